What follows belongs to an exercise in optimizing a design on an open flow for small area and a short achievable clock period; a production flow would make more cautious choices. The RTL was checked by simulation tests, not by an equivalence proof against the original design. The runs stand in the order in which they began. Some may have run side by side, so a run need not build on the results above it, and the first need not be the original design. Some runs may be left out. An edit can pass the tests and still lose a function that they never use. The clock port is modelled as an ideal driver; clocking choices that lean on that would not hold on a real chip. Power is estimated from default activity; no workload was simulated.

==> flow/design.v <==
package btb_pkg;
    localparam logic [1:0] CNT_SNT   = 2'b00;
    localparam logic [1:0] CNT_WNT   = 2'b01;
    localparam logic [1:0] CNT_WT    = 2'b10;
    localparam logic [1:0] CNT_ST    = 2'b11;
    localparam logic [1:0] CNT_ALLOC = CNT_WT;
    localparam int unsigned ENTRY_TAG_W  = 10;
    localparam int unsigned ENTRY_ADDR_W = 32;
    typedef struct packed {
        logic                    valid;
        logic [ENTRY_TAG_W-1:0]  tag;
        logic [ENTRY_ADDR_W-1:0] target;
        logic [1:0]              cnt;
    } btb_entry_t;
    function automatic logic [1:0] sat_inc(input logic [1:0] c);
        sat_inc = (c == CNT_ST) ? CNT_ST : c + 2'd1;
    endfunction
    function automatic logic [1:0] sat_dec(input logic [1:0] c);
        sat_dec = (c == CNT_SNT) ? CNT_SNT : c - 2'd1;
    endfunction
endpackage
module btb_way #(
    parameter  int unsigned SETS   = 32,
    parameter  int unsigned TAG_W  = 10,
    parameter  int unsigned ADDR_W = 32,
    localparam int unsigned IDX_W  = $clog2(SETS)
) (
    input  logic              clk,
    input  logic              reset_n,
    input  logic [IDX_W-1:0]  i_rd_idx,
    output logic              o_rd_valid,
    output logic [TAG_W-1:0]  o_rd_tag,
    output logic [ADDR_W-1:0] o_rd_target,
    output logic [1:0]        o_rd_cnt,
    input  logic [IDX_W-1:0]  i_wr_idx,
    output logic              o_wr_valid,
    output logic [TAG_W-1:0]  o_wr_tag,
    output logic [1:0]        o_wr_cnt,
    input  logic              i_wr_valid_en,
    input  logic              i_wr_tag_en,
    input  logic              i_wr_target_en,
    input  logic              i_wr_cnt_en,
    input  logic [TAG_W-1:0]  i_wr_tag,
    input  logic [ADDR_W-1:0] i_wr_target,
    input  logic [1:0]        i_wr_cnt,
    input  logic              i_clr_valid
);
    logic [SETS-1:0]   r_valid;
    logic [1:0]        r_cnt    [SETS];
    logic [TAG_W-1:0]  r_tag    [SETS];
    logic [ADDR_W-1:0] r_target [SETS];
    always_comb begin
        o_rd_valid  = r_valid[i_rd_idx];
        o_rd_tag    = r_tag[i_rd_idx];
        o_rd_target = r_target[i_rd_idx];
        o_rd_cnt    = r_cnt[i_rd_idx];
        o_wr_valid  = r_valid[i_wr_idx];
        o_wr_tag    = r_tag[i_wr_idx];
        o_wr_cnt    = r_cnt[i_wr_idx];
    end
    always_ff @(posedge clk or negedge reset_n) begin
        if (!reset_n) begin
            r_valid <= '0;
        end else if (i_clr_valid) begin
            r_valid <= '0;
        end else if (i_wr_valid_en) begin
            r_valid[i_wr_idx] <= 1'b1;
        end
    end
    always_ff @(posedge clk or negedge reset_n) begin
        if (!reset_n) begin
            for (int i = 0; i < int'(SETS); i++) begin
                r_cnt[i] <= btb_pkg::CNT_SNT;
            end
        end else if (i_wr_cnt_en && !i_clr_valid) begin
            r_cnt[i_wr_idx] <= i_wr_cnt;
        end
    end
    always_ff @(posedge clk) begin
        if (i_wr_tag_en && !i_clr_valid) begin
            r_tag[i_wr_idx] <= i_wr_tag;
        end
        if (i_wr_target_en && !i_clr_valid) begin
            r_target[i_wr_idx] <= i_wr_target;
        end
    end
endmodule
module btb_assoc #(
    parameter int unsigned SETS   = 32,
    parameter int unsigned TAG_W  = 10,
    parameter int unsigned ADDR_W = 32
) (
    input  logic              clk,
    input  logic              reset_n,
    input  logic              lookup_en,
    input  logic [ADDR_W-1:0] lookup_pc,
    output logic              hit,
    output logic              predict_taken,
    output logic [ADDR_W-1:0] predict_target,
    output logic [1:0]        counter_state,
    input  logic              upd_en,
    input  logic [ADDR_W-1:0] upd_pc,
    input  logic              upd_taken,
    input  logic [ADDR_W-1:0] upd_target,
    input  logic              flush
);
    localparam int unsigned IDX_W = $clog2(SETS);
    logic [IDX_W-1:0]  w_lk_idx;
    logic [TAG_W-1:0]  w_lk_tag;
    logic [IDX_W-1:0]  w_upd_idx;
    logic [TAG_W-1:0]  w_upd_tag;
    logic [1:0]        w_lk_valid;
    logic [TAG_W-1:0]  w_lk_tag_q    [2];
    logic [ADDR_W-1:0] w_lk_target_q [2];
    logic [1:0]        w_lk_cnt_q    [2];
    logic [1:0]        w_u_valid;
    logic [TAG_W-1:0]  w_u_tag_q     [2];
    logic [1:0]        w_u_cnt_q     [2];
    logic [1:0]        w_lk_hit;
    logic              w_lk_way;
    logic [1:0]        w_u_hit;
    logic              w_u_hit_any;
    logic              w_victim;
    logic              w_sel;
    logic              w_alloc;
    logic              w_do_upd;
    logic [1:0]        w_new_cnt;
    logic [1:0]        w_wr_en;
    logic              w_unused_pc;
    logic [SETS-1:0]   r_lru;
    assign w_lk_idx    = lookup_pc[IDX_W+1:2];
    assign w_lk_tag    = lookup_pc[IDX_W+1+TAG_W:IDX_W+2];
    assign w_upd_idx   = upd_pc[IDX_W+1:2];
    assign w_upd_tag   = upd_pc[IDX_W+1+TAG_W:IDX_W+2];
    assign w_unused_pc = ^{lookup_pc, upd_pc};
    for (genvar g = 0; g < 2; g++) begin : g_way
        btb_way #(
            .SETS   (SETS),
            .TAG_W  (TAG_W),
            .ADDR_W (ADDR_W)
        ) u_way (
            .clk            (clk),
            .reset_n        (reset_n),
            .i_rd_idx       (w_lk_idx),
            .o_rd_valid     (w_lk_valid[g]),
            .o_rd_tag       (w_lk_tag_q[g]),
            .o_rd_target    (w_lk_target_q[g]),
            .o_rd_cnt       (w_lk_cnt_q[g]),
            .i_wr_idx       (w_upd_idx),
            .o_wr_valid     (w_u_valid[g]),
            .o_wr_tag       (w_u_tag_q[g]),
            .o_wr_cnt       (w_u_cnt_q[g]),
            .i_wr_valid_en  (w_wr_en[g] && w_alloc),
            .i_wr_tag_en    (w_wr_en[g] && w_alloc),
            .i_wr_target_en (w_wr_en[g] && upd_taken),
            .i_wr_cnt_en    (w_wr_en[g]),
            .i_wr_tag       (w_upd_tag),
            .i_wr_target    (upd_target),
            .i_wr_cnt       (w_new_cnt),
            .i_clr_valid    (flush)
        );
    end
    always_comb begin
        for (int g = 0; g < 2; g++) begin
            w_lk_hit[g] = lookup_en && w_lk_valid[g] && (w_lk_tag_q[g] == w_lk_tag);
        end
        w_lk_way = !w_lk_hit[0];
        hit            = |w_lk_hit;
        predict_target = '0;
        counter_state  = btb_pkg::CNT_SNT;
        if (|w_lk_hit) begin
            predict_target = w_lk_target_q[w_lk_way];
            counter_state  = w_lk_cnt_q[w_lk_way];
        end
        predict_taken = hit && counter_state[1];
    end
    always_comb begin
        for (int g = 0; g < 2; g++) begin
            w_u_hit[g] = w_u_valid[g] && (w_u_tag_q[g] == w_upd_tag);
        end
        w_u_hit_any = |w_u_hit;
        if (!w_u_valid[0]) begin
            w_victim = 1'b0;
        end else if (!w_u_valid[1]) begin
            w_victim = 1'b1;
        end else begin
            w_victim = r_lru[w_upd_idx];
        end
        w_sel    = w_u_hit_any ? !w_u_hit[0] : w_victim;
        w_alloc  = !w_u_hit_any && upd_taken;
        w_do_upd = upd_en && !flush && (w_u_hit_any || upd_taken);
        if (!w_u_hit_any) begin
            w_new_cnt = btb_pkg::CNT_ALLOC;
        end else if (upd_taken) begin
            w_new_cnt = btb_pkg::sat_inc(w_u_cnt_q[w_sel]);
        end else begin
            w_new_cnt = btb_pkg::sat_dec(w_u_cnt_q[w_sel]);
        end
        w_wr_en = w_do_upd ? {w_sel, !w_sel} : 2'b00;
    end
    always_ff @(posedge clk or negedge reset_n) begin
        if (!reset_n) begin
            r_lru <= '0;
        end else if (flush) begin
            r_lru <= '0;
        end else if (w_do_upd) begin
            r_lru[w_upd_idx] <= !w_sel;
        end
    end
endmodule
==> flow/run.sh <==
#!/bin/bash
# synth_recipe.tcl (not shown) runs the flow's synth.tcl, then flattens the netlist and writes it again
# the make line also repeats each setting of config.mk as NAME=value (left out here)
make -C /OpenROAD-flow-scripts/flow DESIGN_CONFIG=/design/flow/config.mk WORK_HOME=/design/flow/orfs CLKGATE_MAP_FILE= SYNTH_SCRIPT=/design/flow/synth_recipe.tcl finish
==> flow/config.mk <==
export PLATFORM = sky130hd
export DESIGN_NAME = btb_assoc
export DESIGN_NICKNAME = btb_assoc
export VERILOG_FILES = /design/flow/design.v
export SDC_FILE = /design/flow/constraint.sdc
export NUM_CORES = 4
export LEC_CHECK = 0
export CAP_MARGIN = 20
export CORE_MARGIN = 2
export CORE_UTILIZATION = 40
export SETUP_SLACK_MARGIN = 0.3
export SLEW_MARGIN = 20
==> flow/constraint.sdc <==
create_clock -name core_clock -period 7.5 [get_ports {clk}]
set_input_delay 1.5000 -clock core_clock [delete_from_list [all_inputs] [get_ports {clk}]]
set_output_delay 1.5000 -clock core_clock [all_outputs]
set_load 0.01 [all_outputs]
==> summary.txt, run 1 <==
GRT Residual Overflow 0; Min-Delay Startpoint r_lru[15]; Initial Util 40.2%; Critical R2R Launch g_way[0].u_way.r_tag[23][4]; maxcap violations 0; Pre-antenna DRT Iters 7; maximum clock path buffer count 4; drc violations 0; worst hold-check path type flop to flop; crit path time final slightly above 7 ns; first-pass GRT wire length 487 mm; Layout area overhead 16.0%; Highest Clock Rate 140 MHz; initial antenna violation count 12; CTS clock-pin slew for the worst setup and hold paths 0.06 ns; crit path from lookup_pc[2]; Die ar. 308000 µm²; critical path fanouts, max 18; Setup-failing EPs final 0; clk sinks 2912; Die Ht 555 µm; Final Hold Fails 0; RSZ-0062 raised after global routing yes; simple logic cell fraction of the synthesized area 2.79%; Worst Skew 0.0752 ns; Worst path max stage delay roughly 0.56 ns; H-Tree Depth 5; global placement routability congestion about 0.9; Fin Hold WS 0.522 ns; power per cell area 247 nW/µm²; core region area between 300000 and 400000 µm²; post-synthesis compound-gate area fraction 2.91%; WP data required ~6.0 ns; mux contribution to synthesized area 21.1%; LEAKAGE 0.0455 µW; fin crit share 95.5%; asr flop ratio synth between 7 and 8%; #FFs+latches synth 2912; Post-synth top flop edfxtp_1; Layout Nets 6525; critical path arrival between 5 and 6 ns; syn nets 6099; Die Wd 555 µm; Unique masters post-synth 82; CTS Buf Count 304; peak supply drop 0.000314 V; Startpoint Class input pin; Top Family by Delay on Critical Path buffers and inverters; Total GRT Usage 22.0%; detailed placement HPWL 204 mm; placed inst area 130000 µm²; Initial DRC Count around 8100; via count roughly 64000; Vias/cell 6.06; Setup crit end kind output pin; Layout fillers 25000; clock latency (worst-skew pair) 0.89 ns; largest family of logic cells by synthesized area multiplexers; sequential-to-total area share from yosys stat ~71%; worst slew pin tran between 1 and 1.5 ns; vias in the first global route 65100; Final Cell Area 141000 µm²; CTS root buf clkbuf_16; CTS tree built; number of synthesized flops with an enable pin 2688; outcome timing/DRC/antenna clean; crit-path cells buf_12 -> buf_16 -> buf_4 -> buf_16 -> mux4_2 -> mux4_2 -> mux2i_1 -> buf_4 -> xor2_1 -> nand3_1 -> nor3_1 -> a41o_2 -> buf_12 -> buf_12 -> buf_4 -> o21a_1 -> clkdlybuf4s50_1; synthesized instance count 5991; row count 202; Routed WL 343 mm; count of input and output buffers between 100 and 150; fin. max-slew vios 0; post-route ant nets 0; xor-xnor portion of the synthesized cell area less than 1%; Worst Path Buf+Inv 9; largest net degree at the start of global routing 146; mapped cell area about 120000 µm²; critical path class input pin to output pin; post-synthesis adder-cell area fraction 0.0947%; Syn Area/Cell 20.3 µm²; Synth Warn # 8; Slowest-stage cell, CP mux4_2; fraction of layout cells with a size suffix above 1 32.8%; Relative slew margins 24.2%; Routed WL per cell between 30 and 40 µm; io pins roughly 140
-- flip-flops by register name, indices dropped and copies added, names as in the netlist --
register,count
g_way.u_way.r_valid,64
g_way.u_way.r_target,2048
g_way.u_way.r_tag,640
r_lru,32
g_way.u_way.r_cnt,128
-- final cells by class --
cell class | instances | area (µm²) | share of cell area (%)
flip-flops and latches | 2912 | 86300 | 61.3
clock buffers | 378 | 8010 | 5.68
multi-input cells | 2590 | 33700 | 23.9
repair buffers | 523 | 5860 | 4.16
clock inverters | 164 | 1760 | 1.25
diodes | 5 | 12.5 | 0.00888
well taps | 3978 | 4980 | 3.53
inverters | 86 | 328 | 0.233
-- through the flow --
step           power (µW)  util (%)  cells  setup slack [ns]  setup TNS (ns)
6_report            34800      46.6  10600             0.336               0
5_1_grt             35800      46.6  10600             0.164               0
4_1_cts             35000      46.5  10600             0.113               0
3_5_place_dp        20100      43.1  10100            -0.264          -0.793
3_3_place_gp        20100      43.1  10100            -0.289          -0.977
2_1_floorplan       19300         -   5991              1.16               0
-- synthesized netlist by cell type (14+ instances only) --
cell / number / area share (%)
o211ai_1: 33 / 0.20
nor2_1: 200 / 0.62
nand2_1: 337 / 1.0
nand2b_1: 16 / 0.082
and2_1: 19 / 0.098
edfxtp_1: 2688 / 66
a22oi_1: 54 / 0.33
nor3_1: 26 / 0.11
a21oi_1: 62 / 0.26
xnor2_1: 21 / 0.15
buf_4: 37 / 0.23
xor2_1: 18 / 0.13
o22ai_1: 84 / 0.43
clkbuf_1: 182 / 0.56
o21a_1: 36 / 0.22
dfrtp_1: 224 / 4.6
mux2_2: 164 / 1.5
mux4_2: 999 / 19
o21ai_0: 29 / 0.12
nand4_1: 19 / 0.098
inv_1: 84 / 0.26
nor2b_1: 22 / 0.11
a221oi_1: 35 / 0.25
mux2i_1: 127 / 1.0
buf_2: 142 / 0.58
a21boi_1: 27 / 0.17
nand3b_1: 14 / 0.086
nand3_1: 70 / 0.29
buf_1: 37 / 0.11
a22o_1: 19 / 0.14
-- logic make-up (layout without fill, tap and decap cells) --
group / Yosys count / in the layout
mux: 1290 / 1290
buf+inv: 489 / 1151
fa+ha+maj: 10 / 10
flops: 2912 / 2912
simple gates: 763 / 763
other cells: 0 / 5
compound gates: 488 / 488
xor+xnor: 39 / 39
-- final timing paths --
check / to / slack [ns] / cells after the start
worst min-delay path: r_lru[15] / 0.52 / 1
worst min register to register: r_lru[15] / 0.52 / 1
max in group asynchronous: g_way[1].u_way.r_valid[0] / 5.33 / 3
worst max-delay path: predict_target[21] / 0.34 / 17
worst max register to register: g_way[0].u_way.r_target[19][14] / 2.91 / 14
min in group asynchronous: g_way[0].u_way.r_cnt[27][0] / 0.58 / 1
-- power by group --
part	internal [µW]	total, µW	switching (µW)
Sequential	17800	17800	39.3
Clock	8720	15000	6300
Combinational	787	1980	1190
Total	27300	34800	7530
-- placed cells by master (no fill, tap or decap), types with 70 or more instances in the layout --
| master | count |
|---|---|
| buf_12 | 124 |
| buf_4 | 309 |
| clkbuf_16 | 311 |
| dfrtp_1 | 224 |
| edfxtp_1 | 2688 |
| inv_1 | 83 |
| mux2_2 | 164 |
| mux2i_1 | 123 |
| mux4_2 | 999 |
| nand2_1 | 335 |
| nand3_1 | 70 |
| nor2_1 | 136 |
| o22ai_1 | 84 |
-- layer usage --
layer  vias up  global-route usage [%]  share of wire (%)
met4         2                    6.32                3.0
met3       520                    3.48                8.0
li1      25900                       -                  -
met1     35000                    31.0                 41
met2      2978                    35.5                 48
met5         -                       0             0.0038
-- timing repair --
| action | CTS | global route |
|---|---|---|
| hold buffers | 0 | 0 |
| setup buffers | 12 | 10 |
| pin swaps | 4 | 2 |
| resized for setup | 64 | 39 |
| cloned | 3 | 3 |
| endpoints found under the setup margin | 36 | 36 |
==> inputs of run 2 (changes only) <==
==> flow/design.v (replaced) <==
package btb_pkg;
    localparam logic [1:0] CNT_SNT   = 2'b00;
    localparam logic [1:0] CNT_WNT   = 2'b01;
    localparam logic [1:0] CNT_WT    = 2'b10;
    localparam logic [1:0] CNT_ST    = 2'b11;
    localparam logic [1:0] CNT_ALLOC = CNT_WT;
    localparam int unsigned ENTRY_TAG_W  = 10;
    localparam int unsigned ENTRY_ADDR_W = 32;
    typedef struct packed {
        logic                    valid;
        logic [ENTRY_TAG_W-1:0]  tag;
        logic [ENTRY_ADDR_W-1:0] target;
        logic [1:0]              cnt;
    } btb_entry_t;
    function automatic logic [1:0] sat_inc(input logic [1:0] c);
        sat_inc = (c == CNT_ST) ? CNT_ST : c + 2'd1;
    endfunction
    function automatic logic [1:0] sat_dec(input logic [1:0] c);
        sat_dec = (c == CNT_SNT) ? CNT_SNT : c - 2'd1;
    endfunction
endpackage
module btb_way #(
    parameter  int unsigned SETS   = 32,
    parameter  int unsigned TAG_W  = 10,
    parameter  int unsigned ADDR_W = 32,
    localparam int unsigned IDX_W  = $clog2(SETS)
) (
    input  logic              clk,
    input  logic [SETS-1:0]   i_lk_sel,
    input  logic [SETS-1:0]   i_lk_valid,
    input  logic [TAG_W-1:0]  i_lk_tag,
    output logic              o_lk_hit,
    output logic [ADDR_W-1:0] o_lk_target,
    output logic [1:0]        o_lk_cnt,
    input  logic [IDX_W-1:0]  i_wr_idx,
    output logic [TAG_W-1:0]  o_wr_tag,
    output logic [1:0]        o_wr_cnt,
    input  logic              i_wr_tag_en,
    input  logic              i_wr_target_en,
    input  logic              i_wr_cnt_en,
    input  logic [TAG_W-1:0]  i_wr_tag,
    input  logic [ADDR_W-1:0] i_wr_target,
    input  logic [1:0]        i_wr_cnt
);
    logic [1:0]        r_cnt    [SETS];
    logic [TAG_W-1:0]  r_tag    [SETS];
    logic [ADDR_W-1:0] r_target [SETS];
    logic [SETS-1:0]   w_match;
    always_comb begin
        o_lk_target = '0;
        o_lk_cnt    = '0;
        for (int s = 0; s < int'(SETS); s++) begin
            w_match[s]  = i_lk_sel[s] && i_lk_valid[s] && (r_tag[s] == i_lk_tag);
            o_lk_target = o_lk_target | ({ADDR_W{w_match[s]}} & r_target[s]);
            o_lk_cnt    = o_lk_cnt    | ({2{w_match[s]}} & r_cnt[s]);
        end
        o_lk_hit = |w_match;
        o_wr_tag = r_tag[i_wr_idx];
        o_wr_cnt = r_cnt[i_wr_idx];
    end
    always_ff @(posedge clk) begin
        for (int s = 0; s < int'(SETS); s++) begin
            if (i_wr_idx == IDX_W'(s)) begin
                if (i_wr_cnt_en)    r_cnt[s]    <= i_wr_cnt;
                if (i_wr_tag_en)    r_tag[s]    <= i_wr_tag;
                if (i_wr_target_en) r_target[s] <= i_wr_target;
            end
        end
    end
endmodule
module btb_assoc #(
    parameter int unsigned SETS   = 32,
    parameter int unsigned TAG_W  = 10,
    parameter int unsigned ADDR_W = 32
) (
    input  logic              clk,
    input  logic              reset_n,
    input  logic              lookup_en,
    input  logic [ADDR_W-1:0] lookup_pc,
    output logic              hit,
    output logic              predict_taken,
    output logic [ADDR_W-1:0] predict_target,
    output logic [1:0]        counter_state,
    input  logic              upd_en,
    input  logic [ADDR_W-1:0] upd_pc,
    input  logic              upd_taken,
    input  logic [ADDR_W-1:0] upd_target,
    input  logic              flush
);
    localparam int unsigned IDX_W = $clog2(SETS);
    logic [IDX_W-1:0]  w_lk_idx;
    logic [TAG_W-1:0]  w_lk_tag;
    logic [IDX_W-1:0]  w_upd_idx;
    logic [TAG_W-1:0]  w_upd_tag;
    logic [1:0]        r_st [SETS];
    logic [SETS-1:0]   w_lk_sel;
    logic [SETS-1:0]   w_v0;
    logic [SETS-1:0]   w_v1;
    logic [1:0]        w_lk_hit;
    logic [ADDR_W-1:0] w_lk_target [2];
    logic [1:0]        w_lk_cnt    [2];
    logic [1:0]        w_st;
    logic              w_u_v0;
    logic              w_u_v1;
    logic [TAG_W-1:0]  w_u_tag_q [2];
    logic [1:0]        w_u_cnt_q [2];
    logic [1:0]        w_u_hit;
    logic              w_u_hit_any;
    logic              w_victim;
    logic              w_sel;
    logic              w_go;
    logic              w_alloc;
    logic [1:0]        w_old_cnt;
    logic [1:0]        w_new_cnt;
    logic [1:0]        w_new_st;
    logic [1:0]        w_wr_en;
    logic              w_unused_pc;
    assign w_lk_idx    = lookup_pc[IDX_W+1:2];
    assign w_lk_tag    = lookup_pc[IDX_W+1+TAG_W:IDX_W+2];
    assign w_upd_idx   = upd_pc[IDX_W+1:2];
    assign w_upd_tag   = upd_pc[IDX_W+1+TAG_W:IDX_W+2];
    assign w_unused_pc = ^{lookup_pc, upd_pc};
    always_comb begin
        for (int s = 0; s < int'(SETS); s++) begin
            w_lk_sel[s] = lookup_en && (w_lk_idx == IDX_W'(s));
            w_v0[s]     = |r_st[s];
            w_v1[s]     = r_st[s][1];
        end
    end
    for (genvar g = 0; g < 2; g++) begin : g_way
        btb_way #(
            .SETS   (SETS),
            .TAG_W  (TAG_W),
            .ADDR_W (ADDR_W)
        ) u_way (
            .clk            (clk),
            .i_lk_sel       (w_lk_sel),
            .i_lk_valid     ((g == 0) ? w_v0 : w_v1),
            .i_lk_tag       (w_lk_tag),
            .o_lk_hit       (w_lk_hit[g]),
            .o_lk_target    (w_lk_target[g]),
            .o_lk_cnt       (w_lk_cnt[g]),
            .i_wr_idx       (w_upd_idx),
            .o_wr_tag       (w_u_tag_q[g]),
            .o_wr_cnt       (w_u_cnt_q[g]),
            .i_wr_tag_en    (w_wr_en[g] && w_alloc),
            .i_wr_target_en (w_wr_en[g] && upd_taken),
            .i_wr_cnt_en    (w_wr_en[g]),
            .i_wr_tag       (w_upd_tag),
            .i_wr_target    (upd_target),
            .i_wr_cnt       (w_new_cnt)
        );
    end
    always_comb begin
        hit            = |w_lk_hit;
        predict_target = w_lk_target[0] | w_lk_target[1];
        counter_state  = w_lk_cnt[0] | w_lk_cnt[1];
        predict_taken  = counter_state[1];
    end
    always_comb begin
        w_st        = r_st[w_upd_idx];
        w_u_v0      = |w_st;
        w_u_v1      = w_st[1];
        w_u_hit[0]  = w_u_v0 && (w_u_tag_q[0] == w_upd_tag);
        w_u_hit[1]  = w_u_v1 && (w_u_tag_q[1] == w_upd_tag);
        w_u_hit_any = |w_u_hit;
        w_victim    = w_u_v1 ? w_st[0] : w_u_v0;
        w_sel       = w_u_hit_any ? w_u_hit[1] : w_victim;
        w_alloc     = !w_u_hit_any && upd_taken;
        w_go        = upd_en && !flush && (w_u_hit_any || upd_taken);
        w_old_cnt   = w_u_hit[1] ? w_u_cnt_q[1] : w_u_cnt_q[0];
        if (!w_u_hit_any) begin
            w_new_cnt = btb_pkg::CNT_ALLOC;
        end else if (upd_taken) begin
            w_new_cnt = btb_pkg::sat_inc(w_old_cnt);
        end else begin
            w_new_cnt = btb_pkg::sat_dec(w_old_cnt);
        end
        w_new_st = (!w_u_v1 && !w_sel) ? 2'b01 : {1'b1, !w_sel};
        w_wr_en  = w_go ? {w_sel, !w_sel} : 2'b00;
    end
    always_ff @(posedge clk or negedge reset_n) begin
        if (!reset_n) begin
            for (int s = 0; s < int'(SETS); s++) r_st[s] <= 2'b00;
        end else if (flush) begin
            for (int s = 0; s < int'(SETS); s++) r_st[s] <= 2'b00;
        end else if (w_go) begin
            r_st[w_upd_idx] <= w_new_st;
        end
    end
endmodule
==> run 2 against run 1 <==
Global-route usage is 16 points higher. Count of clock-buffer cells in the layout increased by 13. Total power is 2.0% lower. Sequential share of layout area grew 0.57 points. Worst setup slack worse by 0.19 ns. Register-to-register slack worse by 0.99 ns. Sequential power barely moved. Via count rose by 31%. Final cell count grew 11%. Cell area down 1.1%. Non-clock buffer count up 351. Critical endpoint is now counter_state[0]. Largest cell class unchanged.
==> summary.txt, run 2 <==
Initial DRC Count 19300 (+140%); Synth top cells by count 2816 x edfxtp_1, 571 x a22o_1, 557 x a221oi_1; Layout area overhead 21.5%; Non-Filler Instances 11800 (+11%); CTS root buf clkbuf_16; largest net degree at the start of global routing 67 (-54%); placed inst area 129000 µm² (-0.95%); io pins 138 (unchanged); mapped cell area 115000 µm² (-5.6%); Hold Path Stages 2 (+1); clock latency (worst-skew pair) 0.99 ns (+0.10 ns); first-pass GRT wire length 742 mm (+52%); Die Ht 540 µm (-2.8%); #FFs+latches synth 2880 (-1.1%); FF/Latch Area 86200 µm² (-0.19%); clk sinks 2880 (-1.1%); global placement routability congestion 1.02 (+14%); Min-Delay Startpoint r_st[14][0]; Final Cell Area 139000 µm² (-1.1%); critical path fanouts, max 21 (+3); fraction of layout cells with a size suffix above 1 18.5% (-14 points); leading area contributor after synthesis edfxtp_1; Slowest-stage cell, CP nor3_2; most frequent cell after synthesis edfxtp_1; synthesized instance count 6977 (+16%); Worst Hold End r_st[14][0]; critical path class input pin to output pin; Top Family by Delay on Critical Path simple AND/OR/NAND/NOR gates; fin. max-slew vios 0 (unchanged); Reg2Reg Setup Slack 1.92 ns (-0.99 ns); critical path arrival 5.86 ns (+0.20 ns); outcome timing/DRC/antenna clean; Worst path max stage delay 0.68 ns (+0.12 ns); crit-path cells clkdlybuf4s50_1 -> buf_4 -> nand2_1 -> nor2_1 -> nand2_1 -> nor3_2 -> buf_12 -> a22o_1 -> a221oi_1 -> nand4_1 -> or4_1 -> buf_12 -> clkdlybuf4s50_1; GRT Residual Overflow 0 (unchanged); top post-synthesis cells by area edfxtp_1 74%, a22o_1 4.4%, a221oi_1 4.3%; CTS clock-pin slew for the worst setup and hold paths 0.06 ns (about the same); Highest Clock Rate 136 MHz (-2.6%); RSZ-0062 raised after global routing yes; CTS tree built; initial antenna violation count 58 (+46); post-CTS setup buffers 0 (-12); crit path from lookup_pc[5]; power per cell area 245 nW/µm² (-0.88%); Syn Area/Cell 16.4 µm² (-19%); Inst Count DP 11200 (+11%); core region area 285000 µm² (-5.7%); Vias/cell 7.16 (+18%); Layout fillers 23700 (-5.1%); LEAKAGE 0.0446 µW (-2.0%); post-route ant nets 0 (unchanged); Setup-failing EPs final 0 (unchanged); Top reg by flops g_way.u_way.r_target; Critical R2R Launch g_way[1].u_way.r_tag[8][9]; most common cell after layout, fill and taps aside edfxtp_1; row count 196 (-3.0%); Worst Skew 0.100 ns (+0.0250 ns); Unique masters post-synth 83 (+1.2%); commonest cells after routing, fill and taps aside 2816 x edfxtp_1, 571 x a22o_1, 556 x a221oi_1; top cell type's share of synthesized area 73.7% (+7.3 points); crit path time final 7.36 ns (+0.193 ns); R2R Path End g_way[1].u_way.r_target[15][3]; Setup crit end kind output pin; Post-synth top flop edfxtp_1; drc violations 0 (unchanged); Synth Warn # 11 (+3); vias in the first global route 77200 (+19%); maxcap violations 0 (unchanged); WP data required 6.00 ns (about the same); fin crit share 98.1% (+2.6 points); Largest register FFs 2048 (unchanged); Relative slew margins 16.9% (-7.3 points); Multi-input gate area 27700 µm² (-18%); Worst Path Buf+Inv 5 (-4); r2r worst-path depth 18 (+4); peak supply drop 0.000203 V (-35%); Die Wd 540 µm (-2.8%); worst hold-check path type flop to flop; syn nets 7079 (+16%); Routed WL 573 mm (+67%); Largest regs g_way.u_way.r_target x2048, g_way.u_way.r_tag x640, g_way.u_way.r_cnt x128; asr flop ratio synth 2.22% (-5.5 points); Total GRT Usage 38.3% (+16 points); H-Tree Depth 5 (unchanged); count of input and output buffers 103 (unchanged); number of synthesized flops with an enable pin 2816 (+4.8%); Final Hold Fails 0 (unchanged); hold-fix buffers at CTS 0 (unchanged); Initial Util 40.2% (+0.055 points); Pre-antenna DRT Iters 6 (-1); sequential-to-total area share from yosys stat 75.1% (+4.1 points); detailed placement HPWL 357 mm (+75%); via count 84200 (+31%); CTS Buf Count 310 (+2.0%); TNS Setup 0 ns (unchanged); Startpoint Class input pin; Die ar. 291000 µm² (-5.6%); maximum clock path buffer count 4 (unchanged); worst slew pin tran 1.24 ns (+0.114 ns); Routed WL per cell 48.7 µm (+51%); Layout Nets 7817 (+20%)
run 2: tightest hold or removal path: cells and delay by family, from the launching register on:
| kind | cells | cell delay, ns |
|---|---|---|
| AO/OA/AOI/OAI | 2 | 0.15 |
| flip-flops | 1 | 0.40 |
run 2: layout make-up:
class,instances,share of cell area (%)
well taps,3762,3.38
diodes,35,0.0628
clock inverters,168,1.28
flip-flops and latches,2880,61.8
clock buffers,391,5.82
multi-input cells,3626,19.9
inverters,23,0.0619
repair buffers,874,7.68
run 2: stage by stage:
step | setup WS [ns] | util, % | hold WS (ns) | power [µW]
6_report | 0.142 | 48.9 | 0.596 | 34100
5_1_grt | 0.225 | 48.8 | 0.632 | 34700
4_1_cts | 0.302 | 48.8 | 0.586 | 34000
3_5_place_dp | 0.0588 | 45.3 | 0.577 | 19200
3_3_place_gp | -0.0505 | 45.3 | 0.567 | 19200
2_1_floorplan | 0.911 | - | 0.534 | 18500
run 2: where the power goes:
part | leakage (µW) | total [µW] | internal, µW | switching [µW]
Clock | 0.00479 | 15200 | 8380 | 6830
Sequential | 0.0265 | 17700 | 17700 | 9.72
Combinational | 0.0133 | 1240 | 314 | 927
run 2: how the worst max path moves through the flow:
stage | endpoint | cells past startpoint
finish | counter_state[0] | 13
global route | counter_state[0] | 13
CTS | counter_state[0] | 12
detailed placement | predict_taken | 13
global placement | g_way[1].u_way.r_tag[21][7] | 18
floorplan | g_way[0].u_way.r_cnt[0][0] | 16
run 2: logic make-up (layout without fill, tap and decap cells):
| logic type | Yosys count | after routing | synth area share, % |
|---|---|---|---|
| xor+xnor | 656 | 656 | 5.01 |
| other cells | 0 | 35 | 0 |
| buf+inv | 471 | 1456 | 1.68 |
| compound gates | 1536 | 1536 | 11.2 |
| fa+ha+maj | 1 | 1 | 0.00982 |
| flops | 2880 | 2880 | 75.1 |
| mux | 56 | 56 | 0.503 |
| simple gates | 1377 | 1377 | 6.49 |
run 2: metal layers:
| metal | wire, µm | global-route usage (%) | vias up |
|---|---|---|---|
| met5 | 385 | 0.296 | - |
| met4 | 45400 | 24.7 | 37 |
| met3 | 90600 | 11.8 | 2012 |
| li1 | - | - | 30400 |
| met1 | 196000 | 50.3 | 42700 |
| met2 | 241000 | 54.9 | 9155 |
run 2: what timing repair did:
action                                  in CTS  in global routing
gates resized for setup                      7                  7
pin swaps                                    1                  0
endpoints found under the setup margin       4                 15
==> inputs of run 3 (changes only) <==
--- a/flow/config.mk
+++ b/flow/config.mk
@@ -6,7 +6,9 @@
 export NUM_CORES = 4
 export LEC_CHECK = 0
+export ABC_CLOCK_PERIOD_IN_PS = 2500
 export CAP_MARGIN = 20
 export CORE_MARGIN = 2
-export CORE_UTILIZATION = 40
-export SETUP_SLACK_MARGIN = 0.3
+export CORE_UTILIZATION = 55
+export SETUP_SLACK_MARGIN = 2.5
 export SLEW_MARGIN = 20
+export TNS_END_PERCENT = 20
==> run 3 against run 2 <==
Cell area is 8.9% higher. Synthesized cell count is the same. Count of clock-buffer cells in the layout shrank 20. Final cell count decreased by 2.9%. Register-to-register slack better by 0.83 ns. Non-clock buffer count grew 601. Flip-flop and latch count is the same. Critical path type unchanged. Largest power group unchanged.
==> summary.txt, run 3 <==
count of input and output buffers 103 (unchanged); io pins 138 (unchanged); Routed WL per cell 55.4 µm (+14%); largest net degree at the start of global routing 67 (unchanged); fin crit share 85.3% (-13 points); Pre-antenna DRT Iters 10 (+4); Largest register FFs 2048 (unchanged); clock latency (worst-skew pair) 1.01 ns (+0.02 ns); Final Hold Fails 0 (unchanged); Min-Delay Startpoint r_st[29][0]; Setup crit end kind output pin; Worst Skew 0.106 ns (+0.00538 ns); WP data required 6.00 ns (about the same); Die Wd 461 µm (-15%); Routed WL 632 mm (+10%); core region area 207000 µm² (-27%); Synth Warn # 11 (unchanged); post-route ant nets 0 (unchanged); Highest Clock Rate 156 MHz (+15%); CTS clock-pin slew for the worst setup and hold paths 0.06 ns (about the same); outcome timing/DRC/antenna clean; peak supply drop 0.000317 V (+56%); Max Used Layer met5; #FFs+latches synth 2880 (unchanged); Largest regs g_way.u_way.r_target x2048, g_way.u_way.r_tag x640, g_way.u_way.r_cnt x128; H-Tree Depth 5 (unchanged); metal3 WL 140 mm (+55%); Worst Hold End r_st[29][0]; crit path from lookup_pc[10]; Pwr Total 34400 µW (+0.81%); drc violations 0 (unchanged); Startpoint Class input pin; r2r worst-path depth 18 (unchanged); Top reg by flops g_way.u_way.r_target; critical path class input pin to output pin; Unique masters post-synth 83 (unchanged); DRT met1 WL 197 mm (+0.26%); Vias/cell 8.32 (+16%); Initial DRC Count 24300 (+25%); Total GRT Usage 56.8% (+18 points); via count 95000 (+13%); initial antenna violation count 70 (+21%); GRT Residual Overflow 0 (unchanged); sequential-to-total area share from yosys stat 75.1% (unchanged); maximum clock path buffer count 4 (unchanged); detailed placement HPWL 349 mm (-2.1%); R2R Path End g_way[1].u_way.r_target[13][19]; Layout area overhead 32.3%; CTS Buf Count 307 (-0.97%); commonest cells after routing, fill and taps aside 2816 x edfxtp_1, 627 x buf_4, 565 x a22o_1; maxcap violations 0 (unchanged); power per cell area 227 nW/µm² (-7.4%); Relative slew margins 14.7% (-2.2 points); row count 167 (-15%); Die Ht 461 µm (-15%); Hold Path Stages 2 (unchanged); clk sinks 2880 (unchanged); leading area contributor after synthesis edfxtp_1; first-pass GRT wire length 778 mm (+4.9%); critical path fanouts, max 6 (-71%); most frequent cell after synthesis edfxtp_1; Setup-failing EPs final 0 (unchanged); RSZ-0062 raised after global routing yes; critical path arrival 4.90 ns (-0.96 ns); number of synthesized flops with an enable pin 2816 (unchanged); fin. max-slew vios 0 (unchanged); Layout Nets 8420 (+7.7%); worst hold-check path type flop to flop; crit path time final 6.40 ns (-0.956 ns); Post-synth top flop edfxtp_1; metal2 WL 233 mm (-3.2%); asr flop ratio synth 2.22% (unchanged); Synth top cells by count 2816 x edfxtp_1, 571 x a22o_1, 557 x a221oi_1; LEAKAGE 0.0513 µW (+15%); CTS tree built; Fin Hold WS 0.587 ns (-0.00891 ns); top post-synthesis cells by area edfxtp_1 74%, a22o_1 4.4%, a221oi_1 4.3%; fraction of layout cells with a size suffix above 1 30.6% (+12 points); Reg2Reg Setup Slack 2.75 ns (+0.83 ns); syn nets 7079 (unchanged); Syn Area/Cell 16.4 µm² (unchanged); TNS Setup 0 ns (unchanged); Layout fillers 12500 (-47%); worst slew pin tran 1.28 ns (+0.0349 ns); top cell type's share of synthesized area 73.7% (unchanged); Initial Util 55.3% (+15 points); Die ar. 212000 µm² (-27%); synthesized instance count 6977 (unchanged); vias in the first global route 81200 (+5.1%); Critical R2R Launch r_st[14][1]; CTS root buf clkbuf_16; most common cell after layout, fill and taps aside edfxtp_1; mapped cell area 115000 µm² (unchanged); global placement routability congestion 1.05 (+2.2%)
-- run 3: cell types whose count changed in the layout (fill, tap and decap cells not counted), moves of 41 or more --
| cell | previous run | this run |
|---|---|---|
| nor3_4 | 9 | 66 |
| clkbuf_16 | 311 | 352 |
| buf_16 | 1 | 99 |
| buf_6 | 2 | 159 |
| buf_12 | 328 | 439 |
| buf_4 | 460 | 627 |
| a221oi_1 | 556 | 302 |
| a221oi_2 | 1 | 237 |
| diode_2 | 35 | 101 |
| clkdlybuf4s50_1 | 43 | 2 |
| nor3_2 | 73 | 21 |
-- run 3: stage by stage --
step | cells | cell area (µm²) | utilization [%] | setup WS (ns)
2_1_floorplan | 6977 | 117000 | - | 2.28
3_3_place_gp | 10200 | 128000 | 61.8 | 0.300
3_5_place_dp | 10200 | 128000 | 61.8 | 0.305
4_1_cts | 11100 | 146000 | 70.7 | 1.38
5_1_grt | 11300 | 152000 | 73.1 | 1.26
6_report | 11400 | 152000 | 73.2 | 1.10
-- run 3: timing repair --
item	4_1_cts	5_1_grt
endpoints found under the setup margin	3044	1854
hold buffers	0	0
gates cloned	71	44
pin swaps	223	206
setup buffers	325	200
gates resized for setup	873	358
-- run 3: layer usage --
metal / global-route usage [%] / up-vias
li1: - / 31700
met4: 38.1 / 72
met2: 71.0 / 13300
met5: 2.00 / -
met3: 35.6 / 3677
met1: 71.5 / 46200
-- run 3: final cells by class --
type                            count  area (µm²)  share of cell area, %
Clock buffer                      371        8070                   5.32
Clock inverter                    153        1480                  0.975
Tap cell                         2788        3490                   2.30
Timing Repair Buffer             1475       20500                   13.5
Antenna cell                      101         253                  0.167
Sequential cell                  2880       86200                   56.8
Inverter                           23        88.8                 0.0586
Multi-Input combinational cell   3631       31700                   20.9
-- run 3: cells by family (layout without fill, tap and decap cells) --
group | Yosys count | in the layout | share of synthesized area (%)
AND/OR/NAND/NOR | 1377 | 1382 | 6.49
buffers and inverters | 471 | 2022 | 1.68
multiplexers | 56 | 56 | 0.503
adder cells (fa/ha/maj) | 1 | 1 | 0.00982
other | 0 | 101 | 0
flip-flops | 2880 | 2880 | 75.1
XOR/XNOR | 656 | 656 | 5.01
AO/OA/AOI/OAI | 1536 | 1536 | 11.2
-- run 3: power by group --
part / switching (µW) / total (µW) / internal (µW)
sequential: 11.2 / 17700 / 17700
combinational: 1110 / 1640 / 527
clock: 6500 / 15100 / 8590
-- run 3: critical path, cell delays in order --
cell	delay (ns)
buf_16	0.16
buf_16	0.21
buf_8	0.16
xor2_4	0.18
nor4_1	0.07
nand4_1	0.32
nor3_4	0.07
buf_12	0.20
buf_4	0.22
a22o_1	0.26
a221oi_2	0.24
nand4_1	0.46
or4_4	0.61
buf_6	0.14
-- run 3: worst max path at each step --
stage | end | slack [ns] | cells after the start
finish | predict_target[17] | 1.10 | 14
global route | predict_target[20] | 1.26 | 16
CTS | predict_target[20] | 1.38 | 13
detailed placement | predict_target[3] | 0.30 | 12
global placement | predict_target[3] | 0.30 | 12
floorplan | counter_state[1] | 2.28 | 12
==> inputs of run 4 (changes only) <==
--- a/flow/design.v
+++ b/flow/design.v
@@ -33,5 +33,5 @@
     output logic [ADDR_W-1:0] o_lk_target,
     output logic [1:0]        o_lk_cnt,
-    input  logic [IDX_W-1:0]  i_wr_idx,
+    input  logic [SETS-1:0]   i_wr_sel,
     output logic [TAG_W-1:0]  o_wr_tag,
     output logic [1:0]        o_wr_cnt,
@@ -50,16 +50,18 @@
         o_lk_target = '0;
         o_lk_cnt    = '0;
+        o_wr_tag    = '0;
+        o_wr_cnt    = '0;
         for (int s = 0; s < int'(SETS); s++) begin
             w_match[s]  = i_lk_sel[s] && i_lk_valid[s] && (r_tag[s] == i_lk_tag);
-            o_lk_target = o_lk_target | ({ADDR_W{w_match[s]}} & r_target[s]);
-            o_lk_cnt    = o_lk_cnt    | ({2{w_match[s]}} & r_cnt[s]);
+            o_lk_target = o_lk_target | ({ADDR_W{i_lk_sel[s]}} & r_target[s]);
+            o_lk_cnt    = o_lk_cnt    | ({2{i_lk_sel[s]}} & r_cnt[s]);
+            o_wr_tag    = o_wr_tag    | ({TAG_W{i_wr_sel[s]}} & r_tag[s]);
+            o_wr_cnt    = o_wr_cnt    | ({2{i_wr_sel[s]}} & r_cnt[s]);
         end
         o_lk_hit = |w_match;
-        o_wr_tag = r_tag[i_wr_idx];
-        o_wr_cnt = r_cnt[i_wr_idx];
     end
     always_ff @(posedge clk) begin
         for (int s = 0; s < int'(SETS); s++) begin
-            if (i_wr_idx == IDX_W'(s)) begin
+            if (i_wr_sel[s]) begin
                 if (i_wr_cnt_en)    r_cnt[s]    <= i_wr_cnt;
                 if (i_wr_tag_en)    r_tag[s]    <= i_wr_tag;
@@ -95,4 +97,5 @@
     logic [1:0]        r_st [SETS];
     logic [SETS-1:0]   w_lk_sel;
+    logic [SETS-1:0]   w_u_sel;
     logic [SETS-1:0]   w_v0;
     logic [SETS-1:0]   w_v1;
@@ -124,4 +127,5 @@
         for (int s = 0; s < int'(SETS); s++) begin
             w_lk_sel[s] = lookup_en && (w_lk_idx == IDX_W'(s));
+            w_u_sel[s]  = (w_upd_idx == IDX_W'(s));
             w_v0[s]     = |r_st[s];
             w_v1[s]     = r_st[s][1];
@@ -141,5 +145,5 @@
             .o_lk_target    (w_lk_target[g]),
             .o_lk_cnt       (w_lk_cnt[g]),
-            .i_wr_idx       (w_upd_idx),
+            .i_wr_sel       (w_u_sel),
             .o_wr_tag       (w_u_tag_q[g]),
             .o_wr_cnt       (w_u_cnt_q[g]),
@@ -154,10 +158,15 @@
     always_comb begin
         hit            = |w_lk_hit;
-        predict_target = w_lk_target[0] | w_lk_target[1];
-        counter_state  = w_lk_cnt[0] | w_lk_cnt[1];
+        predict_target = ({ADDR_W{w_lk_hit[0]}} & w_lk_target[0])
+                       | ({ADDR_W{w_lk_hit[1]}} & w_lk_target[1]);
+        counter_state  = ({2{w_lk_hit[0]}} & w_lk_cnt[0])
+                       | ({2{w_lk_hit[1]}} & w_lk_cnt[1]);
         predict_taken  = counter_state[1];
     end
     always_comb begin
-        w_st        = r_st[w_upd_idx];
+        w_st        = '0;
+        for (int s = 0; s < int'(SETS); s++) begin
+            w_st = w_st | ({2{w_u_sel[s]}} & r_st[s]);
+        end
         w_u_v0      = |w_st;
         w_u_v1      = w_st[1];
@@ -186,5 +195,7 @@
             for (int s = 0; s < int'(SETS); s++) r_st[s] <= 2'b00;
         end else if (w_go) begin
-            r_st[w_upd_idx] <= w_new_st;
+            for (int s = 0; s < int'(SETS); s++) begin
+                if (w_u_sel[s]) r_st[s] <= w_new_st;
+            end
         end
     end
--- a/flow/config.mk
+++ b/flow/config.mk
@@ -6,8 +6,9 @@
 export NUM_CORES = 4
 export LEC_CHECK = 0
-export ABC_CLOCK_PERIOD_IN_PS = 2500
 export CAP_MARGIN = 20
 export CORE_MARGIN = 2
-export CORE_UTILIZATION = 55
+export CORE_UTILIZATION = 45
+export CTS_BUF_LIST = sky130_fd_sc_hd__clkbuf_8
+export CTS_CLUSTER_SIZE = 30
 export SETUP_SLACK_MARGIN = 2.5
 export SLEW_MARGIN = 20
==> run 4 against run 3 <==
Critical path depth up 2. Combinational power up 4%. Die area up 23%. Worst setup slack better by 0.44 ns. Area after synthesis up 0.90%. Via count down 12%. Cell area down 5.3%.
==> summary.txt, run 4 <==
Relative slew margins 16.9% (+2.2 points); Routed WL per cell 44.6 µm (-19%); number of synthesized flops with an enable pin 2816 (unchanged); CTS tree built; maximum clock path buffer count 4 (unchanged); CTS Buf Count 468 (+52%); Largest register FFs 2048 (unchanged); hold-fix buffers at CTS 0 (unchanged); Largest regs g_way.u_way.r_target x2048, g_way.u_way.r_tag x640, g_way.u_way.r_cnt x128; fraction of layout cells with a size suffix above 1 25.2% (-5.4 points); core region area 256000 µm² (+24%); Top Family by Delay on Critical Path buffers and inverters; Syn Area/Cell 16.3 µm² (-0.94%); clock latency (worst-skew pair) 1.23 ns (+0.22 ns); outcome timing/DRC/antenna clean; Inst Count DP 10900 (+7.1%); syn nets 7208 (+1.8%); most common cell after layout, fill and taps aside edfxtp_1; commonest cells after routing, fill and taps aside 2816 x edfxtp_1, 609 x buf_4, 567 x a22oi_1; drc violations 0 (unchanged); Post-synth top flop edfxtp_1; RSZ-0062 raised after global routing yes; maxcap violations 0 (unchanged); top cell type's share of synthesized area 73.1% (-0.65 points); crit path time final 5.96 ns (-0.441 ns); Worst path max stage delay 0.51 ns (-0.10 ns); asr flop ratio synth 2.22% (unchanged); Startpoint Class input pin; via count 83800 (-12%); mapped cell area 116000 µm² (+0.90%); Non-Filler Instances 12000 (+4.9%); Layout area overhead 24.1%; Die Wd 511 µm (+11%); Final Cell Area 144000 µm² (-5.3%); TNS Setup 0 ns (unchanged); power per cell area 224 nW/µm² (-1.3%); most frequent cell after synthesis edfxtp_1; synthesized instance count 7106 (+1.8%); crit-path cells buf_16 -> buf_16 -> buf_4 -> xnor2_1 -> nand4_1 -> o22ai_1 -> nor4_1 -> nand4_1 -> buf_6 -> buf_6 -> buf_12 -> buf_16 -> o41ai_4 -> nand2_1 -> buf_12 -> buf_6; Layout Nets 8329 (-1.1%); first-pass GRT wire length 703 mm (-9.6%); Pre-antenna DRT Iters 6 (-4); H-Tree Depth 5 (unchanged); global placement routability congestion 1.04 (-0.89%); Highest Clock Rate 168 MHz (+7.4%); top post-synthesis cells by area edfxtp_1 73%, a22oi_1 3.7%, xor2_1 2.9%; Worst Path Buf+Inv 9 (+3); Top reg by flops g_way.u_way.r_target; vias in the first global route 78400 (-3.5%); CTS root buf clkbuf_8; detailed placement HPWL 330 mm (-5.4%); fin. max-slew vios 0 (unchanged); Vias/cell 6.99 (-16%); Slowest-stage cell, CP nand4_1; Initial Util 45.2% (-10 points); worst hold-check path type flop to flop; peak supply drop 0.000193 V (-39%); worst slew pin tran 1.24 ns (-0.0397 ns); Synth Warn # 11 (unchanged); clk sinks 2880 (unchanged); io pins 138 (unchanged); largest net degree at the start of global routing 69 (+3.0%); LEAKAGE 0.0489 µW (-4.7%); CTS clock-pin slew for the worst setup and hold paths 0.06 ns (about the same); count of input and output buffers 103 (unchanged); WP data required 6.00 ns (about the same); sequential-to-total area share from yosys stat 74.4% (-0.67 points); initial antenna violation count 40 (-43%); Routed WL 535 mm (-15%); Worst Skew 0.171 ns (+0.0657 ns); placed inst area 129000 µm² (+0.86%); critical path fanouts, max 13 (+7); leading area contributor after synthesis edfxtp_1; post-route ant nets 0 (unchanged); row count 186 (+11%); Setup-failing EPs final 0 (unchanged); fin crit share 79.5% (-5.9 points); #FFs+latches synth 2880 (unchanged); Die Ht 511 µm (+11%); Final WS setup 1.54 ns (+0.441 ns); Final Hold Fails 0 (unchanged); pre-CTS WS 0.228 ns (-0.0768 ns); Initial DRC Count 16000 (-34%); critical path arrival 4.46 ns (-0.44 ns); critical path class input pin to output pin; Die ar. 261000 µm² (+23%); Synth top cells by count 2816 x edfxtp_1, 571 x a22oi_1, 387 x xor2_1; fin util 56.1% (-17 points); GRT Residual Overflow 0 (unchanged); Unique masters post-synth 85 (+2.4%); Setup crit end kind output pin; Total GRT Usage 39.9% (-17 points)
-- run 4: changes by cell type after synthesis, moves of 34 or more --
cell / previous run / this run
a221oi_1: 557 / 356
a22o_1: 571 / 371
a22oi_1: 155 / 571
and2_1: 3 / 69
buf_1: 67 / 101
mux2i_1: 43 / 101
nand2b_1: 24 / 76
nor2_1: 251 / 159
o22ai_1: 5 / 39
or4_1: 43 / 2
xnor2_1: 390 / 262
xor2_1: 266 / 387
-- run 4: metal layers --
metal  global-route usage [%]  wire length [µm]
met5                    0.365               266
met4                     19.6             30200
met3                     14.4             83400
met2                     56.4            224000
met1                     54.4            197000
-- run 4: repair_timing --
action,CTS,global route
setup buffers,194,42
gates cloned,26,4
endpoints found under the setup margin,3005,2633
gates resized for setup,622,159
pin swaps,142,76
-- run 4: cells by family after synthesis --
logic type	synth area share [%]
fa+ha+maj	0.0259
buf+inv	1.84
simple gates	6.50
compound gates	11.2
xor+xnor	4.91
mux	1.12
flops	74.4
-- run 4: report_power, final --
| group | internal (µW) | leakage, µW | switching, µW |
|---|---|---|---|
| Sequential | 17700 | 0.0265 | 14.1 |
| Clock | 6310 | 0.00489 | 6430 |
| Combinational | 510 | 0.0175 | 1200 |
-- run 4: path summary, 6_finish.rpt --
path,endpoint,cells past startpoint,slack [ns],from
worst max register to register,g_way[0].u_way.r_target[5][30],14,2.88,g_way[1].u_way.r_tag[18][2]
worst min-delay path,r_st[5][0],2,0.58,r_st[5][0]
worst min register to register,r_st[5][0],2,0.58,r_st[5][0]
min in group asynchronous,r_st[8][1],2,0.66,reset_n
worst max-delay path,predict_target[30],16,1.54,lookup_pc[13]
max in group asynchronous,r_st[14][0],2,6.16,reset_n
-- run 4: area by class of cell --
type,count,area (µm²)
Inverter,14,52.6
Clock inverter,361,1900
Clock buffer,472,6500
Multi-Input combinational cell,3723,30600
Timing Repair Buffer,1140,14200
Antenna cell,12,30.0
Tap cell,3384,4230
Sequential cell,2880,86200
Fill cell,20000,113000
-- run 4: worst register-to-register path, stage by stage (launching register included) --
cell and delay (ns):
edfxtp_1 0.52, mux2i_1 0.47, o32ai_1 0.23, a21oi_1 0.29, nor4b_2 0.60, xnor2_1 0.23
nor4_1 0.10, buf_4 0.15, and2_1 0.18, buf_12 0.15, buf_4 0.13, or2_4 0.32
buf_12 0.20, nor3_4 0.30, buf_12 0.30
-- run 4: through the flow --
step | hold WS [ns] | total power [µW]
finish | 0.576 | 32100
floorplan | 0.528 | 18600
detailed placement | 0.570 | 19400
global placement | 0.557 | 19400
global route | 0.604 | 32800
CTS | 0.579 | 32000
==> inputs of run 5 (changes only) <==
--- a/flow/design.v
+++ b/flow/design.v
@@ -101,4 +101,5 @@
     logic [SETS-1:0]   w_v1;
     logic [1:0]        w_lk_hit;
+    logic [1:0]        w_lk_hit_en;
     logic [ADDR_W-1:0] w_lk_target [2];
     logic [1:0]        w_lk_cnt    [2];
@@ -126,5 +127,5 @@
     always_comb begin
         for (int s = 0; s < int'(SETS); s++) begin
-            w_lk_sel[s] = lookup_en && (w_lk_idx == IDX_W'(s));
+            w_lk_sel[s] = (w_lk_idx == IDX_W'(s));
             w_u_sel[s]  = (w_upd_idx == IDX_W'(s));
             w_v0[s]     = |r_st[s];
@@ -157,9 +158,10 @@
     end
     always_comb begin
-        hit            = |w_lk_hit;
-        predict_target = ({ADDR_W{w_lk_hit[0]}} & w_lk_target[0])
-                       | ({ADDR_W{w_lk_hit[1]}} & w_lk_target[1]);
-        counter_state  = ({2{w_lk_hit[0]}} & w_lk_cnt[0])
-                       | ({2{w_lk_hit[1]}} & w_lk_cnt[1]);
+        w_lk_hit_en    = {2{lookup_en}} & w_lk_hit;
+        hit            = |w_lk_hit_en;
+        predict_target = ({ADDR_W{w_lk_hit_en[0]}} & w_lk_target[0])
+                       | ({ADDR_W{w_lk_hit_en[1]}} & w_lk_target[1]);
+        counter_state  = ({2{w_lk_hit_en[0]}} & w_lk_cnt[0])
+                       | ({2{w_lk_hit_en[1]}} & w_lk_cnt[1]);
         predict_taken  = counter_state[1];
     end
==> flow/flow/run.sh (new file) <==
#!/bin/bash
# The standard layout, with two additions: port buffers are buf_4 cells, resizing may change
# a cell's footprint, and after CTS and after global route a greedy sizer (gsize.tcl) works
# the worst setup paths. Each step's full output is in orfs/logs; make's own output in
# standard.log.
set -euo pipefail
F=$(cd "$(dirname "$0")" && pwd)
export GS_ROUNDS_CTS=1000
export GS_ROUNDS_GRT=400
bash standard.sh MATCH_CELL_FOOTPRINT=0 "BUFFER_PORTS_ARGS=-buffer_cell sky130_fd_sc_hd__buf_4" \
  POST_CTS_TCL=$F/post_cts.tcl POST_GLOBAL_ROUTE_TCL=$F/post_grt.tcl finish > standard.log 2>&1
==> flow/flow/gsize.tcl (new file) <==
# Greedy sizing of the cells on the worst setup paths. Each round takes the worst path,
# tries every other drive strength of each cell on it (and smaller sizes of the other
# cells its nets drive), and keeps the change that most improves that path's slack without
# lowering the design's worst slack. An endpoint that no change improves is set aside.
proc gs_family {master} {
  if {![regexp {^(sky130_fd_sc_hd__[a-z0-9]+?)_(\d+)$} $master -> base sz]} { return {} }
  set out {}
  foreach c [get_lib_cells */${base}_*] {
    set n [get_name $c]
    if {[regexp "^${base}_\\d+\$" $n] && ![get_property $c dont_use]} { lappend out $n }
  }
  return $out
}
proc gs_area {name} { return [get_property [get_lib_cells */$name] area] }
proc gs_wns {} { return [expr {[sta::worst_slack_cmd max] * 1e9}] }
proc gs_next_up {cur} {
  set ca [gs_area $cur]; set best ""; set ba 1e9
  foreach c [gs_family $cur] {
    set a [gs_area $c]
    if {$a > $ca && $a < $ba} { set best $c; set ba $a }
  }
  return $best
}
proc gs_skip {cur} { return [regexp {__(df|dl|edf|sdf|clkbuf_16$|conb|tap|fill|decap)} $cur] }
set gs_patience 150
proc gs_run {max_rounds {max_off 8}} {
  set wns [gs_wns]
  puts "gsize: start wns $wns"
  set stuck {}
  set moves 0
  set last_gain 0
  for {set r 0} {$r < $max_rounds} {incr r} {
    set pe ""
    foreach p [find_timing_paths -path_delay max -sort_by_slack -group_path_count 50 -endpoint_path_count 1] {
      set epn [get_full_name [get_property $p endpoint]]
      if {[lsearch -exact $stuck $epn] < 0} { set pe $p; break }
    }
    if {$pe eq ""} { puts "gsize: all worst endpoints stuck"; break }
    set ep [get_property $pe endpoint]
    set eslack [get_property $ep slack_max]
    set insts {}
    set offs {}
    foreach pin [[$pe path] pins] {
      set inst [$pin instance]
      if {$inst eq "NULL" || [$inst parent] eq "NULL"} continue
      if {[lsearch -exact $insts $inst] < 0} { lappend insts $inst }
    }
    foreach pin [[$pe path] pins] {
      if {[get_property $pin direction] ne "output"} continue
      set n 0
      foreach ld [get_pins -of_objects [get_nets -of_objects $pin] -filter "direction==input"] {
        set li [$ld instance]
        if {[lsearch -exact $insts $li] >= 0 || [lsearch -exact $offs $li] >= 0} continue
        lappend offs $li
        if {[incr n] >= $max_off} break
      }
    }
    set bgain 0.0005; set bmove {}
    foreach inst [concat $insts $offs] {
      set off [expr {[lsearch -exact $offs $inst] >= 0}]
      set cur [get_name [$inst liberty_cell]]
      if {[gs_skip $cur]} continue
      set ca [gs_area $cur]
      foreach cand [gs_family $cur] {
        if {$cand eq $cur} continue
        if {$off && [gs_area $cand] >= $ca} continue
        replace_cell $inst [get_lib_cells */$cand]
        set w [gs_wns]
        set e [get_property $ep slack_max]
        replace_cell $inst [get_lib_cells */$cur]
        if {$w < $wns - 1e-6} continue
        set g [expr {($w - $wns) * 10.0 + ($e - $eslack)}]
        if {$g > $bgain} { set bgain $g; set bmove [list $inst $cand] }
      }
    }
    # Pairs of neighbouring cells on the path, each one size up, to get past a driver
    # that is too weak for a larger load.
    if {$bmove eq {}} {
      for {set i 1} {$i < [llength $insts]} {incr i} {
        set a [lindex $insts [expr {$i-1}]]; set b [lindex $insts $i]
        set ca [get_name [$a liberty_cell]]; set cb [get_name [$b liberty_cell]]
        if {[gs_skip $ca] || [gs_skip $cb]} continue
        set ua [gs_next_up $ca]; set ub [gs_next_up $cb]
        if {$ua eq "" || $ub eq ""} continue
        replace_cell $a [get_lib_cells */$ua]; replace_cell $b [get_lib_cells */$ub]
        set w [gs_wns]
        set e [get_property $ep slack_max]
        replace_cell $a [get_lib_cells */$ca]; replace_cell $b [get_lib_cells */$cb]
        if {$w < $wns - 1e-6} continue
        set g [expr {($w - $wns) * 10.0 + ($e - $eslack)}]
        if {$g > $bgain} { set bgain $g; set bmove [list $a $ua $b $ub] }
      }
    }
    if {$bmove eq {}} { lappend stuck [get_full_name $ep]; continue }
    foreach {i c} $bmove { replace_cell $i [get_lib_cells */$c] }
    incr moves
    set nw [gs_wns]
    if {$nw > $wns + 0.001} { set last_gain $r }
    set wns $nw
    if {$r - $last_gain > $::gs_patience} { puts "gsize: no gain in $::gs_patience rounds"; break }
  }
  puts "gsize: end wns $wns after $r rounds, $moves moves, [llength $stuck] endpoints set aside"
}
==> flow/flow/post_cts.tcl (new file) <==
# After CTS and its repair: size the cells on the worst paths, then legalize.
source [file join [file dirname [info script]] gsize.tcl]
gs_run $::env(GS_ROUNDS_CTS)
detailed_placement
check_placement -verbose
==> flow/flow/post_grt.tcl (new file) <==
# After global route: size again with global-route parasitics, legalize, reroute the
# changed nets and rewrite the route guides for detailed routing.
source [file join [file dirname [info script]] gsize.tcl]
global_route -start_incremental
gs_run $::env(GS_ROUNDS_GRT)
detailed_placement
global_route -end_incremental
check_placement -verbose
estimate_parasitics -global_routing
report_worst_slack -max
write_guides $::env(RESULTS_DIR)/route.guide
==> flow/standard.sh (new file) <==
#!/bin/bash
# synth_recipe.tcl (not shown) runs the flow's synth.tcl, then flattens the netlist and writes it again
# the make line also repeats each setting of config.mk as NAME=value (left out here)
make -C /OpenROAD-flow-scripts/flow DESIGN_CONFIG=/design/flow/config.mk WORK_HOME=/design/flow/orfs CLKGATE_MAP_FILE= SYNTH_SCRIPT=/design/flow/synth_recipe.tcl "${@:-finish}"
--- a/flow/config.mk
+++ b/flow/config.mk
@@ -10,6 +10,7 @@
 export CORE_UTILIZATION = 45
 export CTS_BUF_LIST = sky130_fd_sc_hd__clkbuf_8
-export CTS_CLUSTER_SIZE = 30
+export CTS_CLUSTER_DIAMETER = 70
+export CTS_CLUSTER_SIZE = 12
 export SETUP_SLACK_MARGIN = 2.5
 export SLEW_MARGIN = 20
-export TNS_END_PERCENT = 20
+export TNS_END_PERCENT = 2
removed: flow/run.sh
==> run 5 against run 4 <==
The flow now stops in clock tree synthesis. Synthesized cell count decreased by 0.38%. Area after synthesis decreased by 0.37%.
==> summary.txt, run 5 <==
outcome did not finish; Last stage clock tree synthesis; First Err Error: cts.tcl, 90 can't read "::gs_patience": no such variable; mapped cell area 115000 µm² (-0.37%); syn nets 7181 (-0.37%); Initial Util 45.3% (+0.16 points); Synth top cells by count 2816 x edfxtp_1, 455 x a22o_1, 441 x a221oi_1; Synth Warn # 11 (unchanged); most frequent cell after synthesis edfxtp_1; Post-synth top flop edfxtp_1; #FFs+latches synth 2880 (unchanged); simple logic cell fraction of the synthesized area 5.86% (-0.64 points); count of input and output buffers 103 (unchanged); largest family of logic cells by synthesized area compound AO/OA/AOI/OAI gates; io pins 138 (unchanged); global placement routability congestion 1.05 (+1.5%); top cell type's share of synthesized area 73.3% (+0.27 points); leading area contributor after synthesis edfxtp_1; synthesized instance count 7079 (-0.38%); row count 185 (-0.54%); post-synthesis adder-cell area fraction 0.0174% (-0.0086 points); detailed placement HPWL 329 mm (-0.31%); sequential-to-total area share from yosys stat 74.7% (+0.27 points); mux contribution to synthesized area 0.959% (-0.16 points); Die Ht 510 µm (-0.18%); asr flop ratio synth 2.22% (unchanged); Unique masters post-synth 85 (unchanged); number of synthesized flops with an enable pin 2816 (unchanged); xor-xnor portion of the synthesized cell area 4.89% (-0.020 points); clk sinks 2880 (unchanged); Die Wd 510 µm (-0.18%); top post-synthesis cells by area edfxtp_1 73%, a22o_1 3.5%, a221oi_1 3.3%; post-synthesis compound-gate area fraction 11.7% (+0.55 points); Syn Area/Cell 16.3 µm² (about the same); Inst Count DP 10800 (-0.75%)
run 5: changes by cell type after synthesis, sizes merged, moves of 56 or more:
cell    change
nand2      +63
nand3     -105
clkbuf     +56
and2       -66
buf        -62
nor3       -68
a22oi     -165
a22o       +84
a221oi     +85
nor2      +116
nand2b     -69
run 5: how the worst max path moves through the flow:
stage	endpoint	slack, ns
after floorplan	g_way[1].u_way.r_target[6][0]	1.81
after global placement	g_way[0].u_way.r_target[13][7]	0.43
after detailed placement	g_way[0].u_way.r_target[13][23]	0.45
run 5: cell families after synthesis:
kind of cell | count (synthesis)
AOI/OAI and AO/OA | 1664
xor gates and xnor gates | 644
adders and majority gates | 2
buffers and inverters | 511
DFF | 2880
muxes | 108
and+or+nand+nor | 1270
run 5: per-stage QoR:
step / area [µm²] / hold WS, ns / setup WS (ns) / power (µW)
detailed placement: 128000 / 0.598 / 0.452 / 19500
global placement: 128000 / 0.588 / 0.427 / 19500
floorplan: 116000 / 0.493 / 1.81 / 18600
run 5: power by group through the flow:
stage	registers, µW	logic [µW]	clock network [µW]
3_5_place_dp	18000	1500	0
3_3_place_gp	18000	1490	0
2_1_floorplan	18000	610	0
==> inputs of run 6 (changes only) <==
==> flow/run.sh (new file) <==
#!/bin/bash
# synth_recipe.tcl (not shown) runs the flow's synth.tcl, then flattens the netlist and writes it again
# the make line also repeats each setting of config.mk as NAME=value (left out here)
make -C /OpenROAD-flow-scripts/flow DESIGN_CONFIG=/design/flow/config.mk WORK_HOME=/design/flow/orfs CLKGATE_MAP_FILE= SYNTH_SCRIPT=/design/flow/synth_recipe.tcl finish
--- a/flow/config.mk
+++ b/flow/config.mk
@@ -8,9 +8,10 @@
 export CAP_MARGIN = 20
 export CORE_MARGIN = 2
-export CORE_UTILIZATION = 45
+export CORE_UTILIZATION = 62
 export CTS_BUF_LIST = sky130_fd_sc_hd__clkbuf_8
 export CTS_CLUSTER_DIAMETER = 70
 export CTS_CLUSTER_SIZE = 12
+export PLACE_DENSITY = 0.72
 export SETUP_SLACK_MARGIN = 2.5
 export SLEW_MARGIN = 20
-export TNS_END_PERCENT = 2
+export TNS_END_PERCENT = 20
removed: flow/flow/run.sh
removed: flow/flow/gsize.tcl
removed: flow/flow/post_cts.tcl
removed: flow/flow/post_grt.tcl
removed: flow/standard.sh
==> run 6 against run 5 <==
Now clean on timing, DRC and antenna. Synthesized cell count did not move. Area after synthesis is the same.
==> summary.txt, run 6 <==
outcome timing/DRC/antenna clean; most common cell after layout, fill and taps aside edfxtp_1; commonest cells after routing, fill and taps aside 2816 x edfxtp_1, 486 x buf_4, 455 x a22o_1; maximum clock path buffer count 4; CTS tree built; Syn Area/Cell 16.3 µm² (unchanged); first-pass GRT wire length 671 mm; fin. max-slew vios 0; hold-fix buffers at CTS 0; met1 usage in global routing 69.7%; fraction of layout cells with a size suffix above 1 between 20% and 30%; Initial DRC Count 19400; TNS Setup 0 ns; crit path time final between 6 and 7 ns; power per cell area about 210 nW/µm²; fin util between 70% and 80%; Layout fillers approximately 11000; CTS root buf clkbuf_8; GRT Residual Overflow 0; synthesized instance count 7079 (unchanged); Post-synth top flop edfxtp_1; core region area 185000 µm²; worst slew pin tran 1.31 ns; Die Wd 435 µm (-15%); Initial Util 62.3% (+17 points); #FFs+latches synth 2880 (unchanged); asr flop ratio synth 2.22% (unchanged); fin crit share 82.1%; Top reg by flops g_way.u_way.r_target; Layout Nets 7930; Setup crit end kind output pin; top cell type's share of synthesized area 73.3% (unchanged); CTS Buf Count 294; Global Route met2 Usage 70.8%; count of input and output buffers 103 (unchanged); Pre-antenna DRT Iters 7; H-Tree Depth 5; initial antenna violation count 40; number of synthesized flops with an enable pin 2816 (unchanged); Setup-failing EPs final 0; clk sinks 2880 (unchanged); FF/Latch Area approximately 86000 µm²; grt met3 use 26.4%; gr busiest metal met2; RSZ-0062 raised after global routing yes; pre-CTS WS 0.313 ns (-0.139 ns); critical path fanouts, max 7; clock latency (worst-skew pair) 1.10 ns; vias in the first global route 77700; xor-xnor portion of the synthesized cell area 4.89% (unchanged); Largest regs g_way.u_way.r_target x2048, g_way.u_way.r_tag x640, g_way.u_way.r_cnt x128; Die ar. 189000 µm²; Highest Clock Rate 162 MHz; Largest register FFs around 2000; row count 158 (-15%); peak supply drop about 0.00022 V; drc violations 0; Vias/cell 8.10; io pins 138 (unchanged); largest family of logic cells by synthesized area compound AO/OA/AOI/OAI gates; post-synthesis compound-gate area fraction 11.7% (unchanged); Unique masters post-synth 85 (unchanged); Pwr Total 28300 µW; mapped cell area 115000 µm² (unchanged); Layout area overhead 17.0%; largest net degree at the start of global routing 69; global placement routability congestion 1.12 (+6.1%); post-synthesis adder-cell area fraction 0.0174% (unchanged); maxcap violations 0; Final WS setup 1.34 ns; Final Hold Fails 0; critical path class input pin to output pin; Startpoint Class input pin; worst hold-check path type flop to flop; mux contribution to synthesized area 0.959% (unchanged); most frequent cell after synthesis edfxtp_1; syn nets 7181 (unchanged); WP data required 6.00 ns; Worst Skew around 0.099 ns; detailed placement HPWL 308 mm (-6.6%); Relative slew margins 12.5%; post-route ant nets 0; Die Ht 435 µm (-15%); Routed WL between 500 and 600 mm; CTS clock-pin slew for the worst setup and hold paths approximately 0.09 ns; via count 84000; leading area contributor after synthesis edfxtp_1; simple logic cell fraction of the synthesized area 5.86% (unchanged); Synth top cells by count 2816 x edfxtp_1, 455 x a22o_1, 441 x a221oi_1; Total GRT Usage 53.0%; critical path arrival 4.66 ns; top post-synthesis cells by area edfxtp_1 73%, a22o_1 3.5%, a221oi_1 3.3%; LEAKAGE about 0.044 µW; Routed WL per cell 49.1 µm; sequential-to-total area share from yosys stat 74.7% (unchanged); Multi-input gate area 29700 µm²; Synth Warn # 11 (unchanged)
[run 6: cell counts after synthesis]
No cell type changed its count.
[run 6: logic make-up (layout without fill, tap and decap cells)]
group                    count (synthesis)  count (layout)
XOR/XNOR                               644             644
adder cells (fa/ha/maj)                  2               2
AND/OR/NAND/NOR                       1270            1272
AO/OA/AOI/OAI                         1664            1664
flip-flops                            2880            2880
other                                    0              26
multiplexers                           108             108
buffers and inverters                  511            1296
[run 6: path summary, 6_finish.rpt]
kind / cells past startpoint / start / end / slack, ns
max: 18 / lookup_pc[16] / predict_target[30] / 1.34
min: 1 / r_st[5][0] / r_st[5][0] / 0.56
max reg2reg: 15 / g_way[0].u_way.r_tag[29][4] / g_way[0].u_way.r_target[17][14] / 2.74
min reg2reg: 1 / r_st[5][0] / r_st[5][0] / 0.56
max in group asynchronous: 2 / reset_n / r_st[28][0] / 6.14
min in group asynchronous: 2 / reset_n / r_st[31][1] / 0.64
[run 6: repair_timing]
action | CTS | global route
pin swaps | 135 | 56
gates resized for setup | 617 | 113
setup buffers | 128 | 31
setup endpoints to repair | 3044 | 2874
cloned | 26 | 4
[run 6: layout make-up]
class,count,share of cell area (%)
antenna,26,0.0482
clock buffer,300,3.06
clock inverter,34,0.137
inverter,27,0.0751
multi-input combinational,3690,22.0
sequential,2880,63.8
tap,2480,2.30
timing repair buffer,935,8.55
[run 6: per-stage QoR]
step / hold slack, ns / area (µm²) / instances
3_5_place_dp: 0.528 / 126000 / 9821
6_report: 0.562 / 135000 / 10400
4_1_cts: 0.546 / 134000 / 10300
5_1_grt: 0.580 / 135000 / 10400
3_3_place_gp: 0.516 / 126000 / 9821
2_1_floorplan: 0.493 / 116000 / 7079
[run 6: worst max-delay path, stage by stage]
cell and delay, ns:
buf_16 0.13, buf_16 0.18, buf_6 0.13, xor2_1 0.13
nor4_1 0.31, nand4_1 0.45, o22ai_4 0.43, nor4_4 0.07
a41oi_4 0.25, buf_12 0.15, buf_12 0.13, buf_16 0.13
buf_12 0.12, buf_6 0.10, o41ai_2 0.05, buf_4 0.17
nand2_4 0.07, buf_6 0.10
[run 6: metal layers]
metal / share of wire [%] / vias to the layer above
li1: - / 30400
met1: 32 / 41000
met2: 40 / 10300
met3: 20 / 2305
met4: 7.9 / 22
met5: 0.046 / -
[run 6: where the power goes]
| part | switching [µW] | internal [µW] |
|---|---|---|
| Clock | 5270 | 3620 |
| Sequential | 9.26 | 17600 |
| Combinational | 1280 | 511 |
| Total | 6560 | 21800 |
==> inputs of run 7 (changes only) <==
==> flow/flow/run.sh (new file) <==
#!/bin/bash
# The standard layout with two changes: the port buffers are buf_4 cells (the standard
# flow's choice is a slow delay cell), and resizing may change a cell's footprint.
# make's output goes to standard.log; each step's full log is in orfs/logs.
set -euo pipefail
bash standard.sh MATCH_CELL_FOOTPRINT=0 "BUFFER_PORTS_ARGS=-buffer_cell sky130_fd_sc_hd__buf_4" finish > standard.log 2>&1
==> flow/standard.sh (new file) <==
#!/bin/bash
# synth_recipe.tcl (not shown) runs the flow's synth.tcl, then flattens the netlist and writes it again
# the make line also repeats each setting of config.mk as NAME=value (left out here)
make -C /OpenROAD-flow-scripts/flow DESIGN_CONFIG=/design/flow/config.mk WORK_HOME=/design/flow/orfs CLKGATE_MAP_FILE= SYNTH_SCRIPT=/design/flow/synth_recipe.tcl "${@:-finish}"
removed: flow/run.sh
==> run 7 against run 6 <==
Sequential share of layout area hardly changed. Clock power increased by 2.4%. Flip-flop and latch count is the same. Critical endpoint is now predict_target[18]. Wire length is 0.73% higher. Synthesized cell count is the same. First-iteration DRC count rose by 0.33%. Utilization about the same. Highest routed layer unchanged.
==> summary.txt, run 7 <==
Non-Filler Instances 10400 (-0.14%); maximum clock path buffer count 4 (unchanged); power per cell area 211 nW/µm² (+0.57%); io pins 138 (unchanged); post-route ant nets 0 (unchanged); CP most frequent cell buf_16; r2r worst-path depth 14 (-1); largest net degree at the start of global routing 69 (unchanged); Routed WL 513 mm (+0.73%); core region area 185000 µm² (unchanged); Inst Count DP 9753 (-0.69%); fraction of layout cells with a size suffix above 1 20.7% (-0.11 points); top cell type's share of synthesized area 73.3% (unchanged); vias in the first global route 77300 (-0.55%); Layout Nets 7916 (-0.18%); Final WS setup 1.44 ns (+0.0995 ns); CTS Buf Count 295 (+0.34%); Setup crit end kind output pin; commonest cells after routing, fill and taps aside 2816 x edfxtp_1, 520 x buf_4, 455 x a22o_1; leading area contributor after synthesis edfxtp_1; LEAKAGE 0.0441 µW (about the same); Die Wd 435 µm (unchanged); Relative slew margins 23.0% (+10 points); critical path class input pin to output pin; pre-CTS WS 0.345 ns (+0.0321 ns); Critical R2R Launch g_way[0].u_way.r_tag[15][2]; critical path arrival 4.56 ns (-0.10 ns); syn nets 7181 (unchanged); TNS Setup 0 ns (unchanged); Reg2Reg Setup Slack 2.68 ns (-0.06 ns); Vias/cell 8.13 (+0.39%); fin. max-slew vios 0 (unchanged); top post-synthesis cells by area edfxtp_1 73%, a22o_1 3.5%, a221oi_1 3.3%; Worst path max stage delay 0.50 ns (+0.05 ns); R2R Path End g_way[0].u_way.r_target[12][28]; worst hold-check path type input pin to async pin; GRT Residual Overflow 0 (unchanged); most frequent cell after synthesis edfxtp_1; global placement routability congestion 1.08 (-3.3%); Total GRT Usage 52.3% (-0.63 points); initial antenna violation count 35 (-13%); clock latency (worst-skew pair) 1.12 ns (+0.02 ns); Die Ht 435 µm (unchanged); Die ar. 189000 µm² (unchanged); Unique masters post-synth 85 (unchanged); CTS tree built; row count 158 (unchanged); critical path fanouts, max 8 (+1); H-Tree Depth 5 (unchanged); #FFs+latches synth 2880 (unchanged); Startpoint Class input pin; RSZ-0062 raised after global routing yes; first-pass GRT wire length 664 mm (-1.2%); Routed WL per cell 49.6 µm (+0.87%); worst slew pin tran 1.15 ns (-0.154 ns); Synth top cells by count 2816 x edfxtp_1, 455 x a22o_1, 441 x a221oi_1; hold-fix buffers at CTS 0 (unchanged); Synth Warn # 11 (unchanged); number of synthesized flops with an enable pin 2816 (unchanged); Syn Area/Cell 16.3 µm² (unchanged); CTS clock-pin slew for the worst setup and hold paths 0.10 ns (about the same); count of input and output buffers 103 (unchanged); Highest Clock Rate 165 MHz (+1.6%); Layout fillers 11200 (-1.4%); Top reg by flops g_way.u_way.r_target; most common cell after layout, fill and taps aside edfxtp_1; crit-path cells buf_16 -> buf_16 -> xor2_1 -> nor4_1 -> nand4_1 -> o22ai_1 -> nor4_2 -> a41oi_4 -> buf_12 -> clkbuf_16 -> o41ai_1 -> nand2_1 -> buf_6; CTS root buf clkbuf_8; mapped cell area 115000 µm² (unchanged); Layout area overhead 17.1% (about the same); via count 84200 (+0.25%); Initial Util 62.3% (unchanged); asr flop ratio synth 2.22% (unchanged); fin crit share 80.8% (-1.3 points); drc violations 0 (unchanged); Final Hold Fails 0 (unchanged); Pwr Total 28500 µW (+0.59%); Setup-failing EPs final 0 (unchanged); Post-synth top flop edfxtp_1; Largest regs g_way.u_way.r_target x2048, g_way.u_way.r_tag x640, g_way.u_way.r_cnt x128; detailed placement HPWL 300 mm (-2.4%); peak supply drop 0.000216 V (-3.1%); outcome timing/DRC/antenna clean; maxcap violations 0 (unchanged); Slowest-stage cell, CP nand4_1; Worst Skew 0.124 ns (+0.0249 ns); synthesized instance count 7079 (unchanged); WP data required 6.00 ns (about the same); Largest register FFs 2048 (unchanged); clk sinks 2880 (unchanged); Pre-antenna DRT Iters 7 (unchanged); sequential-to-total area share from yosys stat 74.7% (unchanged); crit path time final 6.06 ns (-0.0995 ns); Initial DRC Count 19500 (+0.33%)
run 7: worst max path at each step:
| stage | end | start | slack, ns |
|---|---|---|---|
| after detailed placement | g_way[0].u_way.r_target[27][9] | upd_pc[5] | 0.34 |
| final | predict_target[18] | lookup_pc[16] | 1.44 |
| after global routing | predict_target[18] | lookup_pc[14] | 1.52 |
| after floorplan | g_way[1].u_way.r_target[6][0] | upd_pc[6] | 1.81 |
| after global placement | g_way[0].u_way.r_target[27][31] | upd_pc[5] | 0.34 |
| after CTS | predict_target[30] | lookup_pc[8] | 1.67 |
run 7: cell families after synthesis:
logic type               Yosys count  share of synthesized area, %
multiplexers                     108                         0.959
buffers and inverters            511                          1.84
flip-flops                      2880                          74.7
adder cells (fa/ha/maj)            2                        0.0174
AND/OR/NAND/NOR                 1270                          5.86
XOR/XNOR                         644                          4.89
AO/OA/AOI/OAI                   1664                          11.7
run 7: timing repair:
action | CTS | global route
gates cloned | 20 | 33
resized for setup | 341 | 180
pin swaps | 75 | 69
endpoints found under the hold margin | 0 | 0
setup endpoints to repair | 3039 | 2161
setup buffers | 109 | 81
run 7: final cells by class:
cell class | count | area [µm²] | area share [%]
flip-flops and latches | 2880 | 86200 | 63.8
diodes | 27 | 67.6 | 0.0500
clock buffers | 301 | 4140 | 3.07
inverters | 27 | 101 | 0.0751
repair buffers | 922 | 11700 | 8.64
clock inverters | 32 | 263 | 0.195
multi-input cells | 3688 | 29500 | 21.9
well taps | 2480 | 3100 | 2.30
run 7: routing by layer:
metal	track usage, %	wire [µm]
met5	0.580	648
met1	69.2	163000
met4	30.5	40100
met3	25.9	107000
met2	69.8	203000
run 7: through the flow:
step                      instance area (µm²)  util [%]  hold slack, ns
after floorplan                        116000         -           0.493
after global placement                 125000      67.6           0.547
after detailed placement               125000      67.6           0.559
after CTS                              132000      71.6           0.495
after global routing                   135000      72.9           0.600
final                                  135000      73.0           0.552
run 7: where the power goes:
part           total (µW)  switching (µW)  leakage [µW]  internal [µW]
registers           17600            9.82        0.0265          17600
clock network        9090            5360       0.00231           3730
logic                1760            1250        0.0152            506
total               28500            6620        0.0441          21900
run 7: worst max-delay path, delay by kind of cell:
kind / cells / cell delay [ns]
AND/OR/NAND/NOR: 4 / 1.05
buffers and inverters: 5 / 0.96
XOR/XNOR: 1 / 0.14
AO/OA/AOI/OAI: 3 / 0.87
==> inputs of run 8 (changes only) <==
--- a/flow/design.v
+++ b/flow/design.v
@@ -28,4 +28,5 @@
     input  logic              clk,
     input  logic [SETS-1:0]   i_lk_sel,
+    input  logic [SETS-1:0]   i_lk_rd_sel,
     input  logic [SETS-1:0]   i_lk_valid,
     input  logic [TAG_W-1:0]  i_lk_tag,
@@ -36,6 +37,5 @@
     output logic [TAG_W-1:0]  o_wr_tag,
     output logic [1:0]        o_wr_cnt,
-    input  logic              i_wr_tag_en,
-    input  logic              i_wr_target_en,
+    input  logic              i_wr_entry_en,
     input  logic              i_wr_cnt_en,
     input  logic [TAG_W-1:0]  i_wr_tag,
@@ -54,6 +54,6 @@
         for (int s = 0; s < int'(SETS); s++) begin
             w_match[s]  = i_lk_sel[s] && i_lk_valid[s] && (r_tag[s] == i_lk_tag);
-            o_lk_target = o_lk_target | ({ADDR_W{i_lk_sel[s]}} & r_target[s]);
-            o_lk_cnt    = o_lk_cnt    | ({2{i_lk_sel[s]}} & r_cnt[s]);
+            o_lk_target = o_lk_target | ({ADDR_W{i_lk_rd_sel[s]}} & r_target[s]);
+            o_lk_cnt    = o_lk_cnt    | ({2{i_lk_rd_sel[s]}} & r_cnt[s]);
             o_wr_tag    = o_wr_tag    | ({TAG_W{i_wr_sel[s]}} & r_tag[s]);
             o_wr_cnt    = o_wr_cnt    | ({2{i_wr_sel[s]}} & r_cnt[s]);
@@ -65,6 +65,8 @@
             if (i_wr_sel[s]) begin
                 if (i_wr_cnt_en)    r_cnt[s]    <= i_wr_cnt;
-                if (i_wr_tag_en)    r_tag[s]    <= i_wr_tag;
-                if (i_wr_target_en) r_target[s] <= i_wr_target;
+                if (i_wr_entry_en) begin
+                    r_tag[s]    <= i_wr_tag;
+                    r_target[s] <= i_wr_target;
+                end
             end
         end
@@ -97,9 +99,9 @@
     logic [1:0]        r_st [SETS];
     logic [SETS-1:0]   w_lk_sel;
+    logic [SETS-1:0]   w_lk_rd_sel;
     logic [SETS-1:0]   w_u_sel;
     logic [SETS-1:0]   w_v0;
     logic [SETS-1:0]   w_v1;
     logic [1:0]        w_lk_hit;
-    logic [1:0]        w_lk_hit_en;
     logic [ADDR_W-1:0] w_lk_target [2];
     logic [1:0]        w_lk_cnt    [2];
@@ -114,5 +116,4 @@
     logic              w_sel;
     logic              w_go;
-    logic              w_alloc;
     logic [1:0]        w_old_cnt;
     logic [1:0]        w_new_cnt;
@@ -127,5 +128,6 @@
     always_comb begin
         for (int s = 0; s < int'(SETS); s++) begin
-            w_lk_sel[s] = (w_lk_idx == IDX_W'(s));
+            w_lk_sel[s]    = (w_lk_idx == IDX_W'(s));
+            w_lk_rd_sel[s] = lookup_en && w_lk_sel[s];
             w_u_sel[s]  = (w_upd_idx == IDX_W'(s));
             w_v0[s]     = |r_st[s];
@@ -141,4 +143,5 @@
             .clk            (clk),
             .i_lk_sel       (w_lk_sel),
+            .i_lk_rd_sel    (w_lk_rd_sel),
             .i_lk_valid     ((g == 0) ? w_v0 : w_v1),
             .i_lk_tag       (w_lk_tag),
@@ -149,6 +152,5 @@
             .o_wr_tag       (w_u_tag_q[g]),
             .o_wr_cnt       (w_u_cnt_q[g]),
-            .i_wr_tag_en    (w_wr_en[g] && w_alloc),
-            .i_wr_target_en (w_wr_en[g] && upd_taken),
+            .i_wr_entry_en  (w_wr_en[g] && upd_taken),
             .i_wr_cnt_en    (w_wr_en[g]),
             .i_wr_tag       (w_upd_tag),
@@ -158,10 +160,9 @@
     end
     always_comb begin
-        w_lk_hit_en    = {2{lookup_en}} & w_lk_hit;
-        hit            = |w_lk_hit_en;
-        predict_target = ({ADDR_W{w_lk_hit_en[0]}} & w_lk_target[0])
-                       | ({ADDR_W{w_lk_hit_en[1]}} & w_lk_target[1]);
-        counter_state  = ({2{w_lk_hit_en[0]}} & w_lk_cnt[0])
-                       | ({2{w_lk_hit_en[1]}} & w_lk_cnt[1]);
+        hit            = lookup_en && (|w_lk_hit);
+        predict_target = ({ADDR_W{w_lk_hit[0]}} & w_lk_target[0])
+                       | ({ADDR_W{w_lk_hit[1]}} & w_lk_target[1]);
+        counter_state  = ({2{w_lk_hit[0]}} & w_lk_cnt[0])
+                       | ({2{w_lk_hit[1]}} & w_lk_cnt[1]);
         predict_taken  = counter_state[1];
     end
@@ -178,5 +179,4 @@
         w_victim    = w_u_v1 ? w_st[0] : w_u_v0;
         w_sel       = w_u_hit_any ? w_u_hit[1] : w_victim;
-        w_alloc     = !w_u_hit_any && upd_taken;
         w_go        = upd_en && !flush && (w_u_hit_any || upd_taken);
         w_old_cnt   = w_u_hit[1] ? w_u_cnt_q[1] : w_u_cnt_q[0];
==> flow/flow/run.sh (replaced) <==
#!/bin/bash
# The standard layout with three changes: the port buffers are buf_4 cells (the standard
# flow's choice is a slow delay cell), resizing may change a cell's footprint, and io.tcl
# puts the lookup port's pins on the bottom edge and the update port's on the top edge.
# make's output goes to standard.log; each step's full log is in orfs/logs.
set -euo pipefail
F=$(cd "$(dirname "$0")" && pwd)
bash standard.sh MATCH_CELL_FOOTPRINT=0 "BUFFER_PORTS_ARGS=-buffer_cell sky130_fd_sc_hd__buf_4" \
  IO_CONSTRAINTS=$F/io.tcl finish > standard.log 2>&1
==> flow/flow/io.tcl (new file) <==
# Pin sides: the lookup port (its inputs and all four outputs) on the bottom edge, so the
# same-cycle lookup path starts and ends on one side; the update port on the top edge.
set_io_pin_constraint -pin_names {lookup_en lookup_pc[*] hit predict_taken predict_target[*] counter_state[*]} -region bottom:*
set_io_pin_constraint -pin_names {upd_en upd_pc[*] upd_taken upd_target[*] flush reset_n} -region top:*
==> run 8 against run 7 <==
Die area shrank 0.17%. Fmax down 2.8%. Sequential power barely moved. Clock power up 2.5%. Wire length up 4.8%. Clock skew is 0.014 ns higher. Combinational power barely moved. Final cell count is 0.40% higher. Synthesized cell count fell by 1.8%.
==> summary.txt, run 8 <==
via count 85400 (+1.3%); power per cell area 210 nW/µm² (-0.71%); clock latency (worst-skew pair) 1.16 ns (+0.04 ns); outcome timing/DRC/antenna clean; most frequent cell after synthesis edfxtp_1; count of input and output buffers 103 (unchanged); initial antenna violation count 55 (+57%); Die ar. 189000 µm² (-0.17%); xor-xnor portion of the synthesized cell area 5.01% (+0.12 points); P_int 22000 µW (+0.44%); Total GRT Usage 54.9% (+2.6 points); detailed placement HPWL 326 mm (+8.7%); critical path fanouts, max 22 (+14); vias in the first global route 78400 (+1.5%); Setup-failing EPs final 0 (unchanged); H-Tree Depth 5 (unchanged); leading area contributor after synthesis edfxtp_1; Comb pwr share 6.0% (-0.2 points); synthesized instance count 6951 (-1.8%); clock share of power 32.5% (+0.6 points); asr flop ratio synth 2.22% (unchanged); Vias/cell 8.21 (+0.94%); CTS tree built; #FFs+latches synth 2880 (unchanged); core region area 185000 µm² (unchanged); register share of total power 61.5% (-0.4 points); largest family of logic cells by synthesized area compound AO/OA/AOI/OAI gates; top cell type's share of synthesized area 73.5% (+0.13 points); fin. max-slew vios 0 (unchanged); row count 158 (unchanged); Setup crit end kind output pin; global placement routability congestion 1.12 (+4.2%); worst hold-check path type input pin to async pin; TNS Setup 0 ns (unchanged); maxcap violations 0 (unchanged); Pre-antenna DRT Iters 9 (+2); Worst path max stage delay 0.58 ns (+0.08 ns); Post-synth top flop edfxtp_1; Highest Clock Rate 161 MHz (-2.8%); sw frac 23.5% (+0.28 points); Fin Hold WS 0.551 ns (-0.00102 ns); top post-synthesis cells by area edfxtp_1 73%, a22oi_1 4.2%, xnor2_1 3.6%; post-route ant nets 0 (unchanged); clk sinks 2880 (unchanged); sequential-to-total area share from yosys stat 74.8% (+0.13 points); GRT Residual Overflow 0 (unchanged); most common cell after layout, fill and taps aside edfxtp_1; Routed WL 538 mm (+4.8%); commonest cells after routing, fill and taps aside 2816 x edfxtp_1, 617 x a22oi_1, 610 x buf_4; CTS clock-pin slew for the worst setup and hold paths 0.08 ns (-0.02 ns); Synth Warn # 11 (unchanged); Largest regs g_way.u_way.r_target x2048, g_way.u_way.r_tag x640, g_way.u_way.r_cnt x128; Top reg by flops g_way.u_way.r_target; mux contribution to synthesized area 1.26% (+0.30 points); drc violations 0 (unchanged); Critical R2R Launch g_way[0].u_way.r_tag[11][7]; peak supply drop 0.000255 V (+18%); largest net degree at the start of global routing 66 (-4.3%); LEAKAGE 0.0449 µW (+2.0%); io pins 138 (unchanged); Largest register FFs 2048 (unchanged); post-synthesis adder-cell area fraction 0.00869% (-0.0087 points); Initial DRC Count 19500 (+0.23%); Routed WL per cell 51.8 µm (+4.4%); RSZ-0062 raised after global routing yes; Layout area overhead 19.1%; crit-path cells buf_12 -> buf_6 -> xnor2_1 -> nand4_1 -> nor4_2 -> buf_4 -> nor4_2 -> buf_4 -> nand4_1 -> or2_4 -> buf_16 -> buf_12 -> o41ai_2 -> nand2_2 -> buf_6 -> buf_4; crit path time final 6.23 ns (+0.171 ns); Final Hold Fails 0 (unchanged); simple logic cell fraction of the synthesized area 5.32% (-0.54 points); Reg2Reg Setup Slack 2.73 ns (+0.05 ns); syn nets 7053 (-1.8%); WP data required 6.00 ns (about the same); critical path arrival 4.73 ns (+0.17 ns); CTS root buf clkbuf_8; Die Ht 435 µm (about the same); reported net switching power 6750 µW (+2.0%); Worst Skew 0.138 ns (+0.0142 ns); post-synthesis compound-gate area fraction 11.7% (+0.017 points); Unique masters post-synth 80 (-5.9%); hold-fix buffers at CTS 0 (unchanged); R2R Path End g_way[1].u_way.r_tag[13][5]; number of synthesized flops with an enable pin 2816 (unchanged); Startpoint Class input pin; mapped cell area 115000 µm² (-0.17%); r2r worst-path depth 15 (+1); fin crit share 83.1% (+2.3 points); Synth top cells by count 2816 x edfxtp_1, 638 x a22oi_1, 478 x xnor2_1; fraction of layout cells with a size suffix above 1 23.4% (+2.8 points); worst slew pin tran 1.21 ns (+0.0568 ns); Initial Util 62.2% (-0.11 points); CTS Buf Count 298 (+1.0%); Layout Nets 7933 (+0.21%); CP most frequent cell buf_4; critical path class input pin to output pin; Syn Area/Cell 16.6 µm² (+1.7%); maximum clock path buffer count 4 (unchanged); Relative slew margins 19.4% (-3.6 points); first-pass GRT wire length 693 mm (+4.4%); Slowest-stage cell, CP nand4_1; Die Wd 435 µm (about the same)
## run 8: power groups by stage
| stage | Clock [µW] | Combinational [µW] | Sequential [µW] |
|---|---|---|---|
| 6_report | 9320 | 1730 | 17700 |
| 2_1_floorplan | 0 | 574 | 18000 |
| 5_1_grt | 9650 | 1700 | 17700 |
| 3_3_place_gp | 0 | 1380 | 18000 |
| 4_1_cts | 9080 | 1520 | 17700 |
| 3_5_place_dp | 0 | 1390 | 18000 |
## run 8: what timing repair did
action                                   CTS  global route
setup buffers                             98           107
gates cloned                              24            14
pin swaps                                 68            73
endpoints found under the setup margin  3044          2766
gates resized for setup                  390           192
## run 8: final cells by class
class / count / area [µm²]
well taps: 2480 / 3100
fillers: 10600 / 48000
clock inverters: 39 / 333
multi-input cells: 3576 / 30000
flip-flops and latches: 2880 / 86200
inverters: 7 / 27.5
diodes: 44 / 110
clock buffers: 304 / 4180
repair buffers: 1068 / 13200
## run 8: cell families (layout without fill, tap and decap cells)
| kind of cell | after synthesis | after routing |
|---|---|---|
| AND/OR/NAND/NOR | 1136 | 1146 |
| multiplexers | 141 | 141 |
| other | 0 | 44 |
| flip-flops | 2880 | 2880 |
| AO/OA/AOI/OAI | 1630 | 1630 |
| adder cells (fa/ha/maj) | 1 | 1 |
| buffers and inverters | 505 | 1418 |
| XOR/XNOR | 658 | 658 |
## run 8: how the worst max path moves through the flow
stage | startpoint | end | slack, ns | depth (start not counted)
floorplan | upd_pc[3] | g_way[1].u_way.r_tag[18][0] | 1.92 | 14
global placement | upd_pc[3] | g_way[1].u_way.r_target[2][18] | 0.29 | 17
detailed placement | upd_pc[3] | g_way[1].u_way.r_target[2][3] | 0.35 | 17
CTS | lookup_pc[14] | predict_target[9] | 1.55 | 16
global route | lookup_pc[7] | predict_target[21] | 1.33 | 17
finish | lookup_pc[13] | predict_target[21] | 1.27 | 16
## run 8: metal layers
metal	global-route usage, %	part of all wire [%]
met1	67.6	29
met2	76.5	40
met3	21.9	18
met4	45.4	12
met5	0	0.049
## run 8: metrics by stage
| step | instances | setup WS (ns) | instance area, µm² | power (µW) | utilization, % |
|---|---|---|---|---|---|
| after global placement | 9768 | 0.286 | 127000 | 19400 | 68.6 |
| final | 10400 | 1.27 | 137000 | 28700 | 74.1 |
| after CTS | 10200 | 1.55 | 135000 | 28300 | 72.8 |
| after floorplan | 6951 | 1.92 | 116000 | 18600 | - |
| after detailed placement | 9768 | 0.346 | 127000 | 19400 | 68.6 |
| after global routing | 10400 | 1.33 | 137000 | 29000 | 74.1 |
## run 8: critical path: cells and delay by family
| kind | cells | cell delay, ns |
|---|---|---|
| xor gates and xnor gates | 1 | 0.14 |
| AOI/OAI and AO/OA | 1 | 0.08 |
| buffers and inverters | 8 | 1.43 |
| and+or+nand+nor | 6 | 1.50 |
==> inputs of run 9 (changes only) <==
==> flow/flow/run.sh (replaced) <==
#!/bin/bash
# The standard layout with two changes: the port buffers are buf_4 cells (the standard
# flow's choice is a slow delay cell), and resizing may change a cell's footprint.
# make's output goes to standard.log; each step's full log is in orfs/logs.
set -euo pipefail
bash standard.sh MATCH_CELL_FOOTPRINT=0 "BUFFER_PORTS_ARGS=-buffer_cell sky130_fd_sc_hd__buf_4" finish > standard.log 2>&1
removed: flow/flow/io.tcl
==> run 9 against run 8 <==
Critical path type unchanged. Via count increased by 0.19%. Sequential power hardly changed. Largest cell class unchanged. Still clean on timing, DRC and antenna. Sequential share of layout area up 0.98 points.
==> summary.txt, run 9 <==
R2R Path End g_way[0].u_way.r_target[4][15]; CTS tree built; Setup-failing EPs final 0 (unchanged); Die Wd 435 µm (unchanged); Final Hold Fails 0 (unchanged); Synth top cells by count 2816 x edfxtp_1, 638 x a22oi_1, 478 x xnor2_1; post-route ant nets 0 (unchanged); core region area 185000 µm² (unchanged); Non-Filler Instances 10200 (-1.6%); Initial Util 62.2% (unchanged); count of input and output buffers 103 (unchanged); power per cell area 211 nW/µm² (+0.77%); Fin Hold WS 0.570 ns (+0.0193 ns); most common cell after layout, fill and taps aside edfxtp_1; fin. max-slew vios 0 (unchanged); commonest cells after routing, fill and taps aside 2816 x edfxtp_1, 626 x a22oi_1, 514 x buf_4; Routed WL per cell 52.6 µm (+1.6%); global placement routability congestion 1.09 (-2.8%); sw frac 23.2% (-0.35 points); fraction of layout cells with a size suffix above 1 21.8% (-1.6 points); largest net degree at the start of global routing 65 (-1.5%); Relative slew margins 12.4% (-7.0 points); Die Ht 435 µm (unchanged); critical path arrival 4.63 ns (-0.10 ns); Vias/cell 8.36 (+1.8%); Post-synth top flop edfxtp_1; RSZ-0062 raised after global routing yes; Comb pwr share 5.7% (-0.3 points); Largest register FFs 2048 (unchanged); Top reg by flops g_way.u_way.r_target; top cell type's share of synthesized area 73.5% (unchanged); #FFs+latches synth 2880 (unchanged); CTS clock-pin slew for the worst setup and hold paths 0.08 ns (about the same); io pins 138 (unchanged); CTS Buf Count 296 (-0.67%); detailed placement HPWL 315 mm (-3.4%); critical path fanouts, max 11 (-50%); worst slew pin tran 1.30 ns (+0.0949 ns); top post-synthesis cells by area edfxtp_1 73%, a22oi_1 4.2%, xnor2_1 3.6%; P_int 21900 µW (-0.33%); Pre-antenna DRT Iters 15 (+6); Routed WL 538 mm (about the same); Startpoint Class input pin; reported net switching power 6600 µW (-2.2%); worst hold-check path type input pin to async pin; clk sinks 2880 (unchanged); WP data required 6.00 ns (about the same); LEAKAGE 0.0439 µW (-2.2%); Layout fillers 11000 (+4.0%); Die ar. 189000 µm² (unchanged); vias in the first global route 78100 (-0.40%); via count 85500 (+0.19%); peak supply drop 0.000205 V (-19%); clock latency (worst-skew pair) 1.11 ns (-0.05 ns); number of synthesized flops with an enable pin 2816 (unchanged); Unique masters post-synth 80 (unchanged); critical path class input pin to output pin; Synth Warn # 11 (unchanged); Reg2Reg Setup Slack 2.60 ns (-0.13 ns); Total GRT Usage 54.7% (-0.26 points); Layout area overhead 17.2%; CTS root buf clkbuf_8; syn nets 7053 (unchanged); H-Tree Depth 5 (unchanged); Setup crit end kind output pin; outcome timing/DRC/antenna clean; most frequent cell after synthesis edfxtp_1; clock share of power 32.3% (-0.2 points); Syn Area/Cell 16.6 µm² (unchanged); r2r worst-path depth 13 (-2); Highest Clock Rate 163 MHz (+1.7%); fin crit share 81.7% (-1.4 points); initial antenna violation count 48 (-13%); leading area contributor after synthesis edfxtp_1; maximum clock path buffer count 4 (unchanged); TNS Setup 0 ns (unchanged); Layout Nets 7764 (-2.1%); row count 158 (unchanged); GRT Residual Overflow 0 (unchanged); Worst Skew 0.122 ns (-0.0157 ns); first-pass GRT wire length 687 mm (-0.81%); register share of total power 62.0% (+0.5 points); maxcap violations 0 (unchanged); crit path time final 6.13 ns (-0.102 ns); sequential-to-total area share from yosys stat 74.8% (unchanged); Inst Count DP 9589 (-1.8%); drc violations 0 (unchanged); synthesized instance count 6951 (unchanged); mapped cell area 115000 µm² (unchanged); Largest regs g_way.u_way.r_target x2048, g_way.u_way.r_tag x640, g_way.u_way.r_cnt x128; Initial DRC Count 20600 (+5.3%); asr flop ratio synth 2.22% (unchanged); Critical R2R Launch g_way[0].u_way.r_tag[20][8]
==> run 9: cell counts after synthesis <==
No cell type changed its count.
==> run 9: how the worst max path moves through the flow <==
stage / start / endpoint / slack [ns] / cells past startpoint
5_1_grt: lookup_pc[14] / predict_target[0] / 1.57 / 15
6_report: lookup_pc[6] / predict_target[9] / 1.37 / 12
2_1_floorplan: upd_pc[3] / g_way[1].u_way.r_tag[18][0] / 1.92 / 14
3_3_place_gp: upd_pc[3] / g_way[1].u_way.r_target[15][27] / 0.30 / 16
4_1_cts: lookup_pc[14] / predict_target[9] / 1.62 / 16
3_5_place_dp: upd_pc[4] / g_way[1].u_way.r_target[1][17] / 0.44 / 14
==> run 9: final cells by class <==
| type | count | area (µm²) | area share (%) |
|---|---|---|---|
| inverter | 7 | 26.3 | 0.0195 |
| timing repair buffer | 884 | 10900 | 8.10 |
| clock inverter | 34 | 269 | 0.199 |
| antenna | 48 | 120 | 0.0890 |
| tap | 2480 | 3100 | 2.30 |
| sequential | 2880 | 86200 | 63.8 |
| multi-input combinational | 3593 | 30100 | 22.3 |
| clock buffer | 306 | 4210 | 3.12 |
==> run 9: power by group through the flow <==
stage | combinational, µW | clock (µW) | sequential, µW
global route | 1610 | 9530 | 17700
finish | 1630 | 9200 | 17700
global placement | 1290 | 0 | 18000
detailed placement | 1310 | 0 | 18000
CTS | 1430 | 8970 | 17700
floorplan | 574 | 0 | 18000
==> run 9: worst max-delay path: stages <==
cell and delay, ns:
buf_4 0.17, and3_2 0.55, nand2_1 0.44, nor4_2 0.65
nor4_1 0.15, nand4_1 0.26, clkbuf_16 0.29, buf_8 0.14
o41ai_4 0.11, nand2_1 0.11, buf_6 0.13, buf_6 0.10
==> run 9: repair_timing <==
action | 4_1_cts | 5_1_grt
cloned | 39 | 31
hold buffers | 0 | 0
resized for setup | 361 | 191
endpoints found under the setup margin | 3038 | 2928
pin swaps | 81 | 72
setup buffers | 83 | 102
==> run 9: kinds of logic (layout without fill, tap and decap cells) <==
logic type	after synthesis	in the layout	synth area share [%]
DFF	2880	2880	74.8
AOI/OAI and AO/OA	1630	1630	11.7
and+or+nand+nor	1136	1163	5.32
xor gates and xnor gates	658	658	5.01
buffers and inverters	505	1231	1.83
muxes	141	141	1.26
adders and majority gates	1	1	0.00870
other	0	48	0
==> run 9: through the flow <==
step / total power (µW) / setup slack [ns] / area, µm² / util, %
2_1_floorplan: 18600 / 1.92 / 116000 / -
3_3_place_gp: 19300 / 0.299 / 124000 / 67.3
3_5_place_dp: 19300 / 0.437 / 125000 / 67.3
4_1_cts: 28100 / 1.62 / 132000 / 71.4
5_1_grt: 28800 / 1.57 / 135000 / 72.9
6_report: 28500 / 1.37 / 135000 / 72.9
==> run 9: routing by layer <==
layer	share of wire [%]	vias to the layer above	track usage, %
met1	29	41000	66.8
met5	0.11	-	0.176
met2	40	11300	75.1
li1	-	29900	-
met4	12	50	46.3
met3	19	3315	23.2
==> inputs of run 10 (changes only) <==
==> flow/design.v: back to that of run 5 <==
--- a/flow/config.mk
+++ b/flow/config.mk
@@ -6,5 +6,5 @@
 export NUM_CORES = 4
 export LEC_CHECK = 0
-export CAP_MARGIN = 20
+export CAP_MARGIN = 0
 export CORE_MARGIN = 2
 export CORE_UTILIZATION = 62
@@ -14,4 +14,4 @@
 export PLACE_DENSITY = 0.72
 export SETUP_SLACK_MARGIN = 2.5
-export SLEW_MARGIN = 20
-export TNS_END_PERCENT = 20
+export SLEW_MARGIN = 0
+export TNS_END_PERCENT = 2
==> run 10 against run 9 <==
Critical path depth up 3. Fmax grew 0.40%. Worst hold slack got worse by 0.013 ns. Sequential power about the same. First-iteration DRC count is 13% lower. Wire length decreased by 6.9%. Clock power shrank 2%. Global-route usage fell by 2.4 points. Utilization decreased by 1.2 points. Flip-flop and latch count did not move. Sequential share of layout area increased by 1.1 points. Still clean.
==> summary.txt, run 10 <==
outcome timing/DRC/antenna clean; Die Ht 435 µm (about the same); placed inst area 125000 µm² (+0.53%); CTS root buf clkbuf_8; leading area contributor after synthesis edfxtp_1; fin. max-slew vios 0 (unchanged); count of input and output buffers 103 (unchanged); fin crit share 81.4% (-0.33 points); most common cell after layout, fill and taps aside edfxtp_1; pre-CTS WS 0.345 ns (-0.0923 ns); Highest Clock Rate 164 MHz (+0.40%); Die ar. 189000 µm² (+0.17%); peak supply drop 0.000214 V (+4.1%); crit path time final 6.10 ns (-0.0245 ns); worst hold-check path type input pin to async pin; Worst setup endpoint predict_target[18]; Final WS setup 1.40 ns (+0.0245 ns); Routed WL 501 mm (-6.9%); Setup crit end kind output pin; Fin Hold WS 0.557 ns (-0.0129 ns); Initial Util 62.3% (+0.11 points); number of synthesized flops with an enable pin 2816 (unchanged); drc violations 0 (unchanged); maximum clock path buffer count 4 (unchanged); Layout area overhead 15.1%; post-synthesis adder-cell area fraction 0.0174% (+0.0087 points); R2R Path End g_way[0].u_way.r_target[16][23]; global placement routability congestion 1.08 (-1.3%); clock latency (worst-skew pair) 1.11 ns (about the same); Comb pwr share 5.9% (+0.2 points); clk sinks 2880 (unchanged); core region area 185000 µm² (unchanged); Layout Nets 7801 (+0.48%); Worst path max stage delay 0.63 ns (-0.02 ns); Startpoint Class input pin; #FFs+latches synth 2880 (unchanged); Worst Path Buf+Inv 7 (+2); Top Family by Delay on Critical Path simple AND/OR/NAND/NOR gates; critical path arrival 4.60 ns (-0.03 ns); H-Tree Depth 5 (unchanged); Synth top cells by count 2816 x edfxtp_1, 455 x a22o_1, 441 x a221oi_1; maxcap violations 0 (unchanged); largest family of logic cells by synthesized area compound AO/OA/AOI/OAI gates; Die Wd 435 µm (about the same); LEAKAGE 0.0431 µW (-2.0%); Post-synth top flop edfxtp_1; syn nets 7181 (+1.8%); r2r worst-path depth 13 (unchanged); row count 158 (unchanged); fraction of layout cells with a size suffix above 1 18.8% (-2.9 points); worst slew pin tran 1.25 ns (-0.0570 ns); CTS tree built; asr flop ratio synth 2.22% (unchanged); clock share of power 31.9% (-0.4 points); post-route ant nets 0 (unchanged); critical path fanouts, max 8 (-3); initial antenna violation count 32 (-33%); Pre-antenna DRT Iters 7 (-8); mapped cell area 115000 µm² (+0.17%); Largest register FFs 2048 (unchanged); Layout fillers 11500 (+4.3%); reported net switching power 6540 µW (-0.87%); Pwr Total 28400 µW (-0.44%); xor-xnor portion of the synthesized cell area 4.89% (-0.12 points); most frequent cell after synthesis edfxtp_1; Final Cell Area 133000 µm² (-1.6%); mux contribution to synthesized area 0.959% (-0.30 points); via count 82700 (-3.2%); detailed placement HPWL 300 mm (-4.7%); top cell type's share of synthesized area 73.3% (-0.13 points); first-pass GRT wire length 663 mm (-3.6%); WP data required 6.00 ns (about the same); Critical R2R Launch g_way[0].u_way.r_tag[15][2]; P_int 21800 µW (-0.31%); Worst Skew 0.108 ns (-0.0147 ns); commonest cells after routing, fill and taps aside 2816 x edfxtp_1, 481 x buf_4, 455 x a22o_1; register share of total power 62.2% (+0.2 points); Final Hold Fails 0 (unchanged); io pins 138 (unchanged); Syn Area/Cell 16.3 µm² (-1.6%); RSZ-0062 raised after global routing yes; TNS Setup 0 ns (unchanged); Top reg by flops g_way.u_way.r_target; synthesized instance count 7079 (+1.8%); power per cell area 214 nW/µm² (+1.2%); Relative slew margins 16.7% (+4.3 points); simple logic cell fraction of the synthesized area 5.86% (+0.54 points); top post-synthesis cells by area edfxtp_1 73%, a22o_1 3.5%, a221oi_1 3.3%; Largest regs g_way.u_way.r_target x2048, g_way.u_way.r_tag x640, g_way.u_way.r_cnt x128; critical path class input pin to output pin; Vias/cell 8.07 (-3.4%); vias in the first global route 77000 (-1.4%); Synth Warn # 11 (unchanged); sequential-to-total area share from yosys stat 74.7% (-0.13 points); Routed WL per cell 48.9 µm (-7.1%); GRT Residual Overflow 0 (unchanged); Total GRT Usage 52.3% (-2.4 points); largest net degree at the start of global routing 69 (+6.2%); Crit path depth 15 (+3); CP most frequent cell buf_12; crit path from lookup_pc[8]; Slowest-stage cell, CP nor4_1; Setup-failing EPs final 0 (unchanged); Reg2Reg Setup Slack 2.50 ns (-0.10 ns); CTS Buf Count 295 (-0.34%); hold-fix buffers at CTS 0 (unchanged); crit-path cells buf_16 -> buf_12 -> buf_12 -> xor2_1 -> nor4_1 -> nand4_1 -> o22ai_1 -> nor4_2 -> a41oi_4 -> buf_12 -> buf_16 -> buf_8 -> o21ai_0 -> nand2_1 -> buf_6; post-synthesis compound-gate area fraction 11.7% (-0.017 points); CTS clock-pin slew for the worst setup and hold paths 0.10 ns (+0.02 ns); Initial DRC Count 18000 (-13%); Unique masters post-synth 85 (+6.3%); sw frac 23.1% (-0.10 points)
==> run 10: cell types whose count changed after synthesis, moves of 81 or more <==
| cell | before | now |
|---|---|---|
| a22o_1 | 366 | 455 |
| a221oi_1 | 360 | 441 |
| xor2_1 | 180 | 387 |
| xnor2_1 | 478 | 257 |
| nor3_1 | 165 | 68 |
| a22oi_1 | 638 | 406 |
| nor2_1 | 74 | 275 |
==> run 10: how the worst min path moves through the flow <==
| stage | cells past startpoint | slack, ns | end |
|---|---|---|---|
| after detailed placement | 1 | 0.56 | r_st[26][0] |
| after global routing | 1 | 0.60 | r_st[24][1] |
| after global placement | 1 | 0.55 | r_st[26][0] |
| after CTS | 1 | 0.50 | r_st[24][1] |
| after floorplan | 1 | 0.49 | r_st[30][0] |
| final | 1 | 0.56 | r_st[31][1] |
==> run 10: cells by family (layout without fill, tap and decap cells) <==
family / Yosys count / count (layout)
AOI/OAI and AO/OA: 1664 / 1664
xor gates and xnor gates: 644 / 644
adders and majority gates: 2 / 2
buffers and inverters: 511 / 1167
DFF: 2880 / 2880
muxes: 108 / 108
other: 0 / 33
and+or+nand+nor: 1270 / 1270
==> run 10: power by group through the flow <==
stage	Combinational (µW)	Clock (µW)	Sequential [µW]
2_1_floorplan	610	0	18000
3_3_place_gp	1410	0	18000
3_5_place_dp	1430	0	18000
4_1_cts	1550	8920	17600
5_1_grt	1660	9450	17600
6_report	1680	9050	17600
==> run 10: metal layers <==
| layer | wire length (µm) | vias to the layer above | track usage [%] |
|---|---|---|---|
| met4 | 36800 | 18 | 30.3 |
| met2 | 200000 | 9783 | 69.7 |
| met5 | 507 | - | 1.13 |
| li1 | - | 30100 | - |
| met1 | 163000 | 40700 | 69.2 |
| met3 | 101000 | 2114 | 25.9 |
==> run 10: timing repair <==
item | in CTS | in global routing
pin swaps | 67 | 18
setup buffers | 88 | 20
gates resized for setup | 317 | 71
gates cloned | 19 | 2
hold endpoints to repair | 0 | 0
setup endpoints to repair | 3039 | 2817
==> run 10: worst reg2reg max path, stage by stage (launching register included) <==
cell and delay, ns:
edfxtp_1 0.45, mux2i_2 0.18, a211oi_1 0.82, a21oi_1 0.20, nand4_1 0.24, or3_1 0.13
nand4b_1 0.22, buf_4 0.23, or4b_4 0.53, o21a_4 0.23, or2_4 0.31, buf_12 0.20
nor3_4 0.60, buf_12 0.30
==> run 10: through the flow <==
step	util, %	cells
CTS	71.4	10200
detailed placement	67.6	9753
global placement	67.6	9753
finish	71.8	10200
global route	71.7	10200
floorplan	-	7079
==> run 10: layout make-up <==
cell class / count / area, µm² / area share, %
repair buffers: 807 / 9840 / 7.41
inverters: 27 / 101 / 0.0763
clock inverters: 32 / 263 / 0.198
diodes: 33 / 82.6 / 0.0622
flip-flops and latches: 2880 / 86200 / 64.9
well taps: 2480 / 3100 / 2.34
multi-input cells: 3688 / 29100 / 21.9
clock buffers: 301 / 4140 / 3.12
==> inputs of run 11 (changes only) <==
==> flow/design.v: back to that of run 8 <==
==> run 11 against run 10 <==
Global-route usage rose by 2.7 points. Critical endpoint is now predict_target[9]. Clock power is essentially flat. Wire length grew 6.3%. Non-clock buffer count increased by 41. Worst hold slack lost 0.0086 ns.
==> summary.txt, run 11 <==
R2R Path End g_way[1].u_way.r_target[27][11]; Top reg by flops g_way.u_way.r_target; Die Ht 435 µm (about the same); metal2 WL 216 mm (+8.3%); fin util 72.7% (+0.92 points); Layout area overhead 16.8%; Setup crit end kind output pin; Critical R2R Launch r_st[20][1]; Routed WL 532 mm (+6.3%); TNS Setup 0 ns (unchanged); Post-synth top flop edfxtp_1; critical path arrival 4.59 ns (about the same); maximum clock path buffer count 4 (unchanged); worst slew pin tran 1.42 ns (+0.178 ns); Highest Clock Rate 164 MHz (+0.26%); top post-synthesis cells by area edfxtp_1 73%, a22oi_1 4.2%, xnor2_1 3.6%; CTS clock-pin slew for the worst setup and hold paths 0.10 ns (about the same); DRT met1 WL 158 mm (-3.2%); WP data required 6.00 ns (about the same); crit path time final 6.09 ns (-0.0161 ns); Unique masters post-synth 80 (-5.9%); Vias/cell 8.29 (+2.6%); most frequent cell after synthesis edfxtp_1; LEAKAGE 0.0437 µW (+1.5%); CP most frequent cell buf_4; CTS tree built; post-route ant nets 0 (unchanged); Layout Nets 7731 (-0.90%); io pins 138 (unchanged); critical path class input pin to output pin; Largest register FFs 2048 (unchanged); Initial Util 62.2% (-0.11 points); Slowest-stage cell, CP o41ai_4; maxcap violations 0 (unchanged); outcome timing/DRC/antenna clean; Initial DRC Count 19800 (+10%); largest net degree at the start of global routing 65 (-5.8%); Total GRT Usage 55.0% (+2.7 points); Worst Skew 0.109 ns (+0.00125 ns); count of input and output buffers 103 (unchanged); clock latency (worst-skew pair) 1.12 ns (about the same); Layout fillers 11000 (-3.6%); syn nets 7053 (-1.8%); Die ar. 189000 µm² (-0.17%); commonest cells after routing, fill and taps aside 2816 x edfxtp_1, 625 x a22oi_1, 496 x buf_4; Syn Area/Cell 16.6 µm² (+1.7%); via count 84600 (+2.2%); FF/Latch Area 86200 µm² (unchanged); vias in the first global route 77900 (+1.2%); pre-CTS WS 0.278 ns (-0.0669 ns); Synth top cells by count 2816 x edfxtp_1, 638 x a22oi_1, 478 x xnor2_1; synthesized instance count 6951 (-1.8%); Final Hold Fails 0 (unchanged); clk sinks 2880 (unchanged); Die Wd 435 µm (about the same); Worst path max stage delay 0.83 ns (+0.20 ns); Reg2Reg Setup Slack 2.53 ns (+0.03 ns); leading area contributor after synthesis edfxtp_1; Fin Hold WS 0.549 ns (-0.00865 ns); CTS Buf Count 296 (+0.34%); crit-path cells buf_4 -> nor2b_1 -> buf_4 -> and3_4 -> buf_4 -> buf_4 -> a22oi_1 -> nand4_1 -> o41ai_4 -> nand2_1 -> buf_6 -> buf_6; Synth Warn # 11 (unchanged); power per cell area 211 nW/µm² (-1.3%); most common cell after layout, fill and taps aside edfxtp_1; initial antenna violation count 44 (+38%); critical path fanouts, max 22 (+14); Max Used Layer met5; worst hold-check path type input pin to async pin; Multi-input gate area 30400 µm² (+4.5%); GRT Residual Overflow 0 (unchanged); H-Tree Depth 5 (unchanged); Pre-antenna DRT Iters 13 (+6); Final WS setup 1.41 ns (+0.0161 ns); fraction of layout cells with a size suffix above 1 21.7% (+2.8 points); Final Cell Area 134000 µm² (+1.3%); drc violations 0 (unchanged); mapped cell area 115000 µm² (-0.17%); #FFs+latches synth 2880 (unchanged); detailed placement HPWL 315 mm (+4.8%); Routed WL per cell 52.2 µm (+6.7%); r2r worst-path depth 12 (-1); core region area 185000 µm² (unchanged); metal3 WL 98.0 mm (-2.5%); Setup-failing EPs final 0 (unchanged); fin crit share 81.2% (-0.22 points); global placement routability congestion 1.09 (+1.3%); hold-fix buffers at CTS 0 (unchanged); Largest regs g_way.u_way.r_target x2048, g_way.u_way.r_tag x640, g_way.u_way.r_cnt x128; Startpoint Class input pin; RSZ-0062 raised after global routing yes; sequential-to-total area share from yosys stat 74.8% (+0.13 points); placed inst area 124000 µm² (-0.55%); peak supply drop 0.000283 V (+32%); top cell type's share of synthesized area 73.5% (+0.13 points); asr flop ratio synth 2.22% (unchanged); CTS root buf clkbuf_8; number of synthesized flops with an enable pin 2816 (unchanged); Relative slew margins 4.13% (-13 points); row count 158 (unchanged); first-pass GRT wire length 690 mm (+4.2%); fin. max-slew vios 0 (unchanged)
[run 11: cell count changes after synthesis, moves of 42 or more]
cell and change:
nand2_1 +42, a22oi_1 +232, xnor2_1 +221, xor2_1 -207, a221oi_1 -81, nor3_1 +97, nor2_1 -201, a22o_1 -89
[run 11: metal layers]
layer  GRT usage (%)  vias to the layer above
li1                -                    29900
met1            67.4                    40600
met2            75.5                    10800
met3            23.3                     3137
met4            46.5                       44
met5           0.151                        -
[run 11: worst max-delay path by stage]
stage | cells past startpoint | end | slack, ns | from
CTS | 17 | predict_target[13] | 1.70 | lookup_pc[14]
global route | 18 | predict_target[26] | 1.54 | lookup_pc[14]
floorplan | 14 | g_way[1].u_way.r_tag[18][0] | 1.92 | upd_pc[3]
finish | 12 | predict_target[9] | 1.41 | lookup_pc[3]
detailed placement | 14 | g_way[1].u_way.r_target[15][9] | 0.28 | upd_pc[4]
global placement | 16 | g_way[1].u_way.r_target[15][27] | 0.30 | upd_pc[3]
[run 11: final cells by class]
cell class                      instances  share of cell area [%]
Inverter                                7                  0.0195
Antenna cell                           55                   0.102
Sequential cell                      2880                    64.1
Clock inverter                         34                   0.154
Clock buffer                          305                    3.12
Multi-Input combinational cell       3596                    22.6
Tap cell                             2480                    2.31
Timing Repair Buffer                  848                    7.64
[run 11: logic make-up after synthesis]
logic type / share of synthesized area (%)
simple gates: 5.32
compound gates: 11.7
flops: 74.8
buf+inv: 1.83
xor+xnor: 5.01
fa+ha+maj: 0.00870
mux: 1.26
[run 11: power by group]
group | switching [µW] | internal, µW | total, µW
Sequential | 17.0 | 17700 | 17700
Clock | 5370 | 3700 | 9070
Combinational | 1180 | 461 | 1640
[run 11: worst max-delay path: cells and delay by family]
kind,cells,cell delay [ns]
and+or+nand+nor,4,0.84
AOI/OAI and AO/OA,2,1.02
buffers and inverters,6,1.20
[run 11: what timing repair did]
| item | 4_1_cts | 5_1_grt |
|---|---|---|
| endpoints found under the setup margin | 3041 | 3032 |
| setup buffers | 87 | 80 |
| cloned | 48 | 8 |
| pin swaps | 85 | 52 |
| resized for setup | 425 | 171 |
[run 11: stage by stage]
step,instances,total power [µW]
final,10200,28400
after global routing,10200,28700
after CTS,10100,28000
after detailed placement,9588,19300
after global placement,9587,19300
after floorplan,6951,18600

## re-timing with driven ports
The results above use ideal ports. As a check the final layouts listed here were re-extracted and re-timed, cells and wires unchanged.
Step 1 assumes that a clkbuf_16 drives the clock port and a buf_2 every other input.
Step 2 also shifts input and output timing later by t, the mid clock arrival at the registers, as if the neighbouring blocks saw the same clock.
Three values: no drivers, after step 1, after step 2; two values: the first two.
| run | t (ns) | slack for setup (ns) | slew at the worst register clock pin (ns) | worst data-port slew with drivers (ns) | cell pins on the clock port's net |
|---|---|---|---|---|---|
| run 1 | 0.949 | 0.336 / 0.267 / 0.267 | 0.07 / 0.07 | 0.14 | 1 |
| run 2 | 1.044 | 0.142 / 0.114 / -0.204 | 0.07 / 0.07 | 0.28 | 1 |
| run 3 | 1.058 | 1.099 / 0.976 / 0.938 | 0.07 / 0.07 | 0.23 | 1 |
| run 4 | 1.237 | 1.540 / 1.343 / 0.987 | 0.08 / 0.08 | 0.37 | 1 |
| run 6 | 1.143 | 1.342 / 1.219 / 0.967 | 0.10 / 0.10 | 0.29 | 1 |
| run 7 | 1.154 | 1.442 / 1.017 / 0.936 | 0.10 / 0.10 | 0.56 | 1 |
| run 8 | 1.190 | 1.270 / 1.013 / 0.940 | 0.10 / 0.10 | 0.41 | 1 |
| run 9 | 1.142 | 1.372 / 1.232 / 0.890 | 0.10 / 0.10 | 0.38 | 1 |
| run 10 | 1.151 | 1.396 / 1.009 / 0.911 | 0.10 / 0.10 | 0.58 | 1 |
| run 11 | 1.159 | 1.413 / 1.323 / 0.673 | 0.10 / 0.10 | 0.35 | 1 |
Met with ideal ports but missed after step 2: setup timing in run 2. For run 11, which loses most, drivers alone change the setup slack by -0.090 ns; drivers and shift together by -0.740 ns.
